Context: an optimization exercise on an open-source flow, tuned for small area, a short achievable clock period and few clock cycles. The choices shown serve that exercise and are no tape-out recipe.
Function was checked by simulation only, so behaviour that the tests miss may differ from the original.
Runs are listed by start time; runs that overlapped did not see each other's results, and the first one shown may already differ from the original design.
Not every run is shown, and edits may drop behaviour that the tests do not exercise.
Power figures rest on the tool's default switching activity, not on a simulated workload.

**flow/config.mk**
```make
export PLATFORM = sky130hd
export DESIGN_NAME = fir_filter_streaming
export DESIGN_NICKNAME = fir_filter_streaming
export VERILOG_FILES = /design/flow/design.v
export SDC_FILE = /design/flow/constraint.sdc
export NUM_CORES = 4
export LEC_CHECK = 0
export CAP_MARGIN = 20
export CORE_MARGIN = 2
export CORE_UTILIZATION = 40
export SLEW_MARGIN = 20
```
**flow/constraint.sdc**
```tcl
create_clock -name core_clock -period 8.0 [get_ports {clock}]
set_input_delay 1.6000 -clock core_clock [delete_from_list [all_inputs] [get_ports {clock}]]
set_output_delay 1.6000 -clock core_clock [all_outputs]
set_load 0.01 [all_outputs]
```
**flow/design.v**
```verilog
package fir_pkg;
   localparam int SAMPLE_W        = 16;
   localparam int WEIGHT_W        = 16;
   localparam int PROD_W          = SAMPLE_W + WEIGHT_W;
   localparam int SUM_W           = 35;
   localparam int NUM_WEIGHT_REGS = 8;
   localparam int CSR_INDEX_W     = 8;
   localparam int TAPS_DEFAULT    = 8;
   localparam logic [CSR_INDEX_W-1:0] CSR_TAP_WEIGHT_BASE = '0;
   typedef logic signed [SAMPLE_W-1:0] sample_type;
   typedef logic signed [WEIGHT_W-1:0] weight_type;
   typedef logic signed [PROD_W-1:0]   product_type;
   typedef logic signed [SUM_W-1:0]    sum_type;
endpackage
module fir_cell
(
   input  logic        clock,
   input  logic        reset,
   input  logic        shift_en,
   input  fir_pkg::weight_type  weight,
   input  fir_pkg::sample_type  tap_data,
   output fir_pkg::sample_type  pass_data,
   output fir_pkg::product_type product
);
   fir_pkg::sample_type  sample_ff;
   fir_pkg::product_type product_ff;
   always_ff @(posedge clock) begin
      if (reset) begin
         sample_ff <= '0;
      end else if (shift_en) begin
         sample_ff <= tap_data;
      end
   end
   always_ff @(posedge clock) begin
      if (shift_en) begin
         product_ff <= fir_pkg::PROD_W'(weight) * fir_pkg::PROD_W'(tap_data);
      end
   end
   assign pass_data = sample_ff;
   assign product   = product_ff;
endmodule
module fir_sum_tree
#(
   parameter int TAPS = fir_pkg::TAPS_DEFAULT
)
(
   input  logic        clock,
   input  logic        reset,
   input  logic [TAPS*fir_pkg::PROD_W-1:0] products,
   input  logic        in_valid,
   output logic        in_ready,
   output fir_pkg::sum_type     sum_out,
   output logic        out_valid,
   input  logic        out_stall
);
   localparam int LEVELS = $clog2(TAPS);
   localparam int PAD    = 1 << LEVELS;
   fir_pkg::sum_type leaf     [PAD];
   fir_pkg::sum_type child_lo [1:PAD-1];
   fir_pkg::sum_type child_hi [1:PAD-1];
   fir_pkg::sum_type tree_ff  [1:PAD-1];
   logic    node_en  [1:PAD-1];
   logic [LEVELS-1:0] valid_ff;
   logic [LEVELS-1:0] valid_in;
   logic [LEVELS-1:0] level_en;
   for (genvar j = 0; j < PAD; j++) begin : g_leaf
      if (j < TAPS) begin : g_used
         assign leaf[j] = fir_pkg::SUM_W'($signed(products[j*fir_pkg::PROD_W +: fir_pkg::PROD_W]));
      end else begin : g_pad
         assign leaf[j] = '0;
      end
   end
   for (genvar i = 1; i < PAD; i++) begin : g_node
      localparam int LVL = LEVELS - $clog2(i + 1);
      if (2 * i >= PAD) begin : g_from_leaf
         assign child_lo[i] = leaf[2 * i - PAD];
         assign child_hi[i] = leaf[2 * i + 1 - PAD];
      end else begin : g_from_node
         assign child_lo[i] = tree_ff[2 * i];
         assign child_hi[i] = tree_ff[2 * i + 1];
      end
      assign node_en[i] = level_en[LVL];
   end
   always_comb begin
      level_en[LEVELS-1] = !valid_ff[LEVELS-1] || !out_stall;
      for (int j = LEVELS - 2; j >= 0; j--) begin
         level_en[j] = !valid_ff[j] || level_en[j+1];
      end
   end
   always_comb begin
      valid_in[0] = level_en[0] ? in_valid : valid_ff[0];
      for (int j = 1; j < LEVELS; j++) begin
         valid_in[j] = level_en[j] ? valid_ff[j-1] : valid_ff[j];
      end
   end
   always_ff @(posedge clock) begin
      if (reset) begin
         valid_ff <= '0;
      end else begin
         valid_ff <= valid_in;
      end
   end
   always_ff @(posedge clock) begin
      for (int i = 1; i < PAD; i++) begin
         if (node_en[i]) begin
            tree_ff[i] <= child_lo[i] + child_hi[i];
         end
      end
   end
   assign in_ready  = level_en[0];
   assign sum_out   = tree_ff[1];
   assign out_valid = valid_ff[LEVELS-1];
endmodule
module fir_filter_streaming
#(
   parameter int TAPS = fir_pkg::TAPS_DEFAULT
)
(
   input  logic                   clock,
   input  logic                   reset,
   input  logic                   req_valid,
   output logic                   req_stall,
   input  fir_pkg::sample_type             req_sample,
   output logic                   rsp_valid,
   input  logic                   rsp_stall,
   output fir_pkg::sum_type                rsp_filtered,
   input  logic                   csr_write_en,
   input  logic [fir_pkg::CSR_INDEX_W-1:0] csr_index,
   input  fir_pkg::weight_type             csr_wdata
);
   localparam int WREGS = (TAPS < fir_pkg::NUM_WEIGHT_REGS) ? TAPS : fir_pkg::NUM_WEIGHT_REGS;
   fir_pkg::weight_type  weight_ff   [WREGS];
   fir_pkg::weight_type  cell_weight [TAPS];
   fir_pkg::sample_type  tap_chain   [TAPS+1];
   logic [TAPS*fir_pkg::PROD_W-1:0] products;
   logic accept;
   logic tree_ready;
   logic prod_valid_ff;
   logic prod_valid_in;
   logic stage0_en;
   always_ff @(posedge clock) begin
      if (reset) begin
         for (int k = 0; k < WREGS; k++) begin
            weight_ff[k] <= '0;
         end
      end else begin
         for (int k = 0; k < WREGS; k++) begin
            if (csr_write_en && csr_index == fir_pkg::CSR_TAP_WEIGHT_BASE + fir_pkg::CSR_INDEX_W'(k)) begin
               weight_ff[k] <= csr_wdata;
            end
         end
      end
   end
   for (genvar k = 0; k < TAPS; k++) begin : g_weight
      if (k < WREGS) begin : g_reg
         assign cell_weight[k] = weight_ff[k];
      end else begin : g_zero
         assign cell_weight[k] = '0;
      end
   end
   assign stage0_en = !prod_valid_ff || tree_ready;
   assign req_stall = !stage0_en;
   assign accept    = req_valid && stage0_en;
   assign tap_chain[0] = req_sample;
   for (genvar k = 0; k < TAPS; k++) begin : g_cell
      fir_cell u_cell (
         .clock     (clock),
         .reset     (reset),
         .shift_en  (accept),
         .weight    (cell_weight[k]),
         .tap_data  (tap_chain[k]),
         .pass_data (tap_chain[k+1]),
         .product   (products[k*fir_pkg::PROD_W +: fir_pkg::PROD_W])
      );
   end
   assign prod_valid_in = stage0_en ? req_valid : prod_valid_ff;
   always_ff @(posedge clock) begin
      if (reset) begin
         prod_valid_ff <= 1'b0;
      end else begin
         prod_valid_ff <= prod_valid_in;
      end
   end
   fir_sum_tree #(
      .TAPS (TAPS)
   ) u_sum_tree (
      .clock     (clock),
      .reset     (reset),
      .products  (products),
      .in_valid  (prod_valid_ff),
      .in_ready  (tree_ready),
      .sum_out   (rsp_filtered),
      .out_valid (rsp_valid),
      .out_stall (rsp_stall)
   );
endmodule
```
**flow/run.sh**
```bash
#!/bin/bash
# synth_recipe.tcl (not shown) runs the flow's synth.tcl, then flattens the netlist and writes it again
# the make line also repeats each setting of config.mk as NAME=value (left out here)
make -C /OpenROAD-flow-scripts/flow DESIGN_CONFIG=/design/flow/config.mk WORK_HOME=/design/flow/orfs CLKGATE_MAP_FILE= SYNTH_SCRIPT=/design/flow/synth_recipe.tcl finish
```
==> flow_summary.json, run 1 <==
{
  "clk_latency_ns": 0.75,
  "grt_max_degree": 167,
  "place_hpwl_um": 233100,
  "rsz0062_at_grt": "no",
  "period_needed_ns": 7.320,
  "numPortBuffers": 81,
  "hold_start": "weight_ff[4][0]",
  "drive_gt1_frac": 0.03632,
  "crit_buf_inv": 3,
  "cp-startpoint": "req_sample[1]",
  "cp-start-kind": "input port",
  "status": "no timing/DRC/antenna violations",
  "clk_pin_slew_ns": 0.06,
  "fin_area_mm2": 0.1211,
  "io_pins": 82,
  "core_area_mm2": 0.2791,
  "cp_top_family": "adder cells",
  "cts_setup_buffers": 0,
  "clk_path_buf_depth": 3,
  "first_pass_iters": 6,
  "syn_area_mm2": 0.1122,
  "drv_cap": 0,
  "worstPathRequired_ns": 8.48,
  "gp_congestion": 0.9156,
  "grt_first_pass_wirelength_um": 466600,
  "r2r-start": "g_cell[3].u_cell.sample_ff[1]",
  "power.internal_mw": 8.573,
  "fillers": 27182,
  "synth_edf_count": 493,
  "placed_cells": 15258,
  "grt_use_total": 0.2094,
  "grt_pass1_vias": 81375,
  "finalHoldViolations": 0,
  "crit_path_max_incr_delay_ns": 0.60,
  "report.power.total_mw": 12.87,
  "dieArea_mm2": 0.2849,
  "cp_max_fo": 9,
  "max_freq_mhz": 136.6,
  "path_cells": "clkdlybuf4s50_1 > buf_4 > nand2_1 > fa_1 > fa_1 > fa_1 > fa_1 > inv_1 > fa_1 > fa_1 > ha_1 > a21o_1 > a21o_1 > a221oi_1 > a31oi_1 > a21oi_1 > a21oi_1 > a211o_1 > a21oi_1 > xnor2_1",
  "critical_path_arrival_ns": 7.80,
  "ys_ff_latch": 737,
  "synth.avg_cell_area_um2": 9.647,
  "initial_core_util": 0.4021,
  "max_slew.worst_pin.slew_ns": 1.185,
  "multi_input_area_mm2": 0.08218,
  "dr.first_iter.drc_count": 5181,
  "synth.top_cell.area_share": 0.3751,
  "routed_via_density": 5.052,
  "synthToLayoutAreaGrowth_pct": 7.904,
  "avgRoutedWirePerCell_um": 18.75,
  "yosys-top-cells-area": "fa_1 38%, edfxtp_1 13%, ha_1 9.9%, inv_1 7.9%, and2_1 5.6%",
  "vias": 77960,
  "power_density_mw_per_mm2": 106.3,
  "ys_seq_area_frac": 0.1754,
  "setup_slack_ns": 0.6800,
  "ys_async_sr_fraction": 0,
  "cp_common_cell": "fa_1",
  "seqCellArea_mm2": 0.01969,
  "pwr-share-clk": 0.334,
  "numCtsBuffers": 89,
  "cts_root_buf": "clkbuf_16",
  "finalNetCount": 14657,
  "drc": 0,
  "critical-path-slowest-cell": "fa_1",
  "cts_sinks": 737,
  "hold_buffers": 0,
  "yosys.area.top_type": "fa_1",
  "antenna_found_initial": 18,
  "yosys_warnings": 14,
  "grt_overflow": 0,
  "p_seq_frac": 0.385,
  "dp_slack_ns": -0.06608,
  "path_class": "input port to flop",
  "die_x_um": 533.7,
  "placed_area_mm2": 0.1180,
  "min_path_type": "flop to flop",
  "peakVddDrop_uv": 239.7,
  "final_max_slew_viol_count": 0,
  "final_util": 0.4339,
  "core.rowCount": 194,
  "ctsResizeCount": 0,
  "pwr-share-comb": 0.281,
  "chipHeight_um": 533.7,
  "ant_nets": 0,
  "yosysUniqueCellTypes": 90,
  "skew_ns": 0.05275,
  "power_switching_mw": 4.300,
  "leakagePower_nw": 60.37,
  "setup_viol": 0,
  "htreeDepth": 3,
  "routed_wirelength_um": 289400,
  "synth_top_flop_cell": "edfxtp_1",
  "synth_cells": 11635,
  "slew_headroom": 0.2100,
  "cts_tree": "built",
  "finalNonFillerCells": 15432,
  "cp-end-kind": "flop",
  "switching_share": 0.3340,
  "finalCritPeriodShare": 0.9150
}
[metal layers]
metal | up-vias | part of all wire | track usage
li1 | 35907 | - | -
met1 | 39862 | 0.46 | 0.2974
met2 | 1894 | 0.46 | 0.3392
met3 | 291 | 0.056 | 0.02625
met4 | 6 | 0.024 | 0.05199
met5 | - | 0.00014 | 0
[kinds of logic (layout without fill, tap and decap cells)]
logic type,after synthesis,in the layout,synth area share
XOR/XNOR,469,469,0.03660
AND/OR/NAND/NOR,3310,3310,0.1426
multiplexers,69,69,0.006164
other,0,8,0
buffers and inverters,2775,2840,0.09284
AO/OA/AOI/OAI,1288,1288,0.07275
flip-flops,737,737,0.1754
adder cells (fa/ha/maj),2987,2987,0.4736
[cell type report]
class	count	area share
antenna	8	0.0001653
timing repair buffer	298	0.02103
tap	3724	0.03847
inverter	2376	0.07370
clock inverter	57	0.005847
clock buffer	109	0.01970
sequential	737	0.1626
multi-input combinational	8123	0.6785
[cell usage after synthesis, types with 54 or more instances]
| library cell | n |
|---|---|
| a211oi_1 | 54 |
| a21o_1 | 183 |
| a21oi_1 | 507 |
| and2_1 | 1002 |
| clkbuf_1 | 384 |
| dfxtp_1 | 244 |
| edfxtp_1 | 493 |
| fa_1 | 2103 |
| ha_1 | 884 |
| inv_1 | 2375 |
| mux2i_1 | 68 |
| nand2_1 | 1463 |
| nand2b_1 | 85 |
| nand3_1 | 81 |
| nor2_1 | 372 |
| nor2b_1 | 54 |
| nor3_1 | 92 |
| o21a_1 | 62 |
| o21ai_0 | 185 |
| xnor2_1 | 347 |
| xor2_1 | 122 |
[through the flow]
stage                      TNS, ns  hold slack, ns
after global routing             0          0.4825
after global placement           0          0.4358
final                            0          0.4570
after floorplan                  0          0.4291
after CTS                        0          0.4588
after detailed placement  -0.06608          0.4478
[sequential cells by signal (all words and copies together), names as in the netlist]
name and count:
u_sum_tree.tree_ff 237, prod_valid_ff 1, weight_ff 128, u_sum_tree.valid_ff 3, g_cell.u_cell.sample_ff 112, g_cell.u_cell.product_ff 256
[placed cells by master (no fill, tap or decap), types with 11 or more instances in the layout]
cell type,count
a31oi_1,35
buf_4,208
dfxtp_1,244
clkbuf_1,15
a21oi_1,507
or2_2,14
clkinv_2,14
ha_1,884
xnor2_1,347
o31ai_1,28
nand3_1,80
bufinv_16,11
nor2b_1,54
a211oi_1,54
a211o_1,16
o21a_1,62
clkbuf_16,92
nand2_1,1461
and4_1,18
xor2_1,122
inv_1,2374
a21o_1,183
mux2i_1,68
fa_1,2103
or3_1,19
nand2b_1,85
a31o_2,11
o211ai_1,22
a311oi_1,12
o21ai_0,185
nor3_1,90
clkdlybuf4s50_1,78
o21bai_1,50
o31a_1,11
nor2_1,372
nand4_1,22
and3_1,43
and2_1,1002
edfxtp_1,493
[worst reg2reg max path, cell delays in order, from the launching register on]
cell and delay (ns):
dfxtp_1 0.78, nand2_1 0.23, inv_1 0.17, fa_1 0.43, inv_1 0.09, fa_1 0.41, fa_1 0.51, inv_1 0.05
fa_1 0.50, fa_1 0.49, inv_1 0.05, fa_1 0.49, inv_1 0.05, ha_1 0.34, a211oi_1 0.31, nand2_1 0.15
o41ai_1 0.32, a21oi_1 0.18, o21ai_0 0.43, a21boi_0 0.29, a211o_1 0.31, a21oi_1 0.19, xnor2_1 0.09
[power groups by stage]
stage | registers, mW | clock network (mW) | logic [mW]
floorplan | 4.91 | 0 | 2.22
global placement | 5.05 | 0 | 3.59
detailed placement | 5.05 | 0 | 3.59
CTS | 4.97 | 4.40 | 3.60
global route | 4.99 | 4.55 | 3.94
finish | 4.96 | 4.30 | 3.61
[worst paths after layout]
check	end	cells after the start	slack, ns
setup / recovery	g_cell[0].u_cell.product_ff[30]	20	0.68
hold / removal	weight_ff[4][0]	2	0.46
setup reg to reg	g_cell[4].u_cell.product_ff[30]	22	0.91
hold reg to reg	weight_ff[4][0]	2	0.46
Testbench counts, summed over its fixed seeds: cycles 16,032.
--- run 2: outline of the changes from run 1 ---
flow/design.v: 196 -> 7373 lines; modules unchanged: 0
  fir_filter_streaming: edited, 83 -> 7359 lines, shown in part
  removed: fir_cell, fir_sum_tree
==> module fir_filter_streaming, changes in run 2, first 50 of 7427 lines <==
@@ -1,83 +1,7359 @@
 module fir_filter_streaming
 #(
-   parameter int TAPS = fir_pkg::TAPS_DEFAULT
+   parameter int TAPS = 8
 )
 (
-   input  logic                   clock,
-   input  logic                   reset,
-   input  logic                   req_valid,
-   output logic                   req_stall,
-   input  fir_pkg::sample_type             req_sample,
-   output logic                   rsp_valid,
-   input  logic                   rsp_stall,
-   output fir_pkg::sum_type                rsp_filtered,
-   input  logic                   csr_write_en,
-   input  logic [fir_pkg::CSR_INDEX_W-1:0] csr_index,
-   input  fir_pkg::weight_type             csr_wdata
+   input  logic                clock,
+   input  logic                reset,
+   input  logic                req_valid,
+   output logic                req_stall,
+   input  logic signed [15:0]  req_sample,
+   output logic                rsp_valid,
+   input  logic                rsp_stall,
+   output logic signed [34:0]  rsp_filtered,
+   input  logic                csr_write_en,
+   input  logic [7:0]          csr_index,
+   input  logic signed [15:0]  csr_wdata
 );
-   localparam int WREGS = (TAPS < fir_pkg::NUM_WEIGHT_REGS) ? TAPS : fir_pkg::NUM_WEIGHT_REGS;
-   fir_pkg::weight_type  weight_ff   [WREGS];
-   fir_pkg::weight_type  cell_weight [TAPS];
-   fir_pkg::sample_type  tap_chain   [TAPS+1];
-   logic [TAPS*fir_pkg::PROD_W-1:0] products;
-   logic accept;
-   logic tree_ready;
-   logic prod_valid_ff;
-   logic prod_valid_in;
-   logic stage0_en;
+   logic [15:0] w0_q;
+   logic [15:0] w1_q;
+   logic [15:0] w2_q;
+   logic [15:0] w3_q;
+   logic [15:0] w4_q;
+   logic [15:0] w5_q;
+   logic [15:0] w6_q;
+   logic [15:0] w7_q;
+   logic [15:0] hist1_q;
+   logic [15:0] hist2_q;
--- a/flow/config.mk
+++ b/flow/config.mk
@@ -5,6 +5,7 @@
 export SDC_FILE = /design/flow/constraint.sdc
 export NUM_CORES = 4
 export LEC_CHECK = 0
+export ABC_AREA = 1
 export CAP_MARGIN = 20
 export CORE_MARGIN = 2
 export CORE_UTILIZATION = 40
==> run 2 against run 1 <==
Net effect: still clean on timing, DRC and antenna; fmax increased by 26%; global-route usage increased by 21 points; cell count decreased by 40%; die area decreased by 39%; flip-flop and latch count decreased by 100; combinational power decreased by 15%; non-clock buffer count decreased by 61; final area decreased by 39%; critical path type is now flop to flop; critical endpoint is now p1_q[89]; largest cell class unchanged.
==> flow_summary.json, run 2 <==
{
  "max_freq_mhz": 171.7,
  "cp-start-kind": "flop",
  "grt_first_pass_wirelength_um": 487300,
  "power_density_mw_per_mm2": 156.6,
  "cts_root_buf": "clkbuf_16",
  "cp_common_cell": "fa_1",
  "routed_via_density": 6.133,
  "grt_max_degree": 158,
  "max_slew.worst_pin.slew_ns": 1.267,
  "slew_headroom": 0.1527,
  "period_needed_ns": 5.823,
  "registers.top_by_ff_count": "p1_q",
  "tns_ns": 0,
  "synth_cells": 7085,
  "largest_reg_flops": 299,
  "reg_top3": "p1_q (299), p2_q (60), rsp_filtered (35)",
  "core.rowCount": 151,
  "cts_sinks": 637,
  "synth.top_cell.area_share": 0.3238,
  "path_class": "flop to flop",
  "fin_area_mm2": 0.07413,
  "synth.avg_cell_area_um2": 9.615,
  "core_area_mm2": 0.1693,
  "synth_top_flop_cell": "edfxtp_1",
  "fillers": 16586,
  "finalHoldViolations": 0,
  "finalNetCount": 8117,
  "grt_pass1_vias": 55034,
  "htreeDepth": 3,
  "cts_setup_buffers": 0,
  "crit_path_max_incr_delay_ns": 1.04,
  "chipHeight_um": 416.7,
  "status": "no timing/DRC/antenna violations",
  "critical_path_arrival_ns": 6.32,
  "finalNonFillerCells": 9242,
  "avgRoutedWirePerCell_um": 39.49,
  "yosysUniqueCellTypes": 35,
  "first_pass_iters": 6,
  "dieArea_mm2": 0.1736,
  "mostFrequentLayoutCells": "1,251 x inv_1, 1,102 x fa_1, 1,031 x xor2_1, 952 x o22ai_1, 455 x nand2_1",
  "routed_wirelength_um": 364900,
  "ys_top_cells_by_count": "1,255 x inv_1, 1,102 x fa_1, 1,031 x xor2_1, 952 x o22ai_1, 457 x nand2_1",
  "io_pins": 82,
  "drive_gt1_frac": 0.05320,
  "yosys.area.top_type": "fa_1",
  "ys_ff_latch": 637,
  "yosysMostFrequentCell": "inv_1",
  "min_path_type": "flop to flop",
  "hold_buffers": 0,
  "skew_ns": 0.05349,
  "drc": 0,
  "setup_viol": 0,
  "numPortBuffers": 81,
  "peakVddDrop_uv": 168.0,
  "vias": 56681,
  "initial_core_util": 0.4024,
  "syn_area_mm2": 0.06812,
  "ant_nets": 0,
  "numCtsBuffers": 89,
  "grt_use_total": 0.4171,
  "cp_max_fo": 15,
  "finalCritPeriodShare": 0.7279,
  "placed_cells": 9064,
  "setup_slack_ns": 2.177,
  "synthToLayoutAreaGrowth_pct": 8.824,
  "grt_overflow": 0,
  "critical-path-slowest-cell": "o21ai_2",
  "leakagePower_nw": 32.77,
  "antenna_found_initial": 25,
  "ys_async_sr_fraction": 0,
  "synth_edf_count": 394,
  "clk_path_buf_depth": 3,
  "ys_seq_area_frac": 0.2451,
  "clk_pin_slew_ns": 0.06,
  "gp_congestion": 1.080,
  "die_x_um": 416.7,
  "final_max_slew_viol_count": 0,
  "drv_cap": 0,
  "dr.first_iter.drc_count": 8404,
  "place_hpwl_um": 291500,
  "ctsResizeCount": 0,
  "worstPathRequired_ns": 8.50,
  "yosys_warnings": 1,
  "cp-end-kind": "flop",
  "rsz0062_at_grt": "no",
  "final_common_cell": "inv_1",
  "yosys-top-cells-area": "fa_1 32%, edfxtp_1 17%, xor2_1 13%, o22ai_1 8.7%, dfxtp_1 7.1%",
  "dp_slack_ns": 2.053,
  "clk_latency_ns": 0.78,
  "cts_tree": "built",
  "placed_area_mm2": 0.07093,
  "path_cells": "clkinv_1 > o21ai_2 > o22ai_1 > xor2_1 > fa_1 > inv_1 > fa_1 > fa_1 > fa_1"
}
run 2: changes by cell type after synthesis, moves of 342 or more:
cell / previous run / this run
and2_1: 1002 / 2
fa_1: 2103 / 1102
ha_1: 884 / 32
inv_1: 2375 / 1255
nand2_1: 1463 / 457
o22ai_1: 7 / 952
xnor2_1: 347 / 5
xor2_1: 122 / 1031
run 2: power by group:
| group | switching, mW | internal, mW |
|---|---|---|
| combinational | 2.09 | 0.980 |
| sequential | 0.180 | 3.92 |
| clock | 1.81 | 2.62 |
run 2: logic make-up after synthesis:
family | after synthesis | share of synthesized area
buffers and inverters | 1869 | 0.1081
AOI/OAI and AO/OA | 1553 | 0.1333
adders and majority gates | 1134 | 0.3297
xor gates and xnor gates | 1036 | 0.1332
and+or+nand+nor | 856 | 0.05055
DFF | 637 | 0.2451
run 2: worst paths after layout:
kind                            startpoint  endpoint  slack [ns]  cells past startpoint
worst max-delay path              w2_q[11]  p1_q[89]        2.18                      9
worst min-delay path               p1_q[0]   p2_q[0]        0.43                      0
worst max register to register    w2_q[11]  p1_q[89]        2.18                      9
worst min register to register     p1_q[0]   p2_q[0]        0.43                      0
run 2: area by class of cell:
cell class                 instances  area (um2)  area share
multi-input combinational       4579       44240      0.5967
sequential                       637       16700      0.2253
inverter                        1394        5239     0.07067
tap                             2218        2775     0.03744
clock buffer                     112        2396     0.03232
timing repair buffer             237        2022     0.02727
clock inverter                    52       728.2    0.009823
antenna                           13       32.53   0.0004388
run 2: metal layers:
| layer | up-vias | wire length (um) | track usage |
|---|---|---|---|
| met5 | - | 102 | 0 |
| met4 | 16 | 28560 | 0.2566 |
| met3 | 906 | 47240 | 0.1364 |
| met2 | 4326 | 149500 | 0.5955 |
| met1 | 28932 | 139500 | 0.5474 |
| li1 | 22501 | - | - |
run 2: worst max-delay path: cells and delay by family (launching register included):
family	cells	cell delay (ns)
buffers and inverters	2	1.08
AO/OA/AOI/OAI	2	1.21
flip-flops	1	0.71
adder cells (fa/ha/maj)	4	2.33
XOR/XNOR	1	0.21
run 2: stage by stage:
step	hold slack, ns	power, mW	util
2_1_floorplan	0.4003	5.801	-
3_3_place_gp	0.4030	7.171	0.4187
3_5_place_dp	0.4054	7.219	0.4190
4_1_cts	0.4188	11.61	0.4375
5_1_grt	0.4211	12.07	0.4378
6_report	0.4251	11.61	0.4379
Testbench counts for the RTL of run 2, summed over its fixed seeds: cycles 16,024.
==> inputs of run 3 (changes only) <==
--- a/flow/design.v
+++ b/flow/design.v
@@ -46,8 +46,8 @@
    logic [15:0] hist7_q;
    logic [298:0] p1_q;   
    logic [59:0] p2_q;   
-   logic [2:0] vld_q;   
-   logic adv, accept;
+   logic [1:0] vld_q;   
+   logic adv, accept, r_free, r_vld_q;
    logic [34:0] row_a, row_b, sum;
    logic bneg_0_0, bone_0_0, btwo_0_0;
    logic pp_0_0_0;
@@ -3435,10 +3435,11 @@
    logic c2232;
    logic s2233;
    logic c2234;
-   assign adv       = !(vld_q[2] && rsp_stall);
+   assign adv       = r_free;
    assign req_stall = !adv;
    assign accept    = req_valid && adv;
-   assign rsp_valid = vld_q[2];
+   assign r_free    = !r_vld_q || !rsp_stall;
+   assign rsp_valid = r_vld_q;
    always_ff @(posedge clock) begin
       if (reset) begin
          w0_q <= '0;
@@ -3486,7 +3487,7 @@
       if (reset) begin
          vld_q <= '0;
       end else if (adv) begin
-         vld_q <= {vld_q[1:0], accept};
+         vld_q <= {vld_q[0:0], accept};
       end
    end
    always_ff @(posedge clock) begin
@@ -3850,6 +3851,17 @@
          p2_q[57] <= s2199;
          p2_q[58] <= c2198;
          p2_q[59] <= c2200;
+      end
+   end
+   always_ff @(posedge clock) begin
+      if (reset) begin
+         r_vld_q <= 1'b0;
+      end else if (r_free) begin
+         r_vld_q <= vld_q[1];
+      end
+   end
+   always_ff @(posedge clock) begin
+      if (r_free) begin
          rsp_filtered <= sum;
       end
    end
--- a/flow/config.mk
+++ b/flow/config.mk
@@ -9,4 +9,5 @@
 export CAP_MARGIN = 20
 export CORE_MARGIN = 2
 export CORE_UTILIZATION = 40
+export SETUP_SLACK_MARGIN = 4.4
 export SLEW_MARGIN = 20
==> run 3 against run 2 <==
Net effect: sequential power hardly changed; cell count grew 6.1%; routed wire length fell by 0.10%; total power decreased by 3.6%; register-to-register slack better by 2.0 ns; still clean on timing, DRC and antenna; die area barely moved; count of clock-buffer cells in the layout fell by 13; setup slack better by 2.0 ns; critical endpoint is now p1_q[225]; critical path depth rose by 1; core utilization rose by 6.9 points.
==> flow_summary.json, run 3 <==
{
  "vias": 60570,
  "grt_max_degree": 91,
  "synth_top_flop_cell": "edfxtp_1",
  "largest_reg_flops": 299,
  "path_cells": "clkinvlp_4 > o21ai_4 > buf_6 > o22ai_2 > xor2_2 > fa_2 > fa_2 > inv_2 > fa_2 > fa_1",
  "io_pins": 82,
  "finalNetCount": 8683,
  "peakVddDrop_uv": 167.8,
  "rsz0062_at_grt": "yes",
  "status": "no timing/DRC/antenna violations",
  "core_area_mm2": 0.1693,
  "fin_area_mm2": 0.08580,
  "synth.top_cell.area_share": 0.3236,
  "min_path_type": "flop to flop",
  "grt_pass1_vias": 58314,
  "htreeDepth": 3,
  "slew_headroom": 0.2027,
  "syn_area_mm2": 0.06818,
  "cts_root_buf": "clkbuf_16",
  "yosys_warnings": 1,
  "power_density_mw_per_mm2": 130.4,
  "cts_tree": "built",
  "dieArea_mm2": 0.1738,
  "grt_overflow": 0,
  "synth_cells": 7093,
  "critical-path-slowest-cell": "fa_2",
  "yosysMostFrequentCell": "inv_1",
  "path_class": "flop to flop",
  "leakagePower_nw": 36.63,
  "die_x_um": 416.9,
  "clk_latency_ns": 0.79,
  "cp-end-kind": "flop",
  "ys_seq_area_frac": 0.2449,
  "clk_pin_slew_ns": 0.06,
  "routed_via_density": 6.179,
  "ys_top_cells_by_count": "1,256 x inv_1, 1,102 x fa_1, 1,029 x xor2_1, 952 x o22ai_1, 471 x nand2_1",
  "drive_gt1_frac": 0.3024,
  "chipHeight_um": 416.9,
  "cp-startpoint": "w4_q[13]",
  "cp_common_cell": "fa_2",
  "ys_ff_latch": 637,
  "max_slew.worst_pin.slew_ns": 1.192,
  "r2r-start": "w4_q[13]",
  "ant_nets": 0,
  "first_pass_iters": 9,
  "period_needed_ns": 3.871,
  "grt_first_pass_wirelength_um": 489100,
  "registers.top_by_ff_count": "p1_q",
  "synth_edf_count": 394,
  "place_hpwl_um": 271900,
  "finalCritPeriodShare": 0.4839,
  "final_max_slew_viol_count": 0,
  "ys_async_sr_fraction": 0,
  "dr.first_iter.drc_count": 9033,
  "hold_start": "p1_q[0]",
  "finalNonFillerCells": 9802,
  "synth.avg_cell_area_um2": 9.612,
  "antenna_found_initial": 30,
  "gp_congestion": 1.188,
  "max_freq_mhz": 258.3,
  "placed_area_mm2": 0.07061,
  "initial_core_util": 0.4027,
  "cp_max_fo": 7,
  "synthToLayoutAreaGrowth_pct": 25.85,
  "report.power.total_mw": 11.19,
  "avgRoutedWirePerCell_um": 37.19,
  "yosysUniqueCellTypes": 36,
  "core.rowCount": 151,
  "drv_cap": 0,
  "yosys-top-cells-area": "fa_1 32%, edfxtp_1 17%, xor2_1 13%, o22ai_1 8.7%, dfxtp_1 7.1%",
  "tns_ns": 0,
  "final_common_cell": "inv_1",
  "cts_sinks": 637,
  "placed_cells": 9009,
  "clk_path_buf_depth": 3,
  "crit_path_max_incr_delay_ns": 0.83,
  "finalHoldViolations": 0,
  "critical_path_arrival_ns": 4.38,
  "numPortBuffers": 81,
  "skew_ns": 0.07661,
  "yosys.area.top_type": "fa_1",
  "routed_wirelength_um": 364600,
  "grt_use_total": 0.4120,
  "reg_top3": "p1_q (299), p2_q (60), rsp_filtered (35)",
  "drc": 0,
  "setup_viol": 0,
  "mostFrequentLayoutCells": "1,018 x inv_1, 917 x xor2_1, 775 x o22ai_1, 724 x fa_1, 534 x buf_4",
  "cp-start-kind": "flop",
  "whs_ns": 0.4180,
  "worstPathRequired_ns": 8.51,
  "numCtsBuffers": 83,
  "hold_buffers": 0
}
-- run 3: cell types whose count changed after synthesis, moves of 7 or more --
cell,change
nand2_1,+14
nor2_1,-7
buf_2,-11
nand3_1,+13
o21ai_0,-7
buf_4,+14
-- run 3: area by class of cell --
class / count / area (um2)
sequential: 637 / 16990
inverter: 1394 / 6136
multi-input combinational: 4601 / 49460
tap: 2218 / 2775
fill: 15445 / 83480
antenna: 15 / 37.54
clock buffer: 99 / 2178
clock inverter: 51 / 583.1
timing repair buffer: 787 / 7640
-- run 3: report_power, final --
part | total (mW) | internal (mW) | switching (mW) | leakage (nW)
Combinational | 3.11 | 1.05 | 2.06 | 28.7
Sequential | 4.11 | 3.90 | 0.206 | 6.57
Clock | 3.98 | 2.23 | 1.75 | 1.34
-- run 3: logic make-up (layout without fill, tap and decap cells) --
family / Yosys count / in the layout / synth area share
buffers and inverters: 1870 / 2331 / 0.1086
AO/OA/AOI/OAI: 1540 / 1541 / 0.1322
adder cells (fa/ha/maj): 1134 / 1134 / 0.3295
XOR/XNOR: 1034 / 1034 / 0.1328
flip-flops: 637 / 637 / 0.2449
AND/OR/NAND/NOR: 878 / 892 / 0.05201
other: 0 / 15 / 0
-- run 3: final timing paths --
| kind | to | slack, ns | depth (start not counted) |
|---|---|---|---|
| setup / recovery | p1_q[225] | 4.13 | 10 |
| hold / removal | p2_q[0] | 0.42 | 0 |
| setup reg to reg | p1_q[225] | 4.13 | 10 |
| hold reg to reg | p2_q[0] | 0.42 | 0 |
-- run 3: worst max-delay path: cells and delay by family, from the launching register on --
kind | cells | cell delay (ns)
XOR/XNOR | 1 | 0.17
adder cells (fa/ha/maj) | 4 | 2.29
flip-flops | 1 | 0.42
buffers and inverters | 3 | 0.43
AO/OA/AOI/OAI | 2 | 0.28
-- run 3: metrics by stage --
step | worst slack (ns) | util
finish | 4.129 | 0.5069
global route | 4.178 | 0.5067
CTS | 4.250 | 0.4859
detailed placement | 2.470 | 0.4171
global placement | 2.506 | 0.4170
floorplan | 2.929 | -
-- run 3: routing by layer --
layer,global-route usage,up-vias,wire (um)
li1,-,23662,-
met1,0.5067,30523,129100
met2,0.5836,5060,147100
met3,0.1665,1313,52280
met4,0.2957,12,35930
met5,0.004446,-,179
-- run 3: repair_timing --
| action | CTS | global route |
|---|---|---|
| resized for setup | 1392 | 604 |
| setup endpoints to repair | 326 | 209 |
| gates cloned | 23 | 6 |
| pin swaps | 352 | 378 |
| setup buffers | 463 | 136 |
Testbench counts for the RTL of run 3, summed over its fixed seeds: cycles 16,024.
==> inputs of run 4 (changes only) <==
--- a/flow/config.mk
+++ b/flow/config.mk
@@ -9,5 +9,5 @@
 export CAP_MARGIN = 20
 export CORE_MARGIN = 2
 export CORE_UTILIZATION = 40
-export SETUP_SLACK_MARGIN = 4.4
+export SETUP_SLACK_MARGIN = 4.0
 export SLEW_MARGIN = 20
==> run 4 against run 3 <==
Net effect: cell count decreased by 4.1%; global-route usage decreased by 1.5 points; routed wire length decreased by 4.6%; critical path type unchanged; largest cell class unchanged; largest power group unchanged.
==> flow_summary.json, run 4 <==
{
  "yosys.area.top_type": "fa_1",
  "reg_top3": "p1_q (299), p2_q (60), rsp_filtered (35)",
  "finalNetCount": 8289,
  "clk_path_buf_depth": 3,
  "grt_use_total": 0.3968,
  "whs_ns": 0.4183,
  "cts_root_buf": "clkbuf_16",
  "drive_gt1_frac": 0.1357,
  "grt_max_degree": 164,
  "synth.top_cell.area_share": 0.3236,
  "final_max_slew_viol_count": 0,
  "mostFrequentLayoutCells": "1,201 x inv_1, 1,013 x xor2_1, 1,011 x fa_1, 946 x o22ai_1, 406 x nand2_1",
  "cp-end-kind": "flop",
  "dieArea_mm2": 0.1738,
  "dr.first_iter.drc_count": 9060,
  "finalHoldViolations": 0,
  "critical-path-slowest-cell": "dfxtp_1",
  "period_needed_ns": 4.036,
  "die_x_um": 416.9,
  "clk_latency_ns": 0.81,
  "core_area_mm2": 0.1693,
  "slew_headroom": 0.2187,
  "fin_area_mm2": 0.07717,
  "drv_cap": 0,
  "finalCritPeriodShare": 0.5045,
  "synth_edf_count": 394,
  "placed_area_mm2": 0.07064,
  "pwr-share-clk": 0.361,
  "dp_slack_ns": 2.457,
  "largest_reg_flops": 299,
  "registers.top_by_ff_count": "p1_q",
  "tns_ns": 0,
  "cp-start-kind": "flop",
  "setup_viol": 0,
  "syn_area_mm2": 0.06818,
  "htreeDepth": 3,
  "yosysMostFrequentCell": "inv_1",
  "grt_overflow": 0,
  "antenna_found_initial": 26,
  "rsz0062_at_grt": "yes",
  "worstPathRequired_ns": 8.47,
  "ys_seq_area_frac": 0.2449,
  "p_seq_frac": 0.371,
  "max_slew.worst_pin.slew_ns": 1.172,
  "status": "no timing/DRC/antenna violations",
  "path_cells": "clkinv_2 > o22ai_1 > xor2_1 > fa_1 > fa_1 > inv_1 > fa_1 > inv_1 > fa_1",
  "crit_path_max_incr_delay_ns": 0.57,
  "ys_top_cells_by_count": "1,256 x inv_1, 1,102 x fa_1, 1,029 x xor2_1, 952 x o22ai_1, 471 x nand2_1",
  "grt_pass1_vias": 54939,
  "avgRoutedWirePerCell_um": 37.02,
  "crit_buf_inv": 3,
  "critical_path_arrival_ns": 4.50,
  "cp_common_cell": "fa_1",
  "power_switching_mw": 3.948,
  "io_pins": 82,
  "synthToLayoutAreaGrowth_pct": 13.19,
  "vias": 57160,
  "ys_async_sr_fraction": 0,
  "min_path_type": "flop to flop",
  "grt_first_pass_wirelength_um": 468300,
  "routed_via_density": 6.081,
  "synth_top_flop_cell": "edfxtp_1",
  "drc": 0,
  "power.internal_mw": 7.122,
  "cts_tree": "built",
  "ant_nets": 0,
  "place_hpwl_um": 272700,
  "leakagePower_nw": 33.88,
  "numCtsBuffers": 82,
  "hold_buffers": 0,
  "pwr-share-comb": 0.267,
  "synth.avg_cell_area_um2": 9.612,
  "cts_sinks": 637,
  "first_pass_iters": 9,
  "power_density_mw_per_mm2": 143.5,
  "path_class": "flop to flop",
  "initial_core_util": 0.4027,
  "routed_wirelength_um": 348000,
  "chipHeight_um": 416.9,
  "numPortBuffers": 81,
  "cp_top_family": "adder cells",
  "gp_congestion": 1.116,
  "core.rowCount": 151,
  "max_freq_mhz": 247.8,
  "yosys_warnings": 1,
  "final_common_cell": "inv_1",
  "cp_max_fo": 17,
  "peakVddDrop_uv": 174.3,
  "ys_ff_latch": 637,
  "skew_ns": 0.09499,
  "clk_pin_slew_ns": 0.06,
  "switching_share": 0.3566,
  "yosysUniqueCellTypes": 36,
  "setup_slack_ns": 3.964,
  "synth_cells": 7093,
  "yosys-top-cells-area": "fa_1 32%, edfxtp_1 17%, xor2_1 13%, o22ai_1 8.7%, dfxtp_1 7.1%"
}
## run 4: changes by cell type in the layout (fill, tap and decap cells not counted), moves of 96 or more
| cell | change |
|---|---|
| inv_1 | +183 |
| o22ai_1 | +171 |
| fa_2 | -287 |
| buf_4 | -260 |
| fa_1 | +287 |
| o22ai_2 | -130 |
| xor2_1 | +96 |
| inv_2 | -144 |
## run 4: logic make-up (layout without fill, tap and decap cells)
kind of cell,after synthesis,in the layout,synth area share
buf+inv,1870,1951,0.1086
compound gates,1540,1540,0.1322
simple gates,878,882,0.05201
other cells,0,3,0
flops,637,637,0.2449
fa+ha+maj,1134,1134,0.3295
xor+xnor,1034,1034,0.1328
## run 4: path summary, 6_finish.rpt
check,from,to,slack (ns),depth (start not counted)
worst min-delay path,p1_q[0],p2_q[0],0.42,0
worst max-delay path,hist1_q[8],p1_q[76],3.96,9
worst max register to register,hist1_q[8],p1_q[76],3.96,9
worst min register to register,p1_q[0],p2_q[0],0.42,0
## run 4: what timing repair did
| item | in CTS | in global routing |
|---|---|---|
| pin swaps | 30 | 30 |
| setup buffers | 133 | 89 |
| resized for setup | 451 | 172 |
| endpoints found under the setup margin | 295 | 126 |
| gates cloned | 3 | 3 |
## run 4: power groups by stage
stage	clock [mW]	sequential [mW]	combinational [mW]
finish	4.00	4.11	2.96
CTS	4.03	4.11	2.93
global placement	0	4.17	2.86
global route	4.14	4.13	3.27
floorplan	0	4.14	1.67
detailed placement	0	4.18	2.89
## run 4: per-stage QoR
| stage | power, mW | util | cells |
|---|---|---|---|
| 4_1_cts | 11.07 | 0.4483 | 9303 |
| 5_1_grt | 11.54 | 0.4558 | 9396 |
| 6_report | 11.07 | 0.4559 | 9399 |
| 2_1_floorplan | 5.811 | - | 7093 |
| 3_5_place_dp | 7.075 | 0.4173 | 9015 |
| 3_3_place_gp | 7.032 | 0.4169 | 9013 |
## run 4: area by class of cell
type / instances / area, um2
antenna: 3 / 7.507
fill: 16317 / 92110
inverter: 1394 / 5693
tap: 2218 / 2775
clock buffer: 100 / 2221
multi-input combinational: 4590 / 45360
clock inverter: 52 / 584.3
sequential: 637 / 16860
timing repair buffer: 405 / 3672
## run 4: metal layers
metal	up-vias	track usage	routed length, um
li1	22850	-	-
met1	28988	0.5227	130400
met3	866	0.1200	45650
met5	-	0	167
met4	22	0.2639	30420
met2	4434	0.5623	141300
## run 4: worst reg2reg max path, cell delays in order (launching register included)
cell and delay, ns:
dfxtp_1 0.57, clkinv_2 0.46, o22ai_1 0.35, xor2_1 0.23, fa_1 0.53, fa_1 0.43, inv_1 0.19, fa_1 0.43
inv_1 0.09, fa_1 0.45
## Run 5: large edit since run 4, in outline
flow/design.v: 7385 -> 6383 lines; modules unchanged: 0
  fir_fa: new, 11 lines
  fir_ha: new, 10 lines
  fir_filter_streaming: edited, 7371 -> 6348 lines, shown in part
==> module fir_fa as of run 5 <==
module fir_fa
(
   input  logic a,
   input  logic b,
   input  logic c,
   output logic s,
   output logic co
);
   assign s  = a ^ b ^ c;
   assign co = (a & b) | (a & c) | (b & c);
endmodule
==> module fir_ha as of run 5 <==
module fir_ha
(
   input  logic a,
   input  logic b,
   output logic s,
   output logic co
);
   assign s  = a ^ b;
   assign co = a & b;
endmodule
==> module fir_filter_streaming, changes in run 5, first 63 of 5074 lines <==
@@ -15,14 +15,15 @@
    input  logic [7:0]          csr_index,
    input  logic signed [15:0]  csr_wdata
 );
-   logic [15:0] w0_q;
-   logic [15:0] w1_q;
-   logic [15:0] w2_q;
-   logic [15:0] w3_q;
-   logic [15:0] w4_q;
-   logic [15:0] w5_q;
-   logic [15:0] w6_q;
-   logic [15:0] w7_q;
+   logic [23:0] w0_q;   
+   logic [23:0] w1_q;   
+   logic [23:0] w2_q;   
+   logic [23:0] w3_q;   
+   logic [23:0] w4_q;   
+   logic [23:0] w5_q;   
+   logic [23:0] w6_q;   
+   logic [23:0] w7_q;   
+   logic [23:0] wdata_enc;
    logic [15:0] hist1_q;
    logic [15:0] hist2_q;
    logic [15:0] hist3_q;
@@ -30,11 +31,13 @@
    logic [15:0] hist5_q;
    logic [15:0] hist6_q;
    logic [15:0] hist7_q;
-   logic [298:0] p1_q;   
-   logic [59:0] p2_q;   
+   logic [329:0] p1_q;   
+   logic [84:0] p2_q;   
    logic [1:0] vld_q;   
    logic adv, accept, r_free, r_vld_q;
    logic [34:0] row_a, row_b, sum;
+   logic s_vld_q;
+   logic [34:0] s_q;
    logic bneg_0_0, bone_0_0, btwo_0_0;
    logic pp_0_0_0;
    logic pp_0_0_1;
@@ -3421,8 +3424,8 @@
    logic c2232;
    logic s2233;
    logic c2234;
-   assign adv       = r_free;
-   assign req_stall = !adv;
+   assign adv       = !s_vld_q;
+   assign req_stall = s_vld_q;
    assign accept    = req_valid && adv;
    assign r_free    = !r_vld_q || !rsp_stall;
    assign rsp_valid = r_vld_q;
@@ -3438,14 +3441,14 @@
          w7_q <= '0;
       end else if (csr_write_en) begin
          case (csr_index)
-            8'd0: w0_q <= csr_wdata;
-            8'd1: w1_q <= csr_wdata;
-            8'd2: w2_q <= csr_wdata;
-            8'd3: w3_q <= csr_wdata;
-            8'd4: w4_q <= csr_wdata;
-            8'd5: w5_q <= csr_wdata;
-            8'd6: w6_q <= csr_wdata;
-            8'd7: w7_q <= csr_wdata;
--- a/flow/config.mk
+++ b/flow/config.mk
@@ -9,5 +9,7 @@
 export CAP_MARGIN = 20
 export CORE_MARGIN = 2
 export CORE_UTILIZATION = 40
-export SETUP_SLACK_MARGIN = 4.0
+export SETUP_SLACK_MARGIN = 4.4
 export SLEW_MARGIN = 20
+export SYNTH_HIERARCHICAL = 1
+export SYNTH_MINIMUM_KEEP_SIZE = 0
==> run 5 against run 4 <==
Net effect: critical endpoint is now p1_q[223]; clock power rose by 21%; still clean; fmax rose by 7.5%; sequential share of layout area rose by 4.0 points; register-to-register slack improved by 0.28 ns; via count fell by 0.55%; combinational power fell by 2%; flip-flop and latch count rose by 156; area after synthesis fell by 0.70%; critical path depth fell by 2; count of clock-buffer cells in the layout rose by 28.
==> flow_summary.json, run 5 <==
{
  "status": "no timing/DRC/antenna violations",
  "antenna_found_initial": 37,
  "grt_max_degree": 191,
  "critical_path_arrival_ns": 4.26,
  "yosys-top-cells-area": "fa_1 33%, edfxtp_1 20%, xor2_1 13%, dfxtp_1 10%, o22ai_1 8.9%",
  "max_slew.worst_pin.slew_ns": 1.411,
  "worstPathRequired_ns": 8.51,
  "avgRoutedWirePerCell_um": 40.53,
  "r2r-start": "w2_q[22]",
  "use_met3": 0.2071,
  "synth.avg_cell_area_um2": 11.14,
  "grt_use_total": 0.3927,
  "cts_root_buf": "clkbuf_16",
  "finalCritPeriodShare": 0.4691,
  "final_max_slew_viol_count": 0,
  "gp_congestion": 1.121,
  "finalNetCount": 7459,
  "setup_slack_ns": 4.247,
  "multi_input_area_mm2": 0.04488,
  "grt.busiest_layer": "met2",
  "cp_top_family": "adder cells",
  "syn_area_mm2": 0.06770,
  "placed_area_mm2": 0.07002,
  "yosys_warnings": 7,
  "reg_top3": "p1_q (330), p2_q (85)",
  "dp_slack_ns": 3.251,
  "crit_path_max_incr_delay_ns": 0.66,
  "crit_buf_inv": 1,
  "cts_sinks": 793,
  "dr.first_iter.drc_count": 10297,
  "clk_latency_ns": 0.79,
  "grt_first_pass_wirelength_um": 464500,
  "final_common_cell": "xor2_1",
  "ys_ff_latch": 793,
  "yosysMostFrequentCell": "fa_1",
  "die_x_um": 415.4,
  "synthSimpleGateAreaFrac": 0.03271,
  "max_freq_mhz": 266.5,
  "power.internal_mw": 8.458,
  "final_util": 0.4733,
  "p_seq_frac": 0.386,
  "cp-start-kind": "flop",
  "synth-xor-area-share": 0.1414,
  "core_area_mm2": 0.1676,
  "numCtsBuffers": 96,
  "place_hpwl_um": 255400,
  "finalHoldViolations": 0,
  "cp_max_fo": 4,
  "first_pass_iters": 9,
  "registers.top_by_ff_count": "p1_q",
  "routed_wirelength_um": 348500,
  "ys_top_cells_by_count": "1,105 x fa_1, 1,027 x xor2_1, 960 x o22ai_1, 450 x edfxtp_1, 367 x clkbuf_1",
  "synth_edf_count": 450,
  "synth_comb_area_leader": "adder cells",
  "switching_share": 0.3304,
  "path_cells": "clkinvlp_2 > o22ai_1 > xor2_1 > fa_1 > fa_1 > fa_1 > fa_1",
  "numPortBuffers": 81,
  "yosysUniqueCellTypes": 38,
  "synth_compound_gate_area_share": 0.1401,
  "yosys.area.top_type": "fa_1",
  "seqCellArea_mm2": 0.02051,
  "clk_pin_slew_ns": 0.06,
  "tns_ns": 0,
  "ys_seq_area_frac": 0.3010,
  "skew_ns": 0.05849,
  "core.rowCount": 150,
  "synth_top_flop_cell": "edfxtp_1",
  "drv_cap": 0,
  "leakagePower_nw": 38.49,
  "synth_cells": 6078,
  "synth.top_cell.area_share": 0.3267,
  "min_path_type": "flop to flop",
  "initial_core_util": 0.4039,
  "yosys.area_share.adder": 0.3343,
  "whs_ns": 0.4256,
  "fin_area_mm2": 0.07932,
  "met2_usage": 0.5275,
  "largest_reg_flops": 330,
  "period_needed_ns": 3.753,
  "rsz0062_at_grt": "yes",
  "mostFrequentLayoutCells": "984 x xor2_1, 981 x fa_1, 939 x o22ai_1, 450 x edfxtp_1, 379 x buf_4",
  "path_class": "flop to flop",
  "cp_common_cell": "fa_1",
  "power_density_mw_per_mm2": 159.3,
  "power_switching_mw": 4.174,
  "peakVddDrop_uv": 200.0,
  "use_met1": 0.4768,
  "cp-end-kind": "flop",
  "chipHeight_um": 415.4,
  "htreeDepth": 3,
  "vias": 56848,
  "hold_start": "p1_q[0]",
  "synthToLayoutAreaGrowth_pct": 17.16,
  "synthMuxAreaShare": 0,
  "ys_async_sr_fraction": 0,
  "critical-path-slowest-cell": "fa_1",
  "slew_headroom": 0.05901,
  "hold_buffers": 0,
  "io_pins": 82,
  "grt_pass1_vias": 54386,
  "dieArea_mm2": 0.1726,
  "cts_tree": "built",
  "fillers": 15210,
  "ant_nets": 0,
  "clk_path_buf_depth": 3,
  "setup_viol": 0,
  "cp-startpoint": "w2_q[22]",
  "pwr-share-comb": 0.231,
  "grt_overflow": 0,
  "drive_gt1_frac": 0.1881,
  "pwr-share-clk": 0.383,
  "routed_via_density": 6.613,
  "drc": 0
}
==> run 5: changes by cell type after synthesis, sizes merged, moves of 56 or more <==
cell	before	now
xnor2	5	66
edfxtp	394	450
buf	254	115
nand2	471	341
inv	1284	263
nor2	238	107
clkbuf	222	367
o21ai	274	376
nand3	143	65
dfxtp	243	343
==> run 5: worst reg2reg max path: stages (launching register included) <==
cell and delay [ns]:
dfxtp_2 0.40, clkinvlp_2 0.29, o22ai_1 0.26, xor2_1 0.28, fa_1 0.60, fa_1 0.66
fa_1 0.59, fa_1 0.42
==> run 5: path summary, 6_finish.rpt <==
path / end / slack, ns / cells past startpoint
max: p1_q[223] / 4.25 / 7
min: p2_q[0] / 0.43 / 0
max reg2reg: p1_q[223] / 4.25 / 7
min reg2reg: p2_q[0] / 0.43 / 0
==> run 5: cell type report <==
cell class,instances,share of cell area
diodes,41,0.001294
clock buffers,128,0.03399
well taps,2204,0.03477
multi-input cells,4431,0.5658
repair inverters,19,0.001341
inverters,379,0.02841
flip-flops and latches,793,0.2586
repair buffers,548,0.06688
clock inverters,54,0.008960
==> run 5: per-stage QoR <==
stage / total power [mW] / std cells
after floorplan: 6.528 / 6085
after global placement: 7.630 / 7963
after detailed placement: 7.664 / 7964
after CTS: 12.48 / 8408
after global routing: 13.07 / 8562
final: 12.63 / 8597
==> run 5: metal layers <==
| layer | wire length (um) | up-vias |
|---|---|---|
| li1 | - | 21265 |
| met4 | 35040 | 20 |
| met1 | 118300 | 28592 |
| met5 | 211 | - |
| met3 | 60690 | 1493 |
| met2 | 134200 | 5478 |
==> run 5: cell families after synthesis <==
family | count (synthesis)
AOI/OAI and AO/OA | 1645
xor gates and xnor gates | 1093
adders and majority gates | 1146
buffers and inverters | 861
DFF | 793
other | 1
and+or+nand+nor | 539
==> run 5: power by group through the flow <==
stage          clock, mW  sequential [mW]  combinational (mW)
6_report            4.84             4.88                2.91
5_1_grt             4.99             4.91                3.17
4_1_cts             4.84             4.87                2.76
3_5_place_dp           0             4.94                2.72
3_3_place_gp           0             4.93                2.70
2_1_floorplan          0             4.91                1.61
==> run 5: per-module statistics from Yosys (local to each module, per instance) <==
module | copies in the design | cells inside
fir_fa | 1105 | 1
fir_filter_streaming | 1 | 4961
fir_ha | 12 | 1
==> run 5: what timing repair did <==
item | 4_1_cts | 5_1_grt
pin swaps | 2 | 34
resized for setup | 383 | 241
gates cloned | 2 | 18
setup buffers | 260 | 129
setup endpoints to repair | 283 | 158
Testbench counts for the RTL of run 5, summed over its fixed seeds: cycles 16,024.
==> inputs of run 6 (changes only) <==
--- a/flow/config.mk
+++ b/flow/config.mk
@@ -8,7 +8,7 @@
 export ABC_AREA = 1
 export CAP_MARGIN = 20
 export CORE_MARGIN = 2
-export CORE_UTILIZATION = 40
+export CORE_UTILIZATION = 60
 export SETUP_SLACK_MARGIN = 4.4
 export SLEW_MARGIN = 20
 export SYNTH_HIERARCHICAL = 1
==> run 6 against run 5 <==
Net effect: largest power group unchanged; critical endpoint is now p1_q[137]; area after synthesis did not move; via count rose by 2.0%; non-clock buffer count down 36; clock power shrank 7.6%; still clean; sequential power about the same; die area decreased by 33%; setup slack worse by 0.0098 ns; final area decreased by 2.0%.
==> flow_summary.json, run 6 <==
{
  "reg_top3": "p1_q (330), p2_q (85)",
  "leakagePower_nw": 38.27,
  "cp_max_fo": 17,
  "drive_gt1_frac": 0.1708,
  "status": "no timing/DRC/antenna violations",
  "largest_reg_flops": 330,
  "max_freq_mhz": 265.8,
  "gp_congestion": 1.133,
  "fin_area_mm2": 0.07775,
  "critical_path_arrival_ns": 4.23,
  "cp-start-kind": "flop",
  "cp-end-kind": "flop",
  "clk_pin_slew_ns": 0.07,
  "max_slew.worst_pin.slew_ns": 1.446,
  "finalCritPeriodShare": 0.4703,
  "min_path_type": "flop to flop",
  "grt_overflow": 0,
  "slew_headroom": 0.03349,
  "registers.top_by_ff_count": "p1_q",
  "synth_top_flop_cell": "edfxtp_1",
  "critical-path-slowest-cell": "fa_1",
  "die_x_um": 339.9,
  "path_cells": "clkinv_4 > o22ai_1 > xor2_2 > fa_1 > fa_1 > fa_1 > fa_1",
  "ys_top_cells_by_count": "1,105 x fa_1, 1,027 x xor2_1, 960 x o22ai_1, 450 x edfxtp_1, 367 x clkbuf_1",
  "skew_ns": 0.06830,
  "numCtsBuffers": 92,
  "grt_pass1_vias": 56234,
  "htreeDepth": 3,
  "yosys_warnings": 7,
  "crit_path_max_incr_delay_ns": 0.60,
  "drv_cap": 0,
  "first_pass_iters": 14,
  "io_pins": 82,
  "path_class": "flop to flop",
  "synth.top_cell.area_share": 0.3267,
  "ys_seq_area_frac": 0.3010,
  "ys_async_sr_fraction": 0,
  "clk_path_buf_depth": 3,
  "tns_ns": 0,
  "synth_cells": 6078,
  "grt_max_degree": 162,
  "finalNetCount": 7402,
  "initial_core_util": 0.6034,
  "cts_root_buf": "clkbuf_16",
  "place_hpwl_um": 240800,
  "drc": 0,
  "placed_cells": 7272,
  "mostFrequentLayoutCells": "1,012 x fa_1, 981 x xor2_1, 943 x o22ai_1, 450 x edfxtp_1, 345 x o21ai_0",
  "peakVddDrop_uv": 221.8,
  "ant_nets": 0,
  "antenna_found_initial": 30,
  "finalNonFillerCells": 7819,
  "worstPathRequired_ns": 8.47,
  "chipHeight_um": 339.9,
  "routed_wirelength_um": 327600,
  "setup_viol": 0,
  "synth.avg_cell_area_um2": 11.14,
  "fillers": 8113,
  "placed_area_mm2": 0.06915,
  "ys_ff_latch": 793,
  "vias": 57998,
  "dr.first_iter.drc_count": 10134,
  "grt_first_pass_wirelength_um": 443200,
  "yosys-top-cells-area": "fa_1 33%, edfxtp_1 20%, xor2_1 13%, dfxtp_1 10%, o22ai_1 8.9%",
  "period_needed_ns": 3.762,
  "cts_tree": "built",
  "routed_via_density": 7.418,
  "cts_sinks": 793,
  "synthToLayoutAreaGrowth_pct": 14.84,
  "finalHoldViolations": 0,
  "yosys.area.top_type": "fa_1",
  "synth_edf_count": 450,
  "yosysUniqueCellTypes": 38,
  "rsz0062_at_grt": "yes",
  "cp_common_cell": "fa_1",
  "syn_area_mm2": 0.06770,
  "core.rowCount": 123,
  "grt_use_total": 0.5595,
  "dieArea_mm2": 0.1155,
  "final_common_cell": "fa_1",
  "final_max_slew_viol_count": 0,
  "numPortBuffers": 81,
  "power_density_mw_per_mm2": 156.9,
  "avgRoutedWirePerCell_um": 41.90,
  "clk_latency_ns": 0.78,
  "yosysMostFrequentCell": "fa_1",
  "core_area_mm2": 0.1122
}
[run 6: path summary, 6_finish.rpt]
kind	start	end	slack, ns	depth (start not counted)
max	hist3_q[12]	p1_q[137]	4.24	7
min	p1_q[0]	p2_q[0]	0.43	0
max reg2reg	hist3_q[12]	p1_q[137]	4.24	7
min reg2reg	p1_q[0]	p2_q[0]	0.43	0
[run 6: per-layer routing]
metal / vias up / GRT usage / share of wire
li1: 21104 / - / -
met1: 28290 / 0.6349 / 0.32
met2: 6500 / 0.7516 / 0.39
met3: 2056 / 0.3733 / 0.19
met4: 48 / 0.3788 / 0.098
met5: - / 0.07190 / 0.0049
[run 6: per-module statistics from Yosys (local to each module, per instance)]
module | flops+latches | cells | cell area (um2) | copies in the design
fir_filter_streaming | 793 | 4961 | 45430 | 1
fir_fa | 0 | 1 | 20.02 | 1105
fir_ha | 0 | 1 | 12.51 | 12
[run 6: layout make-up]
type,instances,area [um2],share of cell area
repair buffers,512,5099,0.06558
repair inverters,2,10.01,0.0001287
inverters,379,2206,0.02837
flip-flops and latches,793,20490,0.2635
diodes,32,80.08,0.001030
clock inverters,36,451.7,0.005810
multi-input cells,4431,44860,0.5770
well taps,1500,1877,0.02414
clock buffers,134,2674,0.03439
[run 6: repair_timing]
item                       4_1_cts  5_1_grt
hold buffers                     0        0
pin swaps                        5       30
setup buffers                  250       93
gates resized for setup        341      242
setup endpoints to repair      278      213
cloned                           0        2
[run 6: cell families (layout without fill, tap and decap cells)]
group	count (synthesis)	after routing	share of synthesized area
other	1	40	0.00005539
buffers and inverters	861	1063	0.05034
xor gates and xnor gates	1093	1093	0.1414
adders and majority gates	1146	1146	0.3343
DFF	793	793	0.3010
and+or+nand+nor	539	539	0.03271
AOI/OAI and AO/OA	1645	1645	0.1401
[run 6: through the flow]
step	hold WS, ns	utilization	setup WS (ns)	power [mW]
floorplan	0.4003	-	4.610	6.528
global placement	0.4013	0.6162	3.396	7.502
detailed placement	0.4097	0.6164	3.418	7.563
CTS	0.4311	0.6766	4.376	11.95
global route	0.4401	0.6925	4.355	12.54
finish	0.4260	0.6930	4.238	12.20
[run 6: where the power goes]
group / internal (mW) / switching (mW) / leakage (nW)
registers: 4.69 / 0.180 / 8.13
logic: 0.970 / 1.89 / 28.6
clock network: 2.45 / 2.02 / 1.50
total: 8.11 / 4.09 / 38.3
[run 6: worst max-delay path: cells and delay by family (launching register included)]
family                     cells  cell delay (ns)
adders and majority gates      4             2.02
xor gates and xnor gates       1             0.48
DFF                            1             0.38
AOI/OAI and AO/OA              1             0.36
buffers and inverters          1             0.22
## Run 7: large edit since run 6, in outline
flow/design.v: 6383 -> 6324 lines; modules unchanged: 2
  fir_filter_streaming: edited, 6348 -> 6289 lines, shown in part
==> module fir_filter_streaming, changes in run 7, first 66 of 3065 lines <==
@@ -31,13 +31,11 @@
    logic [15:0] hist5_q;
    logic [15:0] hist6_q;
    logic [15:0] hist7_q;
-   logic [329:0] p1_q;   
-   logic [84:0] p2_q;   
+   logic [298:0] p1_q;   
+   logic [69:0] p2_q;   
    logic [1:0] vld_q;   
    logic adv, accept, r_free, r_vld_q;
    logic [34:0] row_a, row_b, sum;
-   logic s_vld_q;
-   logic [34:0] s_q;
    logic bneg_0_0, bone_0_0, btwo_0_0;
    logic pp_0_0_0;
    logic pp_0_0_1;
@@ -3424,8 +3422,8 @@
    logic c2232;
    logic s2233;
    logic c2234;
-   assign adv       = !s_vld_q;
-   assign req_stall = s_vld_q;
+   assign adv       = r_free;
+   assign req_stall = !adv;
    assign accept    = req_valid && adv;
    assign r_free    = !r_vld_q || !rsp_stall;
    assign rsp_valid = r_vld_q;
@@ -3481,444 +3479,387 @@
    end
    always_ff @(posedge clock) begin
       if (adv) begin
-         p1_q[0] <= pp_0_0_0;
+         p1_q[0] <= s11;
          p1_q[1] <= s13;
-         p1_q[2] <= s23;
-         p1_q[3] <= c14;
-         p1_q[4] <= s25;
-         p1_q[5] <= s47;
-         p1_q[6] <= s49;
-         p1_q[7] <= c26;
-         p1_q[8] <= s51;
-         p1_q[9] <= c50;
-         p1_q[10] <= s71;
-         p1_q[11] <= c52;
-         p1_q[12] <= s73;
-         p1_q[13] <= s75;
-         p1_q[14] <= s107;
-         p1_q[15] <= s109;
-         p1_q[16] <= c74;
-         p1_q[17] <= c76;
-         p1_q[18] <= s111;
-         p1_q[19] <= s113;
-         p1_q[20] <= s141;
-         p1_q[21] <= s143;
-         p1_q[22] <= c112;
-         p1_q[23] <= s145;
-         p1_q[24] <= c114;
-         p1_q[25] <= s147;
-         p1_q[26] <= s149;
-         p1_q[27] <= s191;
-         p1_q[28] <= s193;
-         p1_q[29] <= c146;
-         p1_q[30] <= c148;
-         p1_q[31] <= s195;
-         p1_q[32] <= c150;
-         p1_q[33] <= s197;
--- a/flow/config.mk
+++ b/flow/config.mk
@@ -8,7 +8,7 @@
 export ABC_AREA = 1
 export CAP_MARGIN = 20
 export CORE_MARGIN = 2
-export CORE_UTILIZATION = 60
+export CORE_UTILIZATION = 50
 export SETUP_SLACK_MARGIN = 4.4
 export SLEW_MARGIN = 20
 export SYNTH_HIERARCHICAL = 1
==> run 7 against run 6 <==
Net effect: clock skew down 0.016 ns; clock power down about 10%; largest cell class unchanged; still clean on timing, DRC and antenna; combinational power up 24%; critical endpoint is now p1_q[2]; routed wire length up 2.4%; count of clock-buffer cells in the layout down 23.
==> flow_summary.json, run 7 <==
{
  "status": "no timing/DRC/antenna violations",
  "leakagePower_nw": 36.30,
  "numCtsBuffers": 87,
  "synthMuxAreaShare": 0,
  "critical_path_arrival_ns": 4.15,
  "grt_first_pass_wirelength_um": 445600,
  "synth_compound_gate_area_share": 0.1460,
  "synthToLayoutAreaGrowth_pct": 15.70,
  "skew_ns": 0.05220,
  "grt_overflow": 0,
  "period_needed_ns": 3.706,
  "yosys.area_share.adder": 0.3475,
  "mostFrequentLayoutCells": "1,047 x xor2_1, 956 x fa_1, 944 x o22ai_1, 404 x edfxtp_1, 312 x buf_4",
  "finalHoldViolations": 0,
  "clk_path_buf_depth": 3,
  "synth.avg_cell_area_um2": 11.08,
  "drc": 0,
  "syn_area_mm2": 0.06509,
  "cts_tree": "built",
  "report.power.total_mw": 12.15,
  "finalCritPeriodShare": 0.4632,
  "clk_latency_ns": 0.75,
  "cp_top_family": "adder cells",
  "path_class": "flop to flop",
  "path_cells": "clkinv_2 > o22ai_1 > xor2_1 > fa_1 > fa_1 > fa_1",
  "grt_max_degree": 153,
  "synth_top_flop_cell": "edfxtp_1",
  "htreeDepth": 3,
  "yosys.area.top_type": "fa_1",
  "cts_sinks": 711,
  "cp-start-kind": "flop",
  "ant_nets": 0,
  "place_hpwl_um": 253400,
  "setup_viol": 0,
  "chipHeight_um": 364.8,
  "largest_reg_flops": 299,
  "placed_cells": 7308,
  "cp_common_cell": "fa_1",
  "peakVddDrop_uv": 230.2,
  "crit_path_max_incr_delay_ns": 0.66,
  "power_density_mw_per_mm2": 161.3,
  "synth.top_cell.area_share": 0.3408,
  "critical-path-slowest-cell": "fa_1",
  "numPortBuffers": 81,
  "routed_via_density": 6.873,
  "worstPathRequired_ns": 8.44,
  "reg_top3": "p1_q (299), p2_q (70), rsp_filtered (35)",
  "cp-end-kind": "flop",
  "synth_edf_count": 404,
  "registers.top_by_ff_count": "p1_q",
  "yosysMostFrequentCell": "fa_1",
  "slew_headroom": 0.1206,
  "yosys_warnings": 7,
  "dr.first_iter.drc_count": 8642,
  "grt_pass1_vias": 52111,
  "ys_ff_latch": 711,
  "dieArea_mm2": 0.1331,
  "ys_seq_area_frac": 0.2808,
  "crit_buf_inv": 1,
  "ys_top_cells_by_count": "1,108 x fa_1, 1,074 x xor2_1, 960 x o22ai_1, 404 x edfxtp_1, 355 x o21ai_0",
  "max_freq_mhz": 269.8,
  "max_slew.worst_pin.slew_ns": 1.305,
  "yosysUniqueCellTypes": 34,
  "core.rowCount": 132,
  "antenna_found_initial": 21,
  "drv_cap": 0,
  "fillers": 10867,
  "clk_pin_slew_ns": 0.06,
  "routed_wirelength_um": 335600,
  "cp_max_fo": 10,
  "yosys-top-cells-area": "fa_1 34%, edfxtp_1 19%, xor2_1 14%, dfxtp_1 9.4%, o22ai_1 9.2%",
  "finalNetCount": 7179,
  "core_area_mm2": 0.1293,
  "initial_core_util": 0.5033,
  "drive_gt1_frac": 0.1899,
  "ys_async_sr_fraction": 0,
  "final_common_cell": "xor2_1",
  "tns_ns": 0,
  "io_pins": 82,
  "die_x_um": 364.8,
  "synthSimpleGateAreaFrac": 0.02391,
  "synth-xor-area-share": 0.1487,
  "setup_slack_ns": 4.294,
  "dp_slack_ns": 3.096,
  "hold_buffers": 0,
  "first_pass_iters": 7,
  "finalNonFillerCells": 7809,
  "final_max_slew_viol_count": 0,
  "synth_comb_area_leader": "adder cells",
  "vias": 53675,
  "gp_congestion": 1.122,
  "min_path_type": "flop to flop",
  "avgRoutedWirePerCell_um": 42.97,
  "grt_use_total": 0.5030,
  "synth_cells": 5876,
  "rsz0062_at_grt": "yes",
  "cts_root_buf": "clkbuf_16"
}
-- run 7: cell types whose count changed in the layout (fill, tap and decap cells not counted), sizes merged, moves of 10 or more --
cell	delta
diode	-21
dfxtp	-36
xnor2	-35
edfxtp	-46
nor2	-40
inv	+10
xor2	+47
nand2	-92
nand3	-21
clkbuf	-21
buf	-25
clkinvlp	+21
a21oi	+13
-- run 7: routing by layer --
metal	vias to the layer above	wire length [um]	global-route usage	part of all wire
met5	-	96	0	0.00029
met4	14	32940	0.3789	0.098
met3	1124	50440	0.2156	0.15
met2	4760	135000	0.6953	0.40
met1	27360	117100	0.6217	0.35
li1	20417	-	-	-
-- run 7: report_power, final --
part	total, mW	internal (mW)	leakage [nW]	switching, mW
Combinational	3.56	1.20	27.8	2.36
Sequential	4.56	4.33	7.18	0.235
Clock	4.02	2.26	1.33	1.76
Total	12.1	7.79	36.3	4.36
-- run 7: cells by family (layout without fill, tap and decap cells) --
group           after synthesis  in the layout
flops                       711            711
other cells                   1             19
buf+inv                     882           1053
xor+xnor                   1105           1105
compound gates             1653           1653
simple gates                381            383
fa+ha+maj                  1143           1143
-- run 7: Yosys stat by module (local to each module, per instance) --
| module | copies in the design | cell area [um2] | cells inside | flip-flops and latches |
|---|---|---|---|---|
| fir_filter_streaming | 1 | 42800 | 4759 | 711 |
| fir_fa | 1108 | 20.02 | 1 | 0 |
| fir_ha | 9 | 12.51 | 1 | 0 |
-- run 7: final timing paths --
kind	endpoint	cells after the start	start	slack [ns]
setup / recovery	p1_q[2]	6	hist3_q[0]	4.29
hold / removal	p2_q[0]	0	p1_q[0]	0.42
setup reg to reg	p1_q[2]	6	hist3_q[0]	4.29
hold reg to reg	p2_q[0]	0	p1_q[0]	0.42
-- run 7: timing repair --
item | in CTS | in global routing
cloned | 2 | 4
gates resized for setup | 485 | 191
setup buffers | 293 | 35
pin swaps | 8 | 51
endpoints found under the setup margin | 494 | 321
-- run 7: layout make-up --
class                           count  area (um2)  share of cell area
Antenna cell                       11       27.53           0.0003655
Clock buffer                      111        2340             0.03107
Clock inverter                     43       422.9            0.005616
Inverter                          408        2487             0.03303
Multi-Input combinational cell   4292       44410              0.5897
Sequential cell                   711       18480              0.2454
Tap cell                         1742        2180             0.02894
Timing Repair Buffer              487        4941             0.06561
Timing Repair inverter              4       22.52           0.0002991
-- run 7: stage by stage --
| stage | utilization | area (um2) | hold slack [ns] |
|---|---|---|---|
| floorplan | - | 65580 | 0.4003 |
| global placement | 0.5186 | 67070 | 0.4041 |
| detailed placement | 0.5188 | 67090 | 0.4089 |
| CTS | 0.5750 | 74360 | 0.4224 |
| global route | 0.5822 | 75290 | 0.4365 |
| finish | 0.5824 | 75310 | 0.4198 |
Testbench counts for the RTL of run 7, summed over its fixed seeds: cycles 16,024.
==> inputs of run 8 (changes only) <==
--- a/flow/design.v
+++ b/flow/design.v
@@ -6320,5 +6320,222 @@
    fir_fa u_fa1108 (.a(p2_q[63]), .b(p2_q[64]), .c(p2_q[65]), .s(s2233), .co(c2234));
    assign row_a = {1'b1, p2_q[68], p2_q[67], p2_q[66], s2233, p2_q[62], s2231, p2_q[58], c2228, c2226, c2224, c2222, c2220, c2218, c2214, c2210, s2209, c2202, s2201, s2197, c2194, s2193, c2190, s2189, c2186, s2185, c2182, s2181, p2_q[7], p2_q[6], p2_q[5], p2_q[4], p2_q[3], p2_q[2], p2_q[0]};
    assign row_b = {1'b0, p2_q[69], 1'b0, c2234, 1'b0, c2232, 1'b0, c2230, s2229, s2227, s2225, s2223, s2221, s2219, s2217, s2213, 1'b0, s2205, 1'b0, 1'b0, s2195, 1'b0, s2191, 1'b0, s2187, 1'b0, s2183, 1'b0, 1'b0, 1'b0, 1'b0, 1'b0, 1'b0, 1'b0, p2_q[1]};
-   assign sum   = row_a + row_b;
+   logic bkg1, bkp1;
+   logic bkg2, bkp2;
+   logic bkg3, bkp3;
+   logic bkg4, bkp4;
+   logic bkg5, bkp5;
+   logic bkg6, bkp6;
+   logic bkg7, bkp7;
+   logic bkg8, bkp8;
+   logic bkg9, bkp9;
+   logic bkg10, bkp10;
+   logic bkg11, bkp11;
+   logic bkg12, bkp12;
+   logic bkg13, bkp13;
+   logic bkg14, bkp14;
+   logic bkg15, bkp15;
+   logic bkg16, bkp16;
+   logic bkg17, bkp17;
+   logic bkg18, bkp18;
+   logic bkg19, bkp19;
+   logic bkg20, bkp20;
+   logic bkg21, bkp21;
+   logic bkg22, bkp22;
+   logic bkg23, bkp23;
+   logic bkg24, bkp24;
+   logic bkg25, bkp25;
+   logic bkg26, bkp26;
+   logic bkg27, bkp27;
+   logic bkg28, bkp28;
+   logic bkg29, bkp29;
+   logic bkg30, bkp30;
+   logic bkg31, bkp31;
+   logic bkg32, bkp32;
+   logic bkg33, bkp33;
+   logic bkg34, bkp34;
+   logic bkg35, bkp35;
+   logic bkg36, bkp36;
+   logic bkg37, bkp37;
+   logic bkg38, bkp38;
+   logic bkg39, bkp39;
+   logic bkg40, bkp40;
+   logic bkg41, bkp41;
+   logic bkg42, bkp42;
+   logic bkg43, bkp43;
+   logic bkg44, bkp44;
+   logic bkg45, bkp45;
+   logic bkg46, bkp46;
+   logic bkg47, bkp47;
+   logic bkg48, bkp48;
+   logic bkg49, bkp49;
+   logic bkg50, bkp50;
+   logic bkg51, bkp51;
+   logic bkg52, bkp52;
+   logic bkg53, bkp53;
+   logic bkg54, bkp54;
+   logic bkg55, bkp55;
+   logic bkg56, bkp56;
+   logic bkg57, bkp57;
+   logic bkg58, bkp58;
+   logic bkg59, bkp59;
+   logic bkg60, bkp60;
+   logic bkg61, bkp61;
+   assign bkg1 = (row_a[1] & row_b[1]) | ((row_a[1] ^ row_b[1]) & (row_a[0] & row_b[0]));
+   assign bkp1 = (row_a[1] ^ row_b[1]) & (row_a[0] ^ row_b[0]);
+   assign bkg2 = (row_a[3] & row_b[3]) | ((row_a[3] ^ row_b[3]) & (row_a[2] & row_b[2]));
+   assign bkp2 = (row_a[3] ^ row_b[3]) & (row_a[2] ^ row_b[2]);
+   assign bkg3 = (row_a[5] & row_b[5]) | ((row_a[5] ^ row_b[5]) & (row_a[4] & row_b[4]));
+   assign bkp3 = (row_a[5] ^ row_b[5]) & (row_a[4] ^ row_b[4]);
+   assign bkg4 = (row_a[7] & row_b[7]) | ((row_a[7] ^ row_b[7]) & (row_a[6] & row_b[6]));
+   assign bkp4 = (row_a[7] ^ row_b[7]) & (row_a[6] ^ row_b[6]);
+   assign bkg5 = (row_a[9] & row_b[9]) | ((row_a[9] ^ row_b[9]) & (row_a[8] & row_b[8]));
+   assign bkp5 = (row_a[9] ^ row_b[9]) & (row_a[8] ^ row_b[8]);
+   assign bkg6 = (row_a[11] & row_b[11]) | ((row_a[11] ^ row_b[11]) & (row_a[10] & row_b[10]));
+   assign bkp6 = (row_a[11] ^ row_b[11]) & (row_a[10] ^ row_b[10]);
+   assign bkg7 = (row_a[13] & row_b[13]) | ((row_a[13] ^ row_b[13]) & (row_a[12] & row_b[12]));
+   assign bkp7 = (row_a[13] ^ row_b[13]) & (row_a[12] ^ row_b[12]);
+   assign bkg8 = (row_a[15] & row_b[15]) | ((row_a[15] ^ row_b[15]) & (row_a[14] & row_b[14]));
+   assign bkp8 = (row_a[15] ^ row_b[15]) & (row_a[14] ^ row_b[14]);
+   assign bkg9 = (row_a[17] & row_b[17]) | ((row_a[17] ^ row_b[17]) & (row_a[16] & row_b[16]));
+   assign bkp9 = (row_a[17] ^ row_b[17]) & (row_a[16] ^ row_b[16]);
+   assign bkg10 = (row_a[19] & row_b[19]) | ((row_a[19] ^ row_b[19]) & (row_a[18] & row_b[18]));
+   assign bkp10 = (row_a[19] ^ row_b[19]) & (row_a[18] ^ row_b[18]);
+   assign bkg11 = (row_a[21] & row_b[21]) | ((row_a[21] ^ row_b[21]) & (row_a[20] & row_b[20]));
+   assign bkp11 = (row_a[21] ^ row_b[21]) & (row_a[20] ^ row_b[20]);
+   assign bkg12 = (row_a[23] & row_b[23]) | ((row_a[23] ^ row_b[23]) & (row_a[22] & row_b[22]));
+   assign bkp12 = (row_a[23] ^ row_b[23]) & (row_a[22] ^ row_b[22]);
+   assign bkg13 = (row_a[25] & row_b[25]) | ((row_a[25] ^ row_b[25]) & (row_a[24] & row_b[24]));
+   assign bkp13 = (row_a[25] ^ row_b[25]) & (row_a[24] ^ row_b[24]);
+   assign bkg14 = (row_a[27] & row_b[27]) | ((row_a[27] ^ row_b[27]) & (row_a[26] & row_b[26]));
+   assign bkp14 = (row_a[27] ^ row_b[27]) & (row_a[26] ^ row_b[26]);
+   assign bkg15 = (row_a[29] & row_b[29]) | ((row_a[29] ^ row_b[29]) & (row_a[28] & row_b[28]));
+   assign bkp15 = (row_a[29] ^ row_b[29]) & (row_a[28] ^ row_b[28]);
+   assign bkg16 = (row_a[31] & row_b[31]) | ((row_a[31] ^ row_b[31]) & (row_a[30] & row_b[30]));
+   assign bkp16 = (row_a[31] ^ row_b[31]) & (row_a[30] ^ row_b[30]);
+   assign bkg17 = (row_a[33] & row_b[33]) | ((row_a[33] ^ row_b[33]) & (row_a[32] & row_b[32]));
+   assign bkp17 = (row_a[33] ^ row_b[33]) & (row_a[32] ^ row_b[32]);
+   assign bkg18 = bkg2 | (bkp2 & bkg1);
+   assign bkp18 = bkp2 & bkp1;
+   assign bkg19 = bkg4 | (bkp4 & bkg3);
+   assign bkp19 = bkp4 & bkp3;
+   assign bkg20 = bkg6 | (bkp6 & bkg5);
+   assign bkp20 = bkp6 & bkp5;
+   assign bkg21 = bkg8 | (bkp8 & bkg7);
+   assign bkp21 = bkp8 & bkp7;
+   assign bkg22 = bkg10 | (bkp10 & bkg9);
+   assign bkp22 = bkp10 & bkp9;
+   assign bkg23 = bkg12 | (bkp12 & bkg11);
+   assign bkp23 = bkp12 & bkp11;
+   assign bkg24 = bkg14 | (bkp14 & bkg13);
+   assign bkp24 = bkp14 & bkp13;
+   assign bkg25 = bkg16 | (bkp16 & bkg15);
+   assign bkp25 = bkp16 & bkp15;
+   assign bkg26 = bkg19 | (bkp19 & bkg18);
+   assign bkp26 = bkp19 & bkp18;
+   assign bkg27 = bkg21 | (bkp21 & bkg20);
+   assign bkp27 = bkp21 & bkp20;
+   assign bkg28 = bkg23 | (bkp23 & bkg22);
+   assign bkp28 = bkp23 & bkp22;
+   assign bkg29 = bkg25 | (bkp25 & bkg24);
+   assign bkp29 = bkp25 & bkp24;
+   assign bkg30 = bkg27 | (bkp27 & bkg26);
+   assign bkp30 = bkp27 & bkp26;
+   assign bkg31 = bkg29 | (bkp29 & bkg28);
+   assign bkp31 = bkp29 & bkp28;
+   assign bkg32 = bkg31 | (bkp31 & bkg30);
+   assign bkp32 = bkp31 & bkp30;
+   assign bkg33 = bkg28 | (bkp28 & bkg30);
+   assign bkp33 = bkp28 & bkp30;
+   assign bkg34 = bkg20 | (bkp20 & bkg26);
+   assign bkp34 = bkp20 & bkp26;
+   assign bkg35 = bkg22 | (bkp22 & bkg30);
+   assign bkp35 = bkp22 & bkp30;
+   assign bkg36 = bkg24 | (bkp24 & bkg33);
+   assign bkp36 = bkp24 & bkp33;
+   assign bkg37 = bkg3 | (bkp3 & bkg18);
+   assign bkp37 = bkp3 & bkp18;
+   assign bkg38 = bkg5 | (bkp5 & bkg26);
+   assign bkp38 = bkp5 & bkp26;
+   assign bkg39 = bkg7 | (bkp7 & bkg34);
+   assign bkp39 = bkp7 & bkp34;
+   assign bkg40 = bkg9 | (bkp9 & bkg30);
+   assign bkp40 = bkp9 & bkp30;
+   assign bkg41 = bkg11 | (bkp11 & bkg35);
+   assign bkp41 = bkp11 & bkp35;
+   assign bkg42 = bkg13 | (bkp13 & bkg33);
+   assign bkp42 = bkp13 & bkp33;
+   assign bkg43 = bkg15 | (bkp15 & bkg36);
+   assign bkp43 = bkp15 & bkp36;
+   assign bkg44 = bkg17 | (bkp17 & bkg32);
+   assign bkp44 = bkp17 & bkp32;
+   assign bkg45 = (row_a[2] & row_b[2]) | ((row_a[2] ^ row_b[2]) & bkg1);
+   assign bkp45 = (row_a[2] ^ row_b[2]) & bkp1;
+   assign bkg46 = (row_a[4] & row_b[4]) | ((row_a[4] ^ row_b[4]) & bkg18);
+   assign bkp46 = (row_a[4] ^ row_b[4]) & bkp18;
+   assign bkg47 = (row_a[6] & row_b[6]) | ((row_a[6] ^ row_b[6]) & bkg37);
+   assign bkp47 = (row_a[6] ^ row_b[6]) & bkp37;
+   assign bkg48 = (row_a[8] & row_b[8]) | ((row_a[8] ^ row_b[8]) & bkg26);
+   assign bkp48 = (row_a[8] ^ row_b[8]) & bkp26;
+   assign bkg49 = (row_a[10] & row_b[10]) | ((row_a[10] ^ row_b[10]) & bkg38);
+   assign bkp49 = (row_a[10] ^ row_b[10]) & bkp38;
+   assign bkg50 = (row_a[12] & row_b[12]) | ((row_a[12] ^ row_b[12]) & bkg34);
+   assign bkp50 = (row_a[12] ^ row_b[12]) & bkp34;
+   assign bkg51 = (row_a[14] & row_b[14]) | ((row_a[14] ^ row_b[14]) & bkg39);
+   assign bkp51 = (row_a[14] ^ row_b[14]) & bkp39;
+   assign bkg52 = (row_a[16] & row_b[16]) | ((row_a[16] ^ row_b[16]) & bkg30);
+   assign bkp52 = (row_a[16] ^ row_b[16]) & bkp30;
+   assign bkg53 = (row_a[18] & row_b[18]) | ((row_a[18] ^ row_b[18]) & bkg40);
+   assign bkp53 = (row_a[18] ^ row_b[18]) & bkp40;
+   assign bkg54 = (row_a[20] & row_b[20]) | ((row_a[20] ^ row_b[20]) & bkg35);
+   assign bkp54 = (row_a[20] ^ row_b[20]) & bkp35;
+   assign bkg55 = (row_a[22] & row_b[22]) | ((row_a[22] ^ row_b[22]) & bkg41);
+   assign bkp55 = (row_a[22] ^ row_b[22]) & bkp41;
+   assign bkg56 = (row_a[24] & row_b[24]) | ((row_a[24] ^ row_b[24]) & bkg33);
+   assign bkp56 = (row_a[24] ^ row_b[24]) & bkp33;
+   assign bkg57 = (row_a[26] & row_b[26]) | ((row_a[26] ^ row_b[26]) & bkg42);
+   assign bkp57 = (row_a[26] ^ row_b[26]) & bkp42;
+   assign bkg58 = (row_a[28] & row_b[28]) | ((row_a[28] ^ row_b[28]) & bkg36);
+   assign bkp58 = (row_a[28] ^ row_b[28]) & bkp36;
+   assign bkg59 = (row_a[30] & row_b[30]) | ((row_a[30] ^ row_b[30]) & bkg43);
+   assign bkp59 = (row_a[30] ^ row_b[30]) & bkp43;
+   assign bkg60 = (row_a[32] & row_b[32]) | ((row_a[32] ^ row_b[32]) & bkg32);
+   assign bkp60 = (row_a[32] ^ row_b[32]) & bkp32;
+   assign bkg61 = (row_a[34] & row_b[34]) | ((row_a[34] ^ row_b[34]) & bkg44);
+   assign bkp61 = (row_a[34] ^ row_b[34]) & bkp44;
+   assign sum[0] = (row_a[0] ^ row_b[0]);
+   assign sum[1] = (row_a[1] ^ row_b[1]) ^ (row_a[0] & row_b[0]);
+   assign sum[2] = (row_a[2] ^ row_b[2]) ^ bkg1;
+   assign sum[3] = (row_a[3] ^ row_b[3]) ^ bkg45;
+   assign sum[4] = (row_a[4] ^ row_b[4]) ^ bkg18;
+   assign sum[5] = (row_a[5] ^ row_b[5]) ^ bkg46;
+   assign sum[6] = (row_a[6] ^ row_b[6]) ^ bkg37;
+   assign sum[7] = (row_a[7] ^ row_b[7]) ^ bkg47;
+   assign sum[8] = (row_a[8] ^ row_b[8]) ^ bkg26;
+   assign sum[9] = (row_a[9] ^ row_b[9]) ^ bkg48;
+   assign sum[10] = (row_a[10] ^ row_b[10]) ^ bkg38;
+   assign sum[11] = (row_a[11] ^ row_b[11]) ^ bkg49;
+   assign sum[12] = (row_a[12] ^ row_b[12]) ^ bkg34;
+   assign sum[13] = (row_a[13] ^ row_b[13]) ^ bkg50;
+   assign sum[14] = (row_a[14] ^ row_b[14]) ^ bkg39;
+   assign sum[15] = (row_a[15] ^ row_b[15]) ^ bkg51;
+   assign sum[16] = (row_a[16] ^ row_b[16]) ^ bkg30;
+   assign sum[17] = (row_a[17] ^ row_b[17]) ^ bkg52;
+   assign sum[18] = (row_a[18] ^ row_b[18]) ^ bkg40;
+   assign sum[19] = (row_a[19] ^ row_b[19]) ^ bkg53;
+   assign sum[20] = (row_a[20] ^ row_b[20]) ^ bkg35;
+   assign sum[21] = (row_a[21] ^ row_b[21]) ^ bkg54;
+   assign sum[22] = (row_a[22] ^ row_b[22]) ^ bkg41;
+   assign sum[23] = (row_a[23] ^ row_b[23]) ^ bkg55;
+   assign sum[24] = (row_a[24] ^ row_b[24]) ^ bkg33;
+   assign sum[25] = (row_a[25] ^ row_b[25]) ^ bkg56;
+   assign sum[26] = (row_a[26] ^ row_b[26]) ^ bkg42;
+   assign sum[27] = (row_a[27] ^ row_b[27]) ^ bkg57;
+   assign sum[28] = (row_a[28] ^ row_b[28]) ^ bkg36;
+   assign sum[29] = (row_a[29] ^ row_b[29]) ^ bkg58;
+   assign sum[30] = (row_a[30] ^ row_b[30]) ^ bkg43;
+   assign sum[31] = (row_a[31] ^ row_b[31]) ^ bkg59;
+   assign sum[32] = (row_a[32] ^ row_b[32]) ^ bkg32;
+   assign sum[33] = (row_a[33] ^ row_b[33]) ^ bkg60;
+   assign sum[34] = (row_a[34] ^ row_b[34]) ^ bkg44;
 endmodule
==> run 8 against run 7 <==
Net effect: still clean; flip-flop and latch count is the same; die area decreased by 0.89%; sequential power is essentially flat; final area is 0.33% higher; area after synthesis is 0.90% lower; non-clock buffer count increased by 70; clock skew fell by 0.00074 ns; worst hold slack gained 0.012 ns; routed wire length decreased by 2.9%; critical endpoint is now p1_q[77]; largest power group unchanged.
==> flow_summary.json, run 8 <==
{
  "initial_core_util": 0.5045,
  "max_freq_mhz": 270.5,
  "r2r-end": "p1_q[77]",
  "final_common_cell": "xor2_1",
  "mostFrequentLayoutCells": "1,002 x xor2_1, 952 x fa_1, 941 x o22ai_1, 404 x edfxtp_1, 367 x buf_4",
  "reg2reg_depth": 6,
  "registers.top_by_ff_count": "p1_q",
  "dr.first_iter.drc_count": 8156,
  "io_pins": 82,
  "ys_top_cells_by_count": "1,116 x fa_1, 1,043 x xor2_1, 960 x o22ai_1, 404 x edfxtp_1, 320 x o21ai_0",
  "die_x_um": 363.2,
  "synth_edf_count": 404,
  "clk_pin_slew_ns": 0.06,
  "status": "no timing/DRC/antenna violations",
  "tns_ns": 0,
  "ys_seq_area_frac": 0.2834,
  "syn_area_mm2": 0.06450,
  "dieArea_mm2": 0.1319,
  "antenna_found_initial": 21,
  "grt_overflow": 0,
  "setup_viol": 0,
  "finalCritPeriodShare": 0.4621,
  "grt_pass1_vias": 50935,
  "ys_ff_latch": 711,
  "htreeDepth": 3,
  "min_path_type": "flop to flop",
  "hold_buffers": 0,
  "numPortBuffers": 81,
  "cts_tree": "built",
  "worstHoldPathCells": 0,
  "yosys_warnings": 7,
  "max_slew.worst_pin.slew_ns": 1.345,
  "vias": 52767,
  "routed_via_density": 6.954,
  "rsz0062_at_grt": "yes",
  "power_density_mw_per_mm2": 153.0,
  "chipHeight_um": 363.2,
  "synth.top_cell.area_share": 0.3464,
  "core.rowCount": 131,
  "critical_path_arrival_ns": 4.18,
  "synth_top_flop_cell": "edfxtp_1",
  "routed_wirelength_um": 325900,
  "clk_latency_ns": 0.76,
  "cp-end-kind": "flop",
  "skew_ns": 0.05146,
  "largest_reg_flops": 299,
  "synth_cells": 5642,
  "cts_root_buf": "clkbuf_16",
  "cp_max_fo": 10,
  "period_needed_ns": 3.697,
  "grt_max_degree": 168,
  "finalHoldViolations": 0,
  "path_class": "flop to flop",
  "worstPathRequired_ns": 8.48,
  "gp_congestion": 1.115,
  "cp-startpoint": "hist5_q[0]",
  "place_hpwl_um": 240600,
  "yosysUniqueCellTypes": 38,
  "crit_path_end": "p1_q[77]",
  "r2r-start": "hist5_q[0]",
  "grt_use_total": 0.4917,
  "core_area_mm2": 0.1278,
  "drv_cap": 0,
  "first_pass_iters": 6,
  "clk_path_buf_depth": 3,
  "avgRoutedWirePerCell_um": 42.94,
  "fillers": 10539,
  "ant_nets": 0,
  "leakagePower_nw": 36.44,
  "cp-start-kind": "flop",
  "reg_top3": "p1_q (299), p2_q (70), rsp_filtered (35)",
  "slew_headroom": 0.1036,
  "drc": 0,
  "cts_sinks": 711,
  "yosys.area.top_type": "fa_1",
  "yosys-top-cells-area": "fa_1 35%, edfxtp_1 19%, xor2_1 14%, dfxtp_1 9.5%, o22ai_1 9.3%",
  "synthToLayoutAreaGrowth_pct": 17.14,
  "peakVddDrop_uv": 220.0,
  "ys_async_sr_fraction": 0,
  "grt_first_pass_wirelength_um": 435700,
  "final_max_slew_viol_count": 0,
  "synth.avg_cell_area_um2": 11.43,
  "numCtsBuffers": 88,
  "yosysMostFrequentCell": "fa_1",
  "report.power.total_mw": 11.56,
  "drive_gt1_frac": 0.2193,
  "finalNetCount": 7035,
  "reg2reg_slack_ns": 4.30
}
run 8: per-stage QoR:
| step | worst slack, ns | std cells | area [um2] | hold slack, ns | util |
|---|---|---|---|---|---|
| floorplan | 2.893 | 5649 | 65150 | 0.4003 | - |
| global route | 4.321 | 7564 | 75500 | 0.4335 | 0.5905 |
| detailed placement | 2.997 | 7007 | 66470 | 0.4115 | 0.5199 |
| CTS | 4.251 | 7484 | 74020 | 0.4349 | 0.5790 |
| finish | 4.304 | 7588 | 75560 | 0.4316 | 0.5910 |
| global placement | 3.014 | 7006 | 66450 | 0.4054 | 0.5197 |
run 8: timing repair:
action / in CTS / in global routing
cloned: 6 / 7
hold endpoints to repair: 0 / 0
endpoints found under the setup margin: 501 / 171
setup buffers: 311 / 71
resized for setup: 459 / 226
pin swaps: 10 / 75
run 8: worst max-delay path: stages, from the launching register on:
cell and delay, ns:
dfxtp_4 0.46, nand2_1 0.10, xnor2_1 0.74, fa_1 0.61
fa_1 0.44, fa_2 0.64, fa_1 0.44
run 8: metal layers:
metal  GRT usage  up-vias  share of wire
li1            -    19868              -
met1      0.6268    26979           0.36
met3      0.2624     1119           0.17
met5           0        -        0.00055
met4      0.2919       16          0.079
met2      0.6556     4785           0.39
run 8: logic make-up (layout without fill, tap and decap cells):
| family | Yosys count | in the layout | synth area share |
|---|---|---|---|
| xor+xnor | 1104 | 1104 | 0.1499 |
| other cells | 1 | 33 | 0.00005814 |
| compound gates | 1593 | 1593 | 0.1431 |
| buf+inv | 792 | 1041 | 0.05154 |
| flops | 711 | 711 | 0.2834 |
| simple gates | 282 | 285 | 0.01740 |
| fa+ha+maj | 1159 | 1159 | 0.3547 |
run 8: worst min path at each step:
stage,startpoint,end,slack (ns)
6_report,p1_q[0],p2_q[0],0.43
5_1_grt,p1_q[1],p2_q[1],0.43
4_1_cts,p1_q[1],p2_q[1],0.43
3_5_place_dp,p1_q[2],p2_q[2],0.41
3_3_place_gp,p1_q[1],p2_q[1],0.41
2_1_floorplan,p1_q[0],p2_q[0],0.40
run 8: cell type report:
class | instances | area, um2 | area share
Timing Repair inverter | 9 | 55.05 | 0.0007286
Sequential cell | 711 | 18460 | 0.2443
Inverter | 315 | 2044 | 0.02706
Clock buffer | 118 | 2436 | 0.03224
Multi-Input combinational cell | 4149 | 44320 | 0.5865
Antenna cell | 25 | 62.56 | 0.0008280
Clock inverter | 42 | 404.1 | 0.005349
Tap cell | 1662 | 2079 | 0.02752
Timing Repair Buffer | 557 | 5703 | 0.07548
run 8: modules after synthesis, one instance, submodules excluded:
module                flip-flops and latches  cell area [um2]  times used  cells
fir_ha                                     0            12.51           9      1
fir_filter_streaming                     711            42210           1   4525
fir_fa                                     0            20.02        1108      1
run 8: power by group:
group	switching [mW]	total, mW	internal, mW
sequential	0.230	4.58	4.35
clock	1.84	4.09	2.25
combinational	1.82	2.89	1.07
total	3.90	11.6	7.66
Testbench counts for the RTL of run 8, summed over its fixed seeds: cycles 16,024.
==> inputs of run 9 (changes only) <==
--- a/flow/config.mk
+++ b/flow/config.mk
@@ -8,7 +8,7 @@
 export ABC_AREA = 1
 export CAP_MARGIN = 20
 export CORE_MARGIN = 2
-export CORE_UTILIZATION = 50
+export CORE_UTILIZATION = 45
 export SETUP_SLACK_MARGIN = 4.4
 export SLEW_MARGIN = 20
 export SYNTH_HIERARCHICAL = 1
==> run 9 against run 8 <==
Net effect: register-to-register slack about the same; highest routed layer unchanged; critical path depth is the same; global-route usage fell by 6.4 points; fmax hardly changed; routed wire length shrank 2.4%; critical path type unchanged.
==> flow_summary.json, run 9 <==
{
  "min_path_type": "flop to flop",
  "drt-met1-wl_um": 114900,
  "tns_ns": 0,
  "crit_path_max_incr_delay_ns": 0.76,
  "synth_cells": 5642,
  "dp_slack_ns": 3.061,
  "finalNonFillerCells": 7792,
  "routed_via_density": 6.676,
  "path_cells": "inv_1 > o22ai_1 > xor2_1 > fa_1 > fa_2 > fa_1",
  "drc": 0,
  "cp-start-kind": "flop",
  "crit_buf_inv": 1,
  "numCtsBuffers": 89,
  "first_pass_iters": 7,
  "registers.top_by_ff_count": "p1_q",
  "synth.top_cell.area_share": 0.3464,
  "synth.avg_cell_area_um2": 11.43,
  "io_pins": 82,
  "fillers": 12432,
  "wl_met3_um": 51550,
  "cp_top_family": "adder cells",
  "yosysUniqueCellTypes": 38,
  "initial_core_util": 0.4545,
  "gp_congestion": 1.109,
  "reg_top3": "p1_q (299), p2_q (70), rsp_filtered (35)",
  "grt_max_degree": 154,
  "synthToLayoutAreaGrowth_pct": 17.54,
  "finalCritPeriodShare": 0.4621,
  "ys_seq_area_frac": 0.2834,
  "path_class": "flop to flop",
  "critical_path_arrival_ns": 4.16,
  "clk_latency_ns": 0.76,
  "chipHeight_um": 382.6,
  "avgRoutedWirePerCell_um": 40.83,
  "met2_length_um": 125000,
  "ys_ff_latch": 711,
  "cts_sinks": 711,
  "cp_max_fo": 16,
  "final_max_slew_viol_count": 0,
  "final_common_cell": "xor2_1",
  "htreeDepth": 3,
  "worstPathRequired_ns": 8.46,
  "die_x_um": 382.6,
  "grt_overflow": 0,
  "grt_pass1_vias": 50067,
  "core.rowCount": 138,
  "routed_wirelength_um": 318200,
  "power_density_mw_per_mm2": 152.6,
  "dr.first_iter.drc_count": 8123,
  "rsz0062_at_grt": "yes",
  "period_needed_ns": 3.697,
  "largest_reg_flops": 299,
  "finalNetCount": 7011,
  "status": "no timing/DRC/antenna violations",
  "syn_area_mm2": 0.06450,
  "peakVddDrop_uv": 274.6,
  "clk_path_buf_depth": 3,
  "cts_root_buf": "clkbuf_16",
  "clk_pin_slew_ns": 0.06,
  "mostFrequentLayoutCells": "1,006 x xor2_1, 954 x fa_1, 923 x o22ai_1, 404 x edfxtp_1, 336 x buf_4",
  "top_layer_used": "met5",
  "setup_slack_ns": 4.303,
  "hold_buffers": 0,
  "cp-end-kind": "flop",
  "grt_use_total": 0.4279,
  "antenna_found_initial": 19,
  "slew_headroom": 0.1316,
  "grt_first_pass_wirelength_um": 425500,
  "yosys_warnings": 7,
  "max_slew.worst_pin.slew_ns": 1.301,
  "numPortBuffers": 81,
  "critical-path-slowest-cell": "fa_2",
  "max_freq_mhz": 270.5,
  "leakagePower_nw": 36.38,
  "cp_common_cell": "fa_1",
  "ys_top_cells_by_count": "1,116 x fa_1, 1,043 x xor2_1, 960 x o22ai_1, 404 x edfxtp_1, 320 x o21ai_0",
  "finalHoldViolations": 0,
  "drive_gt1_frac": 0.2228,
  "yosysMostFrequentCell": "fa_1",
  "ant_nets": 0,
  "skew_ns": 0.04795,
  "dieArea_mm2": 0.1464,
  "core_area_mm2": 0.1419,
  "place_hpwl_um": 238300,
  "ys_async_sr_fraction": 0,
  "drv_cap": 0,
  "synth_top_flop_cell": "edfxtp_1",
  "setup_viol": 0,
  "synth_edf_count": 404,
  "placed_cells": 7228,
  "yosys-top-cells-area": "fa_1 35%, edfxtp_1 19%, xor2_1 14%, dfxtp_1 9.5%, o22ai_1 9.3%",
  "yosys.area.top_type": "fa_1",
  "cts_tree": "built",
  "report.power.total_mw": 11.57,
  "vias": 52020
}
run 9: Yosys stat by module, one instance, submodules excluded:
| module | area (um2) | cells | copies in the design |
|---|---|---|---|
| fir_filter_streaming | 42210 | 4525 | 1 |
| fir_fa | 20.02 | 1 | 1108 |
| fir_ha | 12.51 | 1 | 9 |
run 9: power by group:
part           internal, mW  switching [mW]
Sequential             4.34           0.222
Clock                  2.40            1.85
Combinational          1.05            1.70
Total                  7.79            3.78
run 9: cell families after synthesis:
family                   after synthesis  synth area share
other                                  1        0.00005814
XOR/XNOR                            1104            0.1499
buffers and inverters                792           0.05154
adder cells (fa/ha/maj)             1159            0.3547
AND/OR/NAND/NOR                      282           0.01740
AO/OA/AOI/OAI                       1593            0.1431
flip-flops                           711            0.2834
run 9: what timing repair did:
action                                  CTS  global route
resized for setup                       472           266
setup buffers                           264            94
endpoints found under the setup margin  688           173
pin swaps                                16            80
gates cloned                              6            14
run 9: layout make-up:
class	count	area [um2]	area share
repair buffers	524	5401	0.07124
repair inverters	18	107.6	0.001419
clock inverters	52	569.3	0.007508
inverters	315	2059	0.02716
multi-input cells	4148	44400	0.5856
diodes	21	52.55	0.0006931
flip-flops and latches	711	18500	0.2440
clock buffers	113	2369	0.03124
well taps	1890	2365	0.03119
run 9: metal layers:
layer / up-vias / track usage
met3: 1073 / 0.2069
li1: 19826 / -
met2: 4519 / 0.5754
met4: 16 / 0.2626
met5: - / 0.01025
met1: 26586 / 0.5492
run 9: worst reg2reg max path: cells and delay by family (launching register included):
family	cells	cell delay, ns
AOI/OAI and AO/OA	1	0.27
xor gates and xnor gates	1	0.43
adders and majority gates	3	1.82
buffers and inverters	1	0.59
DFF	1	0.30
run 9: worst paths after layout:
path                                from         to  slack [ns]  cells past startpoint
worst max-delay path            w7_q[23]  p1_q[168]        4.30                      6
worst min-delay path             p1_q[0]    p2_q[0]        0.44                      0
worst max register to register  w7_q[23]  p1_q[168]        4.30                      6
worst min register to register   p1_q[0]    p2_q[0]        0.44                      0
run 9: metrics by stage:
step	util	cell area, um2	hold WS (ns)
2_1_floorplan	-	65150	0.4003
3_3_place_gp	0.4696	66650	0.4061
3_5_place_dp	0.4697	66670	0.4059
4_1_cts	0.5210	73940	0.4367
5_1_grt	0.5338	75770	0.4486
6_report	0.5342	75820	0.4402
==> run 10: too many edits to list; what changed since run 9 <==
flow/design.v: 6541 -> 6583 lines; modules unchanged: 2
  fir_filter_streaming: edited, 6506 -> 6548 lines, shown in part
==> module fir_filter_streaming as of run 10, first 73 of 6548 lines <==
module fir_filter_streaming
#(
   parameter int TAPS = 8
)
(
   input  logic                clock,
   input  logic                reset,
   input  logic                req_valid,
   output logic                req_stall,
   input  logic signed [15:0]  req_sample,
   output logic                rsp_valid,
   input  logic                rsp_stall,
   output logic signed [34:0]  rsp_filtered,
   input  logic                csr_write_en,
   input  logic [7:0]          csr_index,
   input  logic signed [15:0]  csr_wdata
);
   logic [23:0] w0_q;   
   logic [23:0] w1_q;   
   logic [23:0] w2_q;   
   logic [23:0] w3_q;   
   logic [23:0] w4_q;   
   logic [23:0] w5_q;   
   logic [23:0] w6_q;   
   logic [23:0] w7_q;   
   logic [23:0] wdata_enc;
   logic [15:0] hist1_q;
   logic [15:0] hist2_q;
   logic [15:0] hist3_q;
   logic [15:0] hist4_q;
   logic [15:0] hist5_q;
   logic [15:0] hist6_q;
   logic [15:0] hist7_q;
   logic [334:0] p1_q;   
   logic [75:0] p2_q;   
   logic [1:0] vld_q;   
   logic adv, accept, r_free, r_vld_q;
   logic [34:0] row_a, row_b, sum;
   logic bneg_0_0, bone_0_0, btwo_0_0;
   logic pp_0_0_0;
   logic pp_0_0_1;
   logic pp_0_0_2;
   logic pp_0_0_3;
   logic pp_0_0_4;
   logic pp_0_0_5;
   logic pp_0_0_6;
   logic pp_0_0_7;
   logic pp_0_0_8;
   logic pp_0_0_9;
   logic pp_0_0_10;
   logic pp_0_0_11;
   logic pp_0_0_12;
   logic pp_0_0_13;
   logic pp_0_0_14;
   logic pp_0_0_15;
   logic pp_0_0_16;
   logic bneg_0_1, bone_0_1, btwo_0_1;
   logic pp_0_1_0;
   logic pp_0_1_1;
   logic pp_0_1_2;
   logic pp_0_1_3;
   logic pp_0_1_4;
   logic pp_0_1_5;
   logic pp_0_1_6;
   logic pp_0_1_7;
   logic pp_0_1_8;
   logic pp_0_1_9;
   logic pp_0_1_10;
   logic pp_0_1_11;
   logic pp_0_1_12;
   logic pp_0_1_13;
   logic pp_0_1_14;
   logic pp_0_1_15;
removed: flow/run.sh
==> flow/flow/run.sh (new file) <==
#!/bin/bash
# The standard layout (standard.sh, synthesis included, unchanged),
# except that buffer_ports is told to buffer each input and output port with a
# sky130_fd_sc_hd__buf_4 instead of the slow delay buffer it picks by default.
# Every port still gets its own buffer.
set -o pipefail
echo 'export BUFFER_PORTS_ARGS = -buffer_cell sky130_fd_sc_hd__buf_4' >> config.mk
export BUFFER_PORTS_ARGS="-buffer_cell sky130_fd_sc_hd__buf_4"
bash standard.sh > standard.log 2>&1
status=$?
cp config.mk config_used.mk
exit $status
==> flow/standard.sh (new file) <==
#!/bin/bash
# synth_recipe.tcl (not shown) runs the flow's synth.tcl, then flattens the netlist and writes it again
# the make line also repeats each setting of config.mk as NAME=value (left out here)
make -C /OpenROAD-flow-scripts/flow DESIGN_CONFIG=/design/flow/config.mk WORK_HOME=/design/flow/orfs CLKGATE_MAP_FILE= SYNTH_SCRIPT=/design/flow/synth_recipe.tcl "${@:-finish}"
--- a/flow/config.mk
+++ b/flow/config.mk
@@ -8,8 +8,9 @@
 export ABC_AREA = 1
 export CAP_MARGIN = 20
 export CORE_MARGIN = 2
-export CORE_UTILIZATION = 45
-export SETUP_SLACK_MARGIN = 4.4
+export CORE_UTILIZATION = 50
+export SETUP_SLACK_MARGIN = 4.5
 export SLEW_MARGIN = 20
 export SYNTH_HIERARCHICAL = 1
 export SYNTH_MINIMUM_KEEP_SIZE = 0
+export BUFFER_PORTS_ARGS = -buffer_cell sky130_fd_sc_hd__buf_4
==> run 10 against run 9 <==
Net effect: clock power increased by 3%; sequential share of layout area increased by 1.6 points; routed wire length decreased by 0.71%; register-to-register slack improved by 0.09 ns; via count about the same; core utilization increased by 4.8 points; combinational power increased by 8.0%; area after synthesis increased by 1.8%.
==> flow_summary.json, run 10 <==
{
  "finalCritPeriodShare": 0.4513,
  "clk_pin_slew_ns": 0.06,
  "avgRoutedWirePerCell_um": 41.52,
  "grt_max_degree": 153,
  "registers.top_by_ff_count": "p1_q",
  "final_max_slew_viol_count": 0,
  "skew_ns": 0.04288,
  "min_path_type": "flop to flop",
  "critical_path_arrival_ns": 4.07,
  "peakVddDrop_uv": 177.3,
  "cp_common_cell": "fa_1",
  "period_needed_ns": 3.610,
  "path_cells": "o21ai_1 > xor2_1 > fa_1 > fa_1 > fa_1 > fa_1",
  "yosys-top-cells-area": "fa_1 34%, edfxtp_1 20%, xor2_1 14%, dfxtp_1 9.4%, o22ai_1 9.1%",
  "numCtsBuffers": 90,
  "gp_congestion": 1.100,
  "tns_ns": 0,
  "cp_max_fo": 3,
  "critical-path-slowest-cell": "o21ai_1",
  "max_slew.worst_pin.slew_ns": 1.267,
  "synthMuxAreaShare": 0,
  "cp-end-kind": "flop",
  "syn_area_mm2": 0.06565,
  "drv_cap": 0,
  "synth.top_cell.area_share": 0.3388,
  "ys_ff_latch": 753,
  "ys_top_cells_by_count": "1,111 x fa_1, 1,056 x xor2_1, 960 x o22ai_1, 446 x edfxtp_1, 362 x o21ai_0",
  "synthToLayoutAreaGrowth_pct": 15.28,
  "yosys.area_share.adder": 0.3483,
  "max_freq_mhz": 277.0,
  "leakagePower_nw": 36.54,
  "cp-start-kind": "flop",
  "grt_first_pass_wirelength_um": 428900,
  "synth_comb_area_leader": "adder cells",
  "largest_reg_flops": 335,
  "reg2reg_slack_ns": 4.39,
  "cts_sinks": 753,
  "yosysUniqueCellTypes": 32,
  "routed_via_density": 6.842,
  "synth_compound_gate_area_share": 0.1410,
  "place_hpwl_um": 237900,
  "yosysMostFrequentCell": "fa_1",
  "core_area_mm2": 0.1300,
  "ys_seq_area_frac": 0.2976,
  "drive_gt1_frac": 0.1852,
  "clk_path_buf_depth": 3,
  "htreeDepth": 3,
  "grt_overflow": 0,
  "setup_viol": 0,
  "antenna_found_initial": 23,
  "grt_use_total": 0.4669,
  "synth.avg_cell_area_um2": 11.54,
  "rsz0062_at_grt": "yes",
  "power_density_mw_per_mm2": 161.0,
  "synth-xor-area-share": 0.1473,
  "grt_pass1_vias": 51459,
  "numPortBuffers": 81,
  "cp_top_family": "adder cells",
  "reg_top3": "p1_q (335), p2_q (76), rsp_filtered (35)",
  "yosys_warnings": 7,
  "drc": 0,
  "worstPathRequired_ns": 8.46,
  "die_x_um": 366.4,
  "chipHeight_um": 366.4,
  "synthSimpleGateAreaFrac": 0.01647,
  "setup_slack_ns": 4.390,
  "first_pass_iters": 6,
  "path_class": "flop to flop",
  "whs_ns": 0.4273,
  "cp-startpoint": "w4_q[16]",
  "final_common_cell": "xor2_1",
  "dieArea_mm2": 0.1342,
  "vias": 52060,
  "synth_cells": 5687,
  "crit_buf_inv": 0,
  "dp_slack_ns": 3.093,
  "cts_root_buf": "clkbuf_16",
  "slew_headroom": 0.1465,
  "report.power.total_mw": 12.19,
  "finalHoldViolations": 0,
  "io_pins": 82,
  "initial_core_util": 0.5051,
  "finalNetCount": 6988,
  "ant_nets": 0,
  "routed_wirelength_um": 315900,
  "dr.first_iter.drc_count": 7727,
  "cts_tree": "built",
  "core.rowCount": 132,
  "ys_async_sr_fraction": 0,
  "synth_edf_count": 446,
  "clk_latency_ns": 0.75,
  "yosys.area.top_type": "fa_1",
  "mostFrequentLayoutCells": "1,021 x xor2_1, 992 x fa_1, 939 x o22ai_1, 446 x edfxtp_1, 350 x buf_4",
  "r2r-start": "w4_q[16]",
  "crit_path_max_incr_delay_ns": 0.69,
  "status": "no timing/DRC/antenna violations",
  "synth_top_flop_cell": "edfxtp_1",
  "hold_start": "p1_q[1]"
}
[run 10: path summary, 6_finish.rpt]
check | to | cells past startpoint
max | p1_q[320] | 6
min | p2_q[1] | 0
min reg2reg | p2_q[1] | 0
max reg2reg | p1_q[320] | 6
[run 10: cell families (layout without fill, tap and decap cells)]
logic type	after synthesis	after routing
AO/OA/AOI/OAI	1605	1605
adder cells (fa/ha/maj)	1161	1161
XOR/XNOR	1104	1104
buffers and inverters	797	959
flip-flops	753	753
AND/OR/NAND/NOR	266	269
other	1	16
[run 10: worst register-to-register path, cell delays in order (launching register included)]
cell	delay, ns
dfxtp_1	0.34
o21ai_1	0.69
xor2_1	0.46
fa_1	0.54
fa_1	0.41
fa_1	0.46
fa_1	0.43
[run 10: layout make-up]
class / instances / area [um2]
fill: 10904 / 54300
antenna: 8 / 20.02
inverter: 325 / 2062
clock buffer: 115 / 2480
clock inverter: 54 / 593.1
tap: 1742 / 2180
timing repair buffer: 463 / 4792
multi-input combinational: 4147 / 43890
timing repair inverter: 2 / 10.01
sequential: 753 / 19660
[run 10: per-module statistics from Yosys, one instance, submodules excluded]
module | cell area, um2 | copies in the design | flops+latches | cells
fir_ha | 12.51 | 11 | 0 | 1
fir_filter_streaming | 43370 | 1 | 753 | 4570
fir_fa | 20.02 | 1106 | 0 | 1
[run 10: metal layers]
layer	wire length, um	global-route usage
met2	125500	0.6367
met5	506	0.01246
met1	114400	0.5895
met3	55570	0.2688
met4	19930	0.2255
[run 10: timing repair]
action                     CTS  global route
pin swaps                    6            30
gates cloned                 3             2
setup endpoints to repair  498           206
resized for setup          403           210
hold buffers                 0             0
setup buffers              260            34
[run 10: report_power, final]
group / switching (mW) / internal [mW] / total [mW]
Sequential: 0.224 / 4.63 / 4.85
Clock: 1.92 / 2.45 / 4.37
Combinational: 1.87 / 1.10 / 2.97
[run 10: stage by stage]
| stage | area (um2) | cells | utilization |
|---|---|---|---|
| finish | 75680 | 7609 | 0.5823 |
| global placement | 67170 | 7133 | 0.5168 |
| floorplan | 65800 | 5694 | - |
| detailed placement | 67180 | 7133 | 0.5168 |
| CTS | 74610 | 7565 | 0.5740 |
| global route | 75660 | 7601 | 0.5821 |
Testbench counts for the RTL of run 10, summed over its fixed seeds: cycles 16,024.
==> inputs of run 11 (changes only) <==
==> flow/run.sh (new file) <==
#!/bin/bash
# synth_recipe.tcl (not shown) runs the flow's synth.tcl, then flattens the netlist and writes it again
# the make line also repeats each setting of config.mk as NAME=value (left out here)
make -C /OpenROAD-flow-scripts/flow DESIGN_CONFIG=/design/flow/config.mk WORK_HOME=/design/flow/orfs CLKGATE_MAP_FILE= SYNTH_SCRIPT=/design/flow/synth_recipe.tcl finish
--- a/flow/config.mk
+++ b/flow/config.mk
@@ -13,4 +13,3 @@
 export SLEW_MARGIN = 20
 export SYNTH_HIERARCHICAL = 1
 export SYNTH_MINIMUM_KEEP_SIZE = 0
-export BUFFER_PORTS_ARGS = -buffer_cell sky130_fd_sc_hd__buf_4
removed: flow/flow/run.sh
removed: flow/standard.sh
==> run 11 against run 10 <==
Net effect: register-to-register slack lost 0.16 ns; synthesized cell count is the same; clock power grew 2%; global-route usage shrank 0.080 points; combinational power grew 2%; first-iteration DRC count grew 10%; final area grew 1.6%; non-clock buffer count grew 72; via count grew 0.63%; sequential share of layout area shrank 0.36 points; flip-flop and latch count is the same; count of clock-buffer cells in the layout shrank 1.
==> flow_summary.json, run 11 <==
{
  "initial_core_util": 0.5051,
  "critical_path_arrival_ns": 4.18,
  "first_pass_iters": 8,
  "place_hpwl_um": 238700,
  "dr.first_iter.drc_count": 8535,
  "synth_comb_area_leader": "adder cells",
  "finalHoldViolations": 0,
  "gp_congestion": 1.089,
  "io_pins": 82,
  "yosysUniqueCellTypes": 32,
  "routed_wirelength_um": 316500,
  "avgRoutedWirePerCell_um": 41.18,
  "tns_ns": 0,
  "final_max_slew_viol_count": 0,
  "reg2reg_slack_ns": 4.23,
  "synth.avg_cell_area_um2": 11.54,
  "cts_sinks": 753,
  "yosys.area_share.adder": 0.3483,
  "yosys_warnings": 7,
  "yosysMostFrequentCell": "fa_1",
  "finalNetCount": 7063,
  "max_slew.worst_pin.slew_ns": 1.338,
  "skew_ns": 0.05601,
  "ys_top_cells_by_count": "1,111 x fa_1, 1,056 x xor2_1, 960 x o22ai_1, 446 x edfxtp_1, 362 x o21ai_0",
  "dieArea_mm2": 0.1342,
  "grt_first_pass_wirelength_um": 427800,
  "yosys.area.top_type": "fa_1",
  "synth_compound_gate_area_share": 0.1410,
  "syn_area_mm2": 0.06565,
  "setup_viol": 0,
  "slew_headroom": 0.1072,
  "vias": 52386,
  "synth_top_flop_cell": "edfxtp_1",
  "peakVddDrop_uv": 159.8,
  "max_freq_mhz": 265.4,
  "grt_overflow": 0,
  "reg_top3": "p1_q (335), p2_q (76), rsp_filtered (35)",
  "worstHoldPathCells": 0,
  "chipHeight_um": 366.4,
  "leakagePower_nw": 36.98,
  "r2r-start": "w7_q[6]",
  "clk_latency_ns": 0.76,
  "synth_edf_count": 446,
  "synthToLayoutAreaGrowth_pct": 17.11,
  "ys_async_sr_fraction": 0,
  "status": "no timing/DRC/antenna violations",
  "period_needed_ns": 3.767,
  "ant_nets": 0,
  "synthSimpleGateAreaFrac": 0.01647,
  "htreeDepth": 3,
  "cts_root_buf": "clkbuf_16",
  "grt_use_total": 0.4661,
  "setup_slack_ns": 4.233,
  "path_class": "flop to flop",
  "numCtsBuffers": 89,
  "clk_pin_slew_ns": 0.06,
  "power_density_mw_per_mm2": 160.6,
  "hold_start": "p1_q[0]",
  "hold_end": "p2_q[0]",
  "synth-xor-area-share": 0.1473,
  "ys_ff_latch": 753,
  "mostFrequentLayoutCells": "1,023 x xor2_1, 991 x fa_1, 945 x o22ai_1, 446 x edfxtp_1, 316 x buf_4",
  "grt_max_degree": 161,
  "antenna_found_initial": 27,
  "reg2reg_depth": 5,
  "yosys-top-cells-area": "fa_1 34%, edfxtp_1 20%, xor2_1 14%, dfxtp_1 9.4%, o22ai_1 9.1%",
  "hold_buffers": 0,
  "routed_via_density": 6.816,
  "ys_seq_area_frac": 0.2976,
  "clk_path_buf_depth": 3,
  "core.rowCount": 132,
  "cp-start-kind": "flop",
  "drc": 0,
  "finalCritPeriodShare": 0.4709,
  "synth.top_cell.area_share": 0.3388,
  "core_area_mm2": 0.1300,
  "dp_slack_ns": 2.793,
  "registers.top_by_ff_count": "p1_q",
  "drive_gt1_frac": 0.1859,
  "cts_tree": "built",
  "largest_reg_flops": 335,
  "numPortBuffers": 81,
  "worstPathRequired_ns": 8.42,
  "r2r-end": "p1_q[251]",
  "die_x_um": 366.4,
  "rsz0062_at_grt": "yes",
  "drv_cap": 0,
  "cp_max_fo": 19,
  "synthMuxAreaShare": 0,
  "min_path_type": "flop to flop",
  "grt_pass1_vias": 51375,
  "synth_cells": 5687,
  "cp-end-kind": "flop",
  "final_common_cell": "xor2_1",
  "final_util": 0.5915
}
[run 11: cell families (layout without fill, tap and decap cells)]
group / after synthesis / after routing
AO/OA/AOI/OAI: 1605 / 1605
adder cells (fa/ha/maj): 1161 / 1161
XOR/XNOR: 1104 / 1104
buffers and inverters: 797 / 1033
flip-flops: 753 / 753
AND/OR/NAND/NOR: 266 / 268
other: 1 / 20
[run 11: what timing repair did]
item	CTS	global route
pin swaps	9	37
resized for setup	449	217
setup buffers	302	63
setup endpoints to repair	682	204
gates cloned	7	4
[run 11: report_power, final]
group	internal (mW)	switching, mW
sequential	4.62	0.233
combinational	1.18	1.85
clock	2.56	1.89
[run 11: worst max-delay path by stage]
stage	slack, ns	startpoint	endpoint
floorplan	2.72	rsp_stall	req_stall
global placement	2.81	req_sample[15]	p1_q[225]
detailed placement	2.79	req_sample[15]	p1_q[225]
CTS	4.29	rsp_stall	req_stall
global route	4.39	rsp_stall	req_stall
finish	4.23	w7_q[6]	p1_q[251]
[run 11: final cells by class]
type | count | area (um2)
fillers | 10664 | 53090
well taps | 1742 | 2180
repair inverters | 7 | 41.29
flip-flops and latches | 753 | 19690
inverters | 325 | 2155
diodes | 12 | 30.03
clock buffers | 114 | 2424
repair buffers | 535 | 5888
clock inverters | 52 | 716.9
multi-input cells | 4146 | 43760
[run 11: metal layers]
metal / vias to the layer above / GRT usage / part of all wire
met4: 32 / 0.2149 / 0.065
met5: - / 0.02528 / 0.0026
met2: 4608 / 0.6469 / 0.40
met3: 999 / 0.2637 / 0.17
met1: 26772 / 0.5848 / 0.36
li1: 19975 / - / -
[run 11: metrics by stage]
step / cells / power (mW) / instance area (um2) / hold WS [ns]
3_5_place_dp: 7132 / 7.714 / 67410 / 0.4061
2_1_floorplan: 5694 / 6.533 / 65800 / 0.4003
4_1_cts: 7607 / 12.25 / 75570 / 0.4223
6_report: 7686 / 12.35 / 76890 / 0.4260
3_3_place_gp: 7131 / 7.620 / 67390 / 0.4011
5_1_grt: 7675 / 12.83 / 76860 / 0.4434
[run 11: per-module statistics from Yosys, one instance, submodules excluded]
module	times used	cells inside
fir_ha	11	1
fir_filter_streaming	1	4570
fir_fa	1106	1
[run 11: worst max-delay path: stages (launching register included)]
cell and delay (ns):
dfxtp_1 0.31, buf_4 0.36, xor2_1 0.97, fa_1 0.68
fa_1 0.51, fa_1 0.60
==> inputs of run 12 (changes only) <==
==> flow/flow/run.sh (new file) <==
#!/bin/bash
# The standard layout (standard.sh, synthesis included, unchanged),
# except that buffer_ports is told to buffer each input and output port with a
# sky130_fd_sc_hd__buf_4 instead of the slow delay buffer it picks by default.
# Every port still gets its own buffer.
set -o pipefail
echo 'export BUFFER_PORTS_ARGS = -buffer_cell sky130_fd_sc_hd__buf_4' >> config.mk
export BUFFER_PORTS_ARGS="-buffer_cell sky130_fd_sc_hd__buf_4"
bash standard.sh > standard.log 2>&1
status=$?
cp config.mk config_used.mk
exit $status
==> flow/standard.sh (new file) <==
#!/bin/bash
# synth_recipe.tcl (not shown) runs the flow's synth.tcl, then flattens the netlist and writes it again
# the make line also repeats each setting of config.mk as NAME=value (left out here)
make -C /OpenROAD-flow-scripts/flow DESIGN_CONFIG=/design/flow/config.mk WORK_HOME=/design/flow/orfs CLKGATE_MAP_FILE= SYNTH_SCRIPT=/design/flow/synth_recipe.tcl "${@:-finish}"
--- a/flow/config.mk
+++ b/flow/config.mk
@@ -8,8 +8,9 @@
 export ABC_AREA = 1
 export CAP_MARGIN = 20
 export CORE_MARGIN = 2
-export CORE_UTILIZATION = 50
+export CORE_UTILIZATION = 55
 export SETUP_SLACK_MARGIN = 4.5
 export SLEW_MARGIN = 20
 export SYNTH_HIERARCHICAL = 1
 export SYNTH_MINIMUM_KEEP_SIZE = 0
+export BUFFER_PORTS_ARGS = -buffer_cell sky130_fd_sc_hd__buf_4
removed: flow/run.sh
==> run 12 against run 11 <==
Net effect: critical path depth is 4 higher; via count grew 0.19%; cell count fell by 3.4%; clock power shrank 4.9%; setup slack improved by 0.19 ns; sequential power barely moved; non-clock buffer count decreased by 60; global-route usage rose by 2.9 points; die area fell by 9.0%; flip-flop and latch count unchanged; total power down 2.3%; critical path type unchanged; largest power group unchanged.
==> flow_summary.json, run 12 <==
{
  "grt_use_total": 0.4952,
  "final_common_cell": "xor2_1",
  "fillers": 9337,
  "ys_ff_latch": 753,
  "first_pass_iters": 8,
  "hold_buffers": 0,
  "core.rowCount": 126,
  "synth-xor-area-share": 0.1473,
  "pwr-share-clk": 0.351,
  "drive_gt1_frac": 0.1843,
  "routed_via_density": 7.072,
  "synth.top_cell.area_share": 0.3388,
  "skew_ns": 0.05422,
  "cp-start-kind": "flop",
  "die_x_um": 349.5,
  "yosys.area_share.adder": 0.3483,
  "drc": 0,
  "ant_nets": 0,
  "worstPathRequired_ns": 8.46,
  "routed_wirelength_um": 303500,
  "yosys-top-cells-area": "fa_1 34%, edfxtp_1 20%, xor2_1 14%, dfxtp_1 9.4%, o22ai_1 9.1%",
  "clk_pin_slew_ns": 0.07,
  "synthSimpleGateAreaFrac": 0.01647,
  "synth_top_flop_cell": "edfxtp_1",
  "power_density_mw_per_mm2": 160.5,
  "placed_area_mm2": 0.06684,
  "finalNonFillerCells": 7421,
  "dieArea_mm2": 0.1221,
  "io_pins": 82,
  "grt_pass1_vias": 51052,
  "grt_overflow": 0,
  "yosys_warnings": 7,
  "numCtsBuffers": 89,
  "initial_core_util": 0.5552,
  "ys_async_sr_fraction": 0,
  "synth.avg_cell_area_um2": 11.54,
  "placed_cells": 6916,
  "peakVddDrop_uv": 314.4,
  "critical-path-slowest-cell": "fa_1",
  "finalHoldViolations": 0,
  "clk_latency_ns": 0.75,
  "gp_congestion": 1.100,
  "path_class": "flop to flop",
  "synthToLayoutAreaGrowth_pct": 14.57,
  "setup_slack_ns": 4.427,
  "rsz0062_at_grt": "yes",
  "registers.top_by_ff_count": "p1_q",
  "cp_max_fo": 5,
  "tns_ns": 0,
  "drt-met1-wl_um": 105700,
  "period_needed_ns": 3.573,
  "finalNetCount": 7006,
  "report.power.total_mw": 12.07,
  "grt_first_pass_wirelength_um": 412400,
  "pwr-share-comb": 0.246,
  "mostFrequentLayoutCells": "1,037 x xor2_1, 1,000 x fa_1, 954 x o22ai_1, 446 x edfxtp_1, 359 x buf_4",
  "dp_slack_ns": 3.729,
  "synth_compound_gate_area_share": 0.1410,
  "met2_length_um": 119800,
  "reg2reg_slack_ns": 4.43,
  "numPortBuffers": 81,
  "yosysUniqueCellTypes": 32,
  "drv_cap": 0,
  "min_path_type": "flop to flop",
  "dr.first_iter.drc_count": 8852,
  "chipHeight_um": 349.5,
  "final_max_slew_viol_count": 0,
  "yosysMostFrequentCell": "fa_1",
  "grt_max_degree": 134,
  "finalCritPeriodShare": 0.4466,
  "final_util": 0.6361,
  "synth_edf_count": 446,
  "reg_top3": "p1_q (335), p2_q (76), rsp_filtered (35)",
  "cts_sinks": 753,
  "status": "no timing/DRC/antenna violations",
  "setup_viol": 0,
  "power_switching_mw": 3.933,
  "clk_path_buf_depth": 3,
  "path_cells": "clkinvlp_4 > buf_4 > buf_4 > o22ai_1 > xor2_1 > fa_1 > fa_2 > fa_1 > fa_1",
  "cts_tree": "built",
  "top_layer_used": "met5",
  "switching_share": 0.3258,
  "vias": 52483,
  "largest_reg_flops": 335,
  "cts_root_buf": "clkbuf_16",
  "whs_ns": 0.4362,
  "power.internal_mw": 8.137,
  "yosys.area.top_type": "fa_1",
  "fin_area_mm2": 0.07522,
  "synth_comb_area_leader": "adder cells",
  "synthMuxAreaShare": 0,
  "slew_headroom": 0.07126,
  "ys_top_cells_by_count": "1,111 x fa_1, 1,056 x xor2_1, 960 x o22ai_1, 446 x edfxtp_1, 362 x o21ai_0",
  "max_slew.worst_pin.slew_ns": 1.379,
  "critical_path_arrival_ns": 4.04,
  "wl_met3_um": 55620,
  "htreeDepth": 3,
  "place_hpwl_um": 226300,
  "ys_seq_area_frac": 0.2976,
  "leakagePower_nw": 36.58,
  "cp-end-kind": "flop",
  "syn_area_mm2": 0.06565,
  "p_seq_frac": 0.402,
  "cp_common_cell": "fa_1",
  "synth_cells": 5687,
  "crit_path_max_incr_delay_ns": 0.61,
  "avgRoutedWirePerCell_um": 40.90,
  "core_area_mm2": 0.1182,
  "max_freq_mhz": 279.9,
  "antenna_found_initial": 21
}
run 12: cell types whose count changed in the layout (fill, tap and decap cells not counted), sizes merged, moves of 6 or more:
cell           before  now
bufinv             14    7
clkbuf            115  121
buf               454  475
clkdlybuf4s50      74    0
clkinvlp          127  118
inv               117  125
run 12: final timing paths:
| kind | depth (start not counted) | end | from |
|---|---|---|---|
| setup / recovery | 9 | p1_q[266] | w7_q[11] |
| hold / removal | 0 | p2_q[1] | p1_q[1] |
| setup reg to reg | 9 | p1_q[266] | w7_q[11] |
| hold reg to reg | 0 | p2_q[1] | p1_q[1] |
run 12: per-layer routing:
layer / GRT usage / vias up
met5: 0.01962 / -
met4: 0.2472 / 28
met3: 0.2967 / 1152
met2: 0.6739 / 4876
met1: 0.6164 / 26572
li1: - / 19855
run 12: timing repair:
action                                  in CTS  in global routing
cloned                                       2                 10
setup buffers                              249                 66
pin swaps                                    9                 31
endpoints found under the setup margin     313                238
gates resized for setup                    398                210
hold endpoints to repair                     0                  0
run 12: per-module statistics from Yosys (local to each module, per instance):
module / flops+latches / cells / copies in the design / cell area, um2
fir_filter_streaming: 753 / 4570 / 1 / 43370
fir_ha: 0 / 1 / 11 / 12.51
fir_fa: 0 / 1 / 1106 / 20.02
run 12: worst max-delay path: cells and delay by family, from the launching register on:
kind                     cells  cell delay, ns
adder cells (fa/ha/maj)      4            1.92
buffers and inverters        3            0.65
flip-flops                   1            0.41
AO/OA/AOI/OAI                1            0.17
XOR/XNOR                     1            0.13
run 12: cells by family after synthesis:
group,after synthesis
AND/OR/NAND/NOR,266
flip-flops,753
buffers and inverters,797
XOR/XNOR,1104
adder cells (fa/ha/maj),1161
AO/OA/AOI/OAI,1605
other,1
run 12: power by group through the flow:
stage                     clock network (mW)  logic (mW)  registers (mW)
after floorplan                            0        1.65            4.89
after global placement                     0        2.64            4.90
after detailed placement                   0        2.73            4.91
after CTS                               4.24        2.82            4.85
after global routing                    4.38        3.25            4.89
final                                   4.24        2.97            4.86
run 12: final cells by class:
type | count | area, um2 | share of cell area
antenna | 10 | 25.02 | 0.0003327
clock buffer | 121 | 2450 | 0.03257
clock inverter | 45 | 500.5 | 0.006654
inverter | 325 | 2095 | 0.02785
multi-input combinational | 4146 | 43560 | 0.5791
sequential | 753 | 19690 | 0.2617
tap | 1536 | 1922 | 0.02555
timing repair buffer | 475 | 4922 | 0.06544
timing repair inverter | 10 | 60.06 | 0.0007985
==> inputs of run 13 (changes only) <==
--- a/flow/config.mk
+++ b/flow/config.mk
@@ -8,8 +8,8 @@
 export ABC_AREA = 1
 export CAP_MARGIN = 20
 export CORE_MARGIN = 2
-export CORE_UTILIZATION = 55
-export SETUP_SLACK_MARGIN = 4.5
+export CORE_UTILIZATION = 50
+export SETUP_SLACK_MARGIN = 4.4
 export SLEW_MARGIN = 20
 export SYNTH_HIERARCHICAL = 1
 export SYNTH_MINIMUM_KEEP_SIZE = 0
==> run 13 against run 12 <==
Net effect: global-route usage decreased by 2.7 points; synthesized cell count unchanged; first-iteration DRC count decreased by 2.6%; cell count grew 2.1%; clock power up 4%; critical path depth is 3 lower; register-to-register slack worse by 0.10 ns; routed wire length rose by 4.7%; largest cell class unchanged.
==> flow_summary.json, run 13 <==
{
  "synth.avg_cell_area_um2": 11.54,
  "status": "no timing/DRC/antenna violations",
  "ys_seq_area_frac": 0.2976,
  "grt_overflow": 0,
  "rsz0062_at_grt": "yes",
  "max_slew.worst_pin.slew_ns": 1.292,
  "r2r-start": "hist1_q[15]",
  "multi_input_area_mm2": 0.04345,
  "min_path_type": "flop to flop",
  "skew_ns": 0.04941,
  "yosysUniqueCellTypes": 32,
  "initial_core_util": 0.5051,
  "finalNetCount": 6960,
  "leakagePower_nw": 36.39,
  "critical_path_arrival_ns": 4.14,
  "synth_edf_count": 446,
  "drv_cap": 0,
  "crit_path_max_incr_delay_ns": 0.61,
  "cp-start-kind": "flop",
  "largest_reg_flops": 335,
  "cp-end-kind": "flop",
  "crit_buf_inv": 0,
  "chipHeight_um": 366.4,
  "slew_headroom": 0.1353,
  "cts_sinks": 753,
  "peakVddDrop_uv": 166.9,
  "gp_congestion": 1.115,
  "clk_pin_slew_ns": 0.07,
  "ant_nets": 0,
  "cts_root_buf": "clkbuf_16",
  "synth_cells": 5687,
  "max_freq_mhz": 272.0,
  "synth.top_cell.area_share": 0.3388,
  "cp_top_family": "adder cells",
  "first_pass_iters": 9,
  "reg2reg_depth": 6,
  "ys_async_sr_fraction": 0,
  "cts_tree": "built",
  "synthToLayoutAreaGrowth_pct": 13.76,
  "mostFrequentLayoutCells": "1,037 x fa_1, 1,031 x xor2_1, 956 x o22ai_1, 446 x edfxtp_1, 338 x buf_4",
  "worstPathRequired_ns": 8.46,
  "cp_common_cell": "fa_1",
  "yosysMostFrequentCell": "fa_1",
  "vias": 52401,
  "registers.top_by_ff_count": "p1_q",
  "dp_slack_ns": 3.359,
  "dr.first_iter.drc_count": 8621,
  "io_pins": 82,
  "numPortBuffers": 81,
  "grt_use_total": 0.4687,
  "period_needed_ns": 3.676,
  "yosys.area.top_type": "fa_1",
  "dieArea_mm2": 0.1342,
  "critical-path-slowest-cell": "dfxtp_2",
  "grt_max_degree": 172,
  "clk_path_buf_depth": 3,
  "reg2reg_slack_ns": 4.32,
  "cp.depth": 6,
  "core.rowCount": 132,
  "final_max_slew_viol_count": 0,
  "routed_via_density": 6.914,
  "finalCritPeriodShare": 0.4595,
  "yosys_warnings": 7,
  "ys_top_cells_by_count": "1,111 x fa_1, 1,056 x xor2_1, 960 x o22ai_1, 446 x edfxtp_1, 362 x o21ai_0",
  "hold_buffers": 0,
  "grt_pass1_vias": 51167,
  "drive_gt1_frac": 0.1654,
  "setup_slack_ns": 4.324,
  "synth_top_flop_cell": "edfxtp_1",
  "ys_ff_latch": 753,
  "tns_ns": 0,
  "antenna_found_initial": 12,
  "core_area_mm2": 0.1300,
  "drc": 0,
  "numCtsBuffers": 92,
  "grt_first_pass_wirelength_um": 429500,
  "die_x_um": 366.4,
  "htreeDepth": 3,
  "crit_path_end": "p1_q[240]",
  "setup_viol": 0,
  "path_cells": "o21ai_1 > xor2_2 > fa_1 > fa_1 > fa_1 > fa_1",
  "final_common_cell": "fa_1",
  "syn_area_mm2": 0.06565,
  "clk_latency_ns": 0.76,
  "cp_max_fo": 10,
  "finalHoldViolations": 0,
  "power_density_mw_per_mm2": 163.1,
  "avgRoutedWirePerCell_um": 41.92,
  "place_hpwl_um": 238200,
  "routed_wirelength_um": 317700,
  "seqCellArea_mm2": 0.01963,
  "cp-startpoint": "hist1_q[15]",
  "r2r-end": "p1_q[240]",
  "yosys-top-cells-area": "fa_1 34%, edfxtp_1 20%, xor2_1 14%, dfxtp_1 9.4%, o22ai_1 9.1%",
  "fillers": 10969,
  "path_class": "flop to flop",
  "reg_top3": "p1_q (335), p2_q (76), rsp_filtered (35)"
}
-- run 13: cell types whose count changed in the layout (fill, tap and decap cells not counted), sizes merged --
cell      delta
buf         -42
clkbuf       -2
clkinv      -12
clkinvlp     -9
diode        -6
inv         +22
nand2        +1
-- run 13: power by group --
group,switching [mW],total [mW],internal (mW)
sequential,0.223,4.85,4.63
combinational,1.86,2.94,1.08
clock,1.93,4.39,2.47
total,4.01,12.2,8.17
-- run 13: metrics by stage --
stage | utilization | hold slack, ns | power, mW | std cells | cell area, um2
floorplan | - | 0.4003 | 6.532 | 5694 | 65790
global placement | 0.5173 | 0.4061 | 7.630 | 7138 | 67230
detailed placement | 0.5173 | 0.4106 | 7.714 | 7139 | 67240
CTS | 0.5655 | 0.4244 | 12.10 | 7518 | 73510
global route | 0.5745 | 0.4450 | 12.65 | 7575 | 74670
finish | 0.5746 | 0.4229 | 12.18 | 7579 | 74680
-- run 13: area by class of cell --
class                   count  area share
multi-input cells        4147      0.5818
flip-flops and latches    753      0.2628
repair buffers            433     0.05896
clock buffers             119     0.03352
repair inverters            2   0.0001843
inverters                 325     0.02523
well taps                1742     0.02918
diodes                      4   0.0001340
clock inverters            54    0.008142
-- run 13: worst min path at each step --
stage / from / endpoint / cells after the start
6_report: p1_q[0] / p2_q[0] / 0
5_1_grt: p1_q[1] / p2_q[1] / 0
4_1_cts: p1_q[0] / p2_q[0] / 0
3_5_place_dp: p1_q[0] / p2_q[0] / 0
3_3_place_gp: p1_q[0] / p2_q[0] / 0
2_1_floorplan: p1_q[0] / p2_q[0] / 0
-- run 13: metal layers --
layer | track usage | wire [um] | up-vias
met4 | 0.2648 | 23830 | 22
met2 | 0.6409 | 125800 | 4815
met1 | 0.5932 | 113200 | 26610
met5 | 0.009259 | 455 | -
li1 | - | - | 19758
met3 | 0.2431 | 54450 | 1196
-- run 13: cell families (layout without fill, tap and decap cells) --
kind of cell | Yosys count | in the layout | synth area share
buffers and inverters | 797 | 933 | 0.04930
adders and majority gates | 1161 | 1161 | 0.3483
xor gates and xnor gates | 1104 | 1104 | 0.1473
other | 1 | 12 | 0.00005712
and+or+nand+nor | 266 | 269 | 0.01647
AOI/OAI and AO/OA | 1605 | 1605 | 0.1410
DFF | 753 | 753 | 0.2976
-- run 13: what timing repair did --
| action | 4_1_cts | 5_1_grt |
|---|---|---|
| setup buffers | 203 | 54 |
| pin swaps | 2 | 24 |
| endpoints found under the setup margin | 383 | 210 |
| cloned | 3 | 2 |
| gates resized for setup | 289 | 157 |
-- run 13: Yosys stat by module, one instance, submodules excluded --
| module | copies in the design | flops+latches | cell area, um2 | cells |
|---|---|---|---|---|
| fir_filter_streaming | 1 | 753 | 43370 | 4570 |
| fir_fa | 1106 | 0 | 20.02 | 1 |
| fir_ha | 11 | 0 | 12.51 | 1 |

what the ideal ports hide:
In the flow no input, the clock included, has a driving cell. The finished layouts below were timed again as built, in two steps. Step 1, drivers: a clkbuf_16 drives clock and a buf_2 each remaining input, both assumed. Step 2, shift: input delay + t, output delay - t, t = (earliest + latest rising clock arrival at the registers) / 2. This alone moves slack from input paths to output paths. Three values: no drivers, after step 1, after step 2; two values: the first two.
| run | shift t [ns] | slack for setup (ns) | clock arrival spread, ns |
|---|---|---|---|
| run 1 | 0.817 | 0.680 / 0.758 / -0.059 | 0.061 / 0.061 |
| run 2 | 0.834 | 2.177 / 2.177 / 1.770 | 0.054 / 0.054 |
| run 3 | 0.842 | 4.129 / 4.129 / 3.582 | 0.078 / 0.077 |
| run 4 | 0.857 | 3.964 / 3.964 / 3.208 | 0.095 / 0.095 |
| run 5 | 0.842 | 4.247 / 4.247 / 3.552 | 0.061 / 0.060 |
| run 6 | 0.836 | 4.238 / 4.238 / 3.665 | 0.069 / 0.069 |
| run 7 | 0.807 | 4.294 / 4.294 / 3.604 | 0.054 / 0.054 |
| run 8 | 0.820 | 4.304 / 4.304 / 3.624 | 0.053 / 0.053 |
| run 9 | 0.816 | 4.303 / 4.303 / 3.604 | 0.048 / 0.048 |
| run 10 | 0.802 | 4.390 / 4.390 / 3.645 | 0.048 / 0.048 |
| run 11 | 0.820 | 4.233 / 4.233 / 3.725 | 0.057 / 0.057 |
| run 12 | 0.805 | 4.427 / 4.424 / 3.742 | 0.055 / 0.054 |
| run 13 | 0.816 | 4.324 / 4.324 / 3.647 | 0.049 / 0.050 |
Met with ideal ports but missed after step 2: setup timing in run 1. The setup slack of run 4, which loses most, moves by 0.000 ns with the drivers and by -0.756 ns with both steps.
